What follows belongs to an exercise in optimizing a design on an open flow for a short achievable clock period; a production flow would make more cautious choices.
Where RTL was checked, it was by simulation tests only, not by an equivalence proof against the original.
Order is by start time. A run may have started before the one above it ended, and the first run may already hold edits.
Not every run is shown, and edits may drop behaviour that the tests do not exercise.
Only the layout flow was run in runs 2 and 3; the RTL was not checked for function there.
The flow treats the clock pin as an ideal source, which a real chip does not have.
Power is estimated from default activity; no workload was simulated.

==> flow/config.mk <==
export PLATFORM = sky130hd
export DESIGN_NAME = mem_stage
export DESIGN_NICKNAME = mem_stage
export VERILOG_FILES = /design/flow/design.v
export SDC_FILE = /design/flow/constraint.sdc
export NUM_CORES = 4
export LEC_CHECK = 0
export CAP_MARGIN = 20
export CORE_MARGIN = 2
export CORE_UTILIZATION = 40
export SLEW_MARGIN = 20
==> flow/constraint.sdc <==
create_clock -name core_clock -period 6.0 [get_ports {clk}]
set_input_delay 1.2000 -clock core_clock [delete_from_list [all_inputs] [get_ports {clk}]]
set_output_delay 1.2000 -clock core_clock [all_outputs]
set_load 0.01 [all_outputs]
==> flow/design.v <==
module mem_stage #(
    parameter int DEPTH  = 256,
    parameter int ADDR_W = 8
) (
    input  logic        clk,
    input  logic        rst,
    input  logic [37:0] pipeline_reg_in,
    input  logic        stall,
    output logic [36:0] pipeline_reg_out,
    output logic [2:0]  mem_op_dest,
    output logic        mem_wb_en,
    output logic [15:0] store_count,
    output logic        mem_addr_err
);
    logic [15:0]       alu_result_s;
    logic              mem_write_en_s;
    logic [15:0]       mem_write_data_s;
    logic              wb_result_mux_s;
    logic [ADDR_W-1:0] addr_s;
    logic [15:0]       raw_read_s;
    logic [15:0]       load_data_s;
    logic              oob_s;
    logic              store_en_s;
    logic [15:0] mem_r [DEPTH];
    logic [36:0] out_r;
    logic [15:0] count_r;
    assign alu_result_s     = pipeline_reg_in[37:22];
    assign mem_write_en_s   = pipeline_reg_in[21];
    assign mem_write_data_s = pipeline_reg_in[20:5];
    assign wb_result_mux_s  = pipeline_reg_in[0];
    assign addr_s           = alu_result_s[ADDR_W-1:0];
    assign raw_read_s       = mem_r[addr_s];
    assign mem_op_dest = pipeline_reg_in[3:1];
    assign mem_wb_en   = pipeline_reg_in[4];
    always_comb begin
        oob_s       = 1'b0;
        load_data_s = raw_read_s;
        if (((alu_result_s >> ADDR_W) != 16'd0) && (mem_write_en_s || wb_result_mux_s) && !stall) begin
            oob_s       = 1'b1;
            load_data_s = 16'h0000;
        end else begin
            oob_s       = 1'b0;
            load_data_s = raw_read_s;
        end
        store_en_s = mem_write_en_s && !stall && !rst && !oob_s;
    end
    always_ff @(posedge clk) begin
        if (store_en_s) begin
            mem_r[addr_s] <= mem_write_data_s;
        end
    end
    always_ff @(posedge clk) begin
        if (rst) begin
            out_r   <= 37'd0;
            count_r <= 16'd0;
        end else if (!stall) begin
            out_r <= {load_data_s, alu_result_s, pipeline_reg_in[4:0]};
            if (store_en_s) begin
                count_r <= count_r + 16'd1;
            end
        end
    end
    logic err_r;
    always_ff @(posedge clk) begin
        if (rst) begin
            err_r <= 1'b0;
        end else if (oob_s) begin
            err_r <= 1'b1;
        end
    end
    assign mem_addr_err = err_r;
    assign pipeline_reg_out = out_r;
    assign store_count      = count_r;
endmodule
==> flow/run.sh <==
#!/bin/bash
# synth_recipe.tcl (not shown) runs the flow's synth.tcl, then flattens the netlist and writes it again
# the make line also repeats each setting of config.mk as NAME=value (left out here)
make -C /OpenROAD-flow-scripts/flow DESIGN_CONFIG=/design/flow/config.mk WORK_HOME=/design/flow/orfs CLKGATE_MAP_FILE= SYNTH_SCRIPT=/design/flow/synth_recipe.tcl finish
==> impl_metrics.tcl, run 1 <==
set metrics [dict create \
    outcome "finished clean" \
    setup_viol 0 \
    synth_edf_count 4096 \
    total_power_mw 59.8 \
    portBuffers 98 \
    p_int_mw 46.8 \
    hold_viol 0 \
    synth_area_leaders "edfxtp_1, mux4_2, mux2i_1" \
    cts_hold_buf 0 \
    drtPass1Iterations 6 \
    skew_ns 0.0581 \
    grt_overflow_total 0 \
    first_iter_violations 11290 \
    drc 0 \
    cts_buffer_depth 4 \
    grt_pass1_wl_mm 607 \
    clock_sinks 4150 \
    synth_area_sq_um 159000 \
    coreArea_sq_um 395000 \
    final_nets 8234 \
    syn_to_final_growth_pct 14.7 \
    seq_power_share_pct 53.3 \
    synth.largest_area_cell "edfxtp_1" \
    end_kind "flip-flop" \
    synth_flop_cell "edfxtp_1" \
    yosys_warnings 1 \
    cap_violations 0 \
    synthTopCellsByCount "edfxtp_1, mux4_2, mux2i_1" \
    drive_above_1_share_pct 23.3 \
    syn_nets 7655 \
    htreeDepth 5 \
    yosys.cell_count.top_type "edfxtp_1" \
    finalInstanceArea_sq_um 182000 \
    grt_max_degree 193 \
    fmax_ghz 0.201 \
    ios 99 \
    synth-async-reset-ratio_pct 0 \
    p_leak_nw 57.4 \
    post_cts_buffers 0 \
    grt_use_total_pct 21.1 \
    dp_hpwl_mm 259 \
    finalMaxSlewViolations 0 \
    rsz0062_at_grt "no" \
    criticalPathCategory "primary input to flip-flop" \
    syn_inst 7613 \
    power_density_nw_per_um2 328 \
    cts_resized 0 \
    fp.dieW_microns 634 \
    wl_mm 430 \
    p_sw_share_pct 21.7 \
    synth.distinct_cells 54 \
    peakVddDrop_v 0.000278 \
    p_switching_mw 13.0 \
    clockPowerShare_pct 42.0 \
    wl_per_cell_microns 31.2 \
    yosys.area.top_type_share_pct 77.5 \
    crit_arrival_ns 5.80 \
    initial_utilization_pct 40.1 \
    post_dp_cell_area_sq_um 169000 \
    tritoncts "built" \
    slew-limit-headroom_pct 16.1 \
    startpoint_type "primary input" \
    insertion_delay_ns 0.99 \
    cp.required_ns 6.82 \
    fin_crit_sh_pct 83.0 \
    hp-class "flip-flop to flip-flop" \
    ant_nets 0 \
    grt_pass1_vias 78694 \
    rows 231 \
    ys_seq_area_share_pct 78.2 \
    tightest_slew_ns 1.25 \
    antenna_found_initial 26 \
    dieArea_sq_um 402000 \
    fin_crit_ns 4.98 \
    clk_pin_slew_ns 0.06 \
    avgSynthCellArea_sq_um 20.8 \
    die_h_microns 634 \
    gp_congestion 0.844 \
    pwr-share-comb_pct 4.7 \
    path_max_fanout 44 \
    root_buffer "clkbuf_16" \
    ys_ff_latch 4150 \
    vias 80834 \
    routed_via_density 5.86 \
    cts_made_buffers 421 \
]
==> layout make-up <==
cell class                 count  area [sq um]
fill                       32725        213000
clock buffer                 509         10900
timing repair buffer         631          5800
sequential                  4150        124000
inverter                       6          26.3
clock inverter               266          2160
antenna                       14          35.0
multi-input combinational   2982         32500
tap                         5242          6560
==> worst max-delay path: stages <==
cell and delay [ns]:
buf_8 0.53, buf_12 0.34, buf_4 0.37, mux4_2 0.54, a32o_1 0.34, a211oi_1 0.89, o2111ai_1 0.46, nor4_2 0.84
o22ai_1 0.14
==> state kept, by name, indices dropped and copies added, names as in the netlist <==
name,count
err_r,1
out_r,37
mem_r,4096
count_r,16
==> stage by stage <==
stage | hold WS, ns | instances | util, % | setup WS, ns | setup TNS, ns
floorplan | 0.502 | 7613 | - | 2.00 | 0
global placement | 0.473 | 13005 | 42.7 | -0.456 | -1.16
detailed placement | 0.484 | 13008 | 42.7 | -0.102 | -0.102
CTS | 0.498 | 13783 | 46.0 | 0.981 | 0
global route | 0.528 | 13788 | 46.1 | 0.866 | 0
finish | 0.494 | 13800 | 46.1 | 1.02 | 0
==> path summary, 6_finish.rpt <==
kind                  startpoint        end  slack, ns  cells past startpoint
max          pipeline_reg_in[22]  out_r[21]       1.02                      9
min                    out_r[10]  out_r[10]       0.49                      2
max reg2reg        mem_r[123][3]  out_r[24]       2.20                      6
min reg2reg            out_r[10]  out_r[10]       0.49                      2
==> routing by layer <==
metal	part of all wire (%)	track usage (%)
met3	9.2	4.08
met4	3.1	6.33
met2	47	33.1
met5	0.011	0
met1	41	30.0
==> power groups by stage <==
stage | Clock [mW] | Combinational (mW) | Sequential [mW]
global placement | 0 | 2.77 | 32.5
finish | 25.1 | 2.81 | 31.9
CTS | 25.5 | 2.82 | 31.9
floorplan | 0 | 1.33 | 32.5
global route | 26.6 | 2.94 | 31.9
detailed placement | 0 | 2.82 | 32.5
==> cell usage in the layout (no fill, tap or decap), types with 107 or more instances in the layout <==
| master | synthesis | layout |
|---|---|---|
| edfxtp_1 | 4096 | 4096 |
| mux4_2 | 752 | 752 |
| mux2i_1 | 499 | 499 |
| buf_4 | 32 | 477 |
| clkbuf_16 | 0 | 424 |
| nor2_1 | 308 | 300 |
| o22ai_1 | 223 | 223 |
| a31oi_1 | 111 | 111 |
| a211oi_1 | 111 | 111 |
| a22oi_1 | 109 | 109 |
| clkinv_1 | 2 | 107 |
==> kinds of logic (layout without fill, tap and decap cells) <==
logic type | Yosys count | after routing | synth area share [%]
AOI/OAI and AO/OA | 839 | 839 | 3.54
xor gates and xnor gates | 12 | 12 | 0.0662
adders and majority gates | 1 | 1 | 0.00788
buffers and inverters | 481 | 1412 | 1.44
DFF | 4150 | 4150 | 78.2
muxes | 1315 | 1315 | 14.3
other | 0 | 14 | 0
and+or+nand+nor | 815 | 815 | 2.48
==> inputs of run 2 (changes only) <==
==> flow/design.v (replaced) <==
module mem_stage #(
    parameter int DEPTH  = 256,
    parameter int ADDR_W = 8
) (
    input  logic        clk,
    input  logic        rst,
    input  logic [37:0] pipeline_reg_in,
    input  logic        stall,
    output logic [36:0] pipeline_reg_out,
    output logic [2:0]  mem_op_dest,
    output logic        mem_wb_en,
    output logic [15:0] store_count,
    output logic        mem_addr_err
);
    localparam int HI_W = 4;                
    localparam int LO_W = ADDR_W - HI_W;    
    localparam int NHI  = 1 << HI_W;
    localparam int NLO  = 1 << LO_W;
    logic [15:0]       alu_result_s;
    logic              mem_write_en_s;
    logic [15:0]       mem_write_data_s;
    logic              wb_result_mux_s;
    logic [ADDR_W-1:0] addr_s;
    logic [HI_W-1:0]   addr_hi_s;
    logic [LO_W-1:0]   addr_lo_s;
    logic              oob_s;
    logic              store_en_s;
    logic [15:0] mem_r [DEPTH];
    logic [20:0] out_r;         
    logic [15:0] cand_r [NLO];  
    logic [NLO-1:0] sel_r;      
    logic [15:0] count_r;
    assign alu_result_s     = pipeline_reg_in[37:22];
    assign mem_write_en_s   = pipeline_reg_in[21];
    assign mem_write_data_s = pipeline_reg_in[20:5];
    assign wb_result_mux_s  = pipeline_reg_in[0];
    assign addr_s           = alu_result_s[ADDR_W-1:0];
    assign addr_hi_s        = addr_s[ADDR_W-1:LO_W];
    assign addr_lo_s        = addr_s[LO_W-1:0];
    assign mem_op_dest = pipeline_reg_in[3:1];
    assign mem_wb_en   = pipeline_reg_in[4];
    always_comb begin
        oob_s = 1'b0;
        oob_s = (alu_result_s[15:ADDR_W] != '0) && (mem_write_en_s || wb_result_mux_s) && !stall;
        store_en_s = mem_write_en_s && !stall && !rst && !oob_s;
    end
    always_ff @(posedge clk) begin
        if (store_en_s) begin
            mem_r[addr_s] <= mem_write_data_s;
        end
    end
    logic [NHI-1:0] hi_oh_s;
    logic [15:0]    cand_s [NLO];
    always_comb begin
        for (int h = 0; h < NHI; h++) hi_oh_s[h] = (addr_hi_s == HI_W'(h));
        for (int l = 0; l < NLO; l++) begin
            cand_s[l] = 16'h0000;
            for (int h = 0; h < NHI; h++) begin
                cand_s[l] = cand_s[l] | (mem_r[h * NLO + l] & {16{hi_oh_s[h]}});
            end
        end
    end
    always_ff @(posedge clk) begin
        if (!stall) begin
            for (int l = 0; l < NLO; l++) cand_r[l] <= cand_s[l];
        end
    end
    always_ff @(posedge clk) begin
        if (rst) begin
            sel_r <= '0;
        end else if (!stall) begin
            for (int l = 0; l < NLO; l++) sel_r[l] <= !oob_s && (addr_lo_s == LO_W'(l));
        end
    end
    logic [15:0] load_data_r;
    always_comb begin
        load_data_r = 16'h0000;
        for (int l = 0; l < NLO; l++) load_data_r = load_data_r | (cand_r[l] & {16{sel_r[l]}});
    end
    always_ff @(posedge clk) begin
        if (rst) begin
            out_r   <= 21'd0;
            count_r <= 16'd0;
        end else if (!stall) begin
            out_r <= {alu_result_s, pipeline_reg_in[4:0]};
            if (store_en_s) begin
                count_r <= count_r + 16'd1;
            end
        end
    end
    logic err_r;
    always_ff @(posedge clk) begin
        if (rst) begin
            err_r <= 1'b0;
        end else if (oob_s) begin
            err_r <= 1'b1;
        end
    end
    assign mem_addr_err = err_r;
    assign pipeline_reg_out = {load_data_r, out_r};
    assign store_count      = count_r;
endmodule
==> impl_metrics.tcl, run 2 <==
set metrics [dict create \
    outcome "finished clean" \
    finalMaxSlewViolations 0 \
    synthTopCellsByCount "edfxtp_1, a22oi_1, mux2i_1" \
    ys_ff_latch 4406 \
    synth_flop_cell "edfxtp_1" \
    ant_nets 0 \
    root_buffer "clkbuf_16" \
    regMostFlops "mem_r" \
    yosys_warnings 3 \
    nFillCells 34697 \
    post_dp_cell_area_sq_um 179000 \
    synth_edf_count 4352 \
    finalSetupTns_ns 0 \
    dieArea_sq_um 422000 \
    ios 99 \
    portBuffers 98 \
    cts_hold_buf 0 \
    stdcell_count 15698 \
    end_kind "primary output" \
    cts_made_buffers 438 \
    coreArea_sq_um 416000 \
    final_nets 9811 \
    power_density_nw_per_um2 343 \
    cts_resized 0 \
    clock_sinks 4406 \
    setup_viol 0 \
    fmax_ghz 0.174 \
    wl_per_cell_microns 43.9 \
    syn_inst 9216 \
    crit_arrival_ns 4.55 \
    cap_violations 0 \
    initial_utilization_pct 40.1 \
    synth_area_sq_um 167000 \
    startpoint_type "flip-flop" \
    fin_crit_sh_pct 95.8 \
    grt_use_total_pct 31.7 \
    drtPass1Iterations 13 \
    vias 106747 \
    total_power_mw 66.4 \
    placedCellCount 14822 \
    syn_nets 9258 \
    cp.required_ns 4.80 \
    grt_overflow_total 0 \
    drc 0 \
    final_common_cell "edfxtp_1" \
    synth-async-reset-ratio_pct 0 \
    dp_hpwl_mm 414 \
    hp-class "flip-flop to flip-flop" \
    grt_max_degree 145 \
    cts_buffer_depth 4 \
    post_cts_buffers 0 \
    tritoncts "built" \
    r2r_slack_ns 3.77 \
    synth_area_leaders "edfxtp_1, mux2i_1, a22oi_1" \
    p_leak_nw 62.1 \
    synth.largest_area_cell "edfxtp_1" \
    peakVddDrop_v 0.000270 \
    avgSynthCellArea_sq_um 18.1 \
    criticalPathCategory "flip-flop to primary output" \
    largest_reg_flops 4096 \
    die_h_microns 649 \
    syn_to_final_growth_pct 16.0 \
    yosys.cell_count.top_type "edfxtp_1" \
    drive_above_1_share_pct 18.9 \
    slew-limit-headroom_pct 9.88 \
    insertion_delay_ns 1.01 \
    mostFrequentLayoutCells "edfxtp_1, a22oi_1, buf_4" \
    gp_congestion 1.02 \
    fin_crit_ns 5.75 \
    grt_pass1_vias 98413 \
    skew_ns 0.0442 \
    antenna_found_initial 72 \
    wl_mm 689 \
    yosys.area.top_type_share_pct 78.4 \
    fp.dieW_microns 649 \
    path_max_fanout 12 \
    routed_via_density 6.80 \
    clk_pin_slew_ns 0.06 \
    grt_pass1_wl_mm 902 \
    hold_viol 0 \
    finalInstanceArea_sq_um 193000 \
    first_iter_violations 21300 \
    top_regs "mem_r x4096, cand_r x256, out_r x21" \
    rows 237 \
    ys_seq_area_share_pct 79.1 \
    htreeDepth 5 \
    rsz0062_at_grt "no" \
    fin_util_pct 46.5 \
    synth.distinct_cells 78 \
    tightest_slew_ns 1.35 \
]
==> run 2: changes by cell type after synthesis, moves of 86 or more <==
cell | before | now
o22a_1 | 0 | 106
nor2_1 | 308 | 475
mux2_2 | 62 | 157
edfxtp_1 | 4096 | 4352
a31oi_1 | 111 | 3
clkbuf_1 | 216 | 323
a211oi_1 | 111 | 19
a221oi_1 | 31 | 224
o221ai_1 | 2 | 88
a22oi_1 | 109 | 748
a22o_1 | 17 | 333
mux4_2 | 752 | 26
==> run 2: kinds of logic (layout without fill, tap and decap cells) <==
| logic type | count (synthesis) | count (layout) | synth area share (%) |
|---|---|---|---|
| AND/OR/NAND/NOR | 1100 | 1100 | 3.41 |
| buffers and inverters | 694 | 1617 | 1.99 |
| adder cells (fa/ha/maj) | 1 | 1 | 0.00751 |
| flip-flops | 4406 | 4406 | 79.1 |
| XOR/XNOR | 1 | 1 | 0.00526 |
| AO/OA/AOI/OAI | 2245 | 2245 | 10.6 |
| multiplexers | 769 | 769 | 4.94 |
| other | 0 | 62 | 0 |
==> run 2: area by class of cell <==
type	count	area, sq um	share of cell area [%]
diodes	62	155	0.0803
clock buffers	542	11500	5.96
clock inverters	268	3000	1.55
inverters	9	42.5	0.0220
multi-input cells	4116	32600	16.8
flip-flops and latches	4406	132000	68.2
well taps	5497	6880	3.56
repair buffers	798	7400	3.83
==> run 2: where the power goes <==
part | switching (mW) | internal (mW) | leakage (nW)
sequential | 0.321 | 34.0 | 39.8
combinational | 2.96 | 0.921 | 15.2
clock | 12.0 | 16.1 | 7.08
total | 15.3 | 51.0 | 62.1
==> run 2: metal layers <==
layer / vias to the layer above / share of wire, % / global-route usage [%]
met5: - / 0.054 / 0.294
met4: 27 / 7.8 / 21.1
met3: 2225 / 16 / 12.6
met2: 10449 / 42 / 45.0
met1: 54535 / 34 / 39.9
li1: 39511 / - / -
==> run 2: final timing paths <==
check | start | to | depth (start not counted)
setup reg to reg | mem_r[81][1] | cand_r[1][1] | 3
hold reg to reg | out_r[12] | out_r[12] | 2
hold / removal | out_r[12] | out_r[12] | 2
setup / recovery | sel_r[5] | pipeline_reg_out[24] | 5
==> run 2: through the flow <==
step / setup slack (ns) / hold WS (ns)
final: 0.251 / 0.497
after global routing: 0.589 / 0.527
after CTS: 0.566 / 0.503
after detailed placement: 1.00 / 0.491
after global placement: 1.07 / 0.477
after floorplan: 0.0568 / 0.504
==> run 2: critical path, cell delays in order (launching register included) <==
cell	delay (ns)
dfxtp_1	0.38
buf_4	0.26
a22o_1	0.34
a221oi_1	1.05
nand4_1	0.79
clkdlybuf4s50_1	0.69
==> inputs of run 3 (changes only) <==
==> flow/design.v (replaced) <==
module mem_stage #(
    parameter int DEPTH  = 256,
    parameter int ADDR_W = 8
) (
    input  logic        clk,
    input  logic        rst,
    input  logic [37:0] pipeline_reg_in,
    input  logic        stall,
    output logic [36:0] pipeline_reg_out,
    output logic [2:0]  mem_op_dest,
    output logic        mem_wb_en,
    output logic [15:0] store_count,
    output logic        mem_addr_err
);
    logic [15:0]       alu_result_s;
    logic              mem_write_en_s;
    logic [15:0]       mem_write_data_s;
    logic              wb_result_mux_s;
    logic [ADDR_W-1:0] addr_s;
    logic              oob_s;
    logic              store_en_s;
    logic              read_en_s;
    logic              hold_s;
    logic [15:0] mem_r [DEPTH];
    logic [20:0] out_r;    
    logic [15:0] ld_r;     
    logic [15:0] count_r;
    assign alu_result_s     = pipeline_reg_in[37:22];
    assign mem_write_en_s   = pipeline_reg_in[21];
    assign mem_write_data_s = pipeline_reg_in[20:5];
    assign wb_result_mux_s  = pipeline_reg_in[0];
    assign addr_s           = alu_result_s[ADDR_W-1:0];
    assign mem_op_dest = pipeline_reg_in[3:1];
    assign mem_wb_en   = pipeline_reg_in[4];
    always_comb begin
        oob_s = 1'b0;
        oob_s = (alu_result_s[15:ADDR_W] != '0) && (mem_write_en_s || wb_result_mux_s) && !stall;
        store_en_s = mem_write_en_s && !stall && !rst && !oob_s;
        read_en_s  = !stall && !rst && !oob_s;
        hold_s     = stall && !rst;
    end
    always_ff @(posedge clk) begin
        if (store_en_s) begin
            mem_r[addr_s] <= mem_write_data_s;
        end
    end
    logic [15:0] ld_s;
    always_comb begin
        ld_s = ld_r & {16{hold_s}};
        for (int i = 0; i < DEPTH; i++) begin
            ld_s = ld_s | (mem_r[i] & {16{read_en_s && (addr_s == ADDR_W'(i))}});
        end
    end
    always_ff @(posedge clk) begin
        ld_r <= ld_s;
    end
    always_ff @(posedge clk) begin
        if (rst) begin
            out_r   <= 21'd0;
            count_r <= 16'd0;
        end else if (!stall) begin
            out_r <= {alu_result_s, pipeline_reg_in[4:0]};
            if (store_en_s) begin
                count_r <= count_r + 16'd1;
            end
        end
    end
    logic err_r;
    always_ff @(posedge clk) begin
        if (rst) begin
            err_r <= 1'b0;
        end else if (oob_s) begin
            err_r <= 1'b1;
        end
    end
    assign mem_addr_err = err_r;
    assign pipeline_reg_out = {ld_r, out_r};
    assign store_count      = count_r;
endmodule
==> flow/flow/run.sh (new file) <==
#!/bin/bash
set -euo pipefail
M=${MARGIN:-3.3}
bash standard.sh synth > synth.log 2>&1
bash standard.sh SETUP_SLACK_MARGIN=0 floorplan > floorplan.log 2>&1
bash standard.sh SETUP_SLACK_MARGIN=0 place > place.log 2>&1
bash standard.sh SETUP_SLACK_MARGIN=$M cts > cts.log 2>&1
bash standard.sh SETUP_SLACK_MARGIN=$M route > route.log 2>&1
bash standard.sh SETUP_SLACK_MARGIN=$M finish > finish.log 2>&1
==> flow/standard.sh (new file) <==
#!/bin/bash
# synth_recipe.tcl (not shown) runs the flow's synth.tcl, then flattens the netlist and writes it again
# the make line also repeats each setting of config.mk as NAME=value (left out here)
make -C /OpenROAD-flow-scripts/flow DESIGN_CONFIG=/design/flow/config.mk WORK_HOME=/design/flow/orfs CLKGATE_MAP_FILE= SYNTH_SCRIPT=/design/flow/synth_recipe.tcl "${@:-finish}"
--- a/flow/config.mk
+++ b/flow/config.mk
@@ -5,6 +5,7 @@
 export SDC_FILE = /design/flow/constraint.sdc
 export NUM_CORES = 4
 export LEC_CHECK = 0
+export ABC_CLOCK_PERIOD_IN_PS = 2500
 export CAP_MARGIN = 20
 export CORE_MARGIN = 2
 export CORE_UTILIZATION = 40
removed: flow/run.sh
==> impl_metrics.tcl, run 3 <==
set metrics [dict create \
    avgSynthCellArea_sq_um 16.8 \
    ios 99 \
    synth-simple-area-share_pct 8.11 \
    synth_comb_area_leader "compound AO/OA/AOI/OAI gates" \
    synth-xor-area-share_pct 0.0727 \
    rows 229 \
    post_dp_cell_area_sq_um 188000 \
    synth_area_sq_um 157000 \
    synth-async-reset-ratio_pct 0 \
    synth_compound_area_share_pct 10.6 \
    yosys_warnings 1 \
    fp.dieW_microns 630 \
    syn_nets 9370 \
    cts_made_buffers 442 \
    synth.distinct_cells 75 \
    grt_use_total_pct 82.7 \
    grt_pass1_wl_mm 2070 \
    synth_flop_cell "edfxtp_1" \
    synth.area.mux_share_pct 0.332 \
    ys_ff_latch 4150 \
    yosys.cell_count.top_type "edfxtp_1" \
    synth.largest_area_cell "edfxtp_1" \
    synth_adder_area_share_pct 0.00799 \
    synth_area_leaders "edfxtp_1, a22oi_1, nand4_1" \
    syn_inst 9328 \
    grt_pass1_vias 157692 \
    synthTopCellsByCount "edfxtp_1, a22oi_1, nand4_1" \
    die_h_microns 630 \
    placedCellCount 16216 \
    clock_sinks 4150 \
    portBuffers 98 \
    initial_utilization_pct 40.2 \
    root_buffer "clkbuf_16" \
    cts_hold_buf 0 \
    outcome "aborted with a tool error" \
    cts_buffer_depth 4 \
    ys_seq_area_share_pct 79.2 \
    synth_edf_count 4096 \
    gp_congestion 1.31 \
    grt_overflow_total 263 \
    dpl_worst_slack_ns -0.439 \
    grt_max_degree 132 \
    dp_hpwl_mm 1010 \
    failing_step "global routing" \
    htreeDepth 5 \
    error_line "[ERROR GRT-0116] Global routing finished with congestion. Check the congestion regions in the DRC Viewer." \
    yosys.area.top_type_share_pct 78.5 \
]
## run 3: cell types whose count changed after synthesis, sizes merged, moves of 98 or more
cell    delta
mux2i    -541
nand4    +510
nor3     +335
edfxtp   -256
nand3    +219
a32oi    +191
mux2     -151
nand2    +141
a22o     -135
nor4     +119
a221oi   -107
a22oi     +99
o22a      -98
## run 3: what timing repair did
item	CTS
setup buffers	953
setup endpoints to repair	4186
resized for setup	2412
cloned	149
pin swaps	331
## run 3: worst min-delay path by stage
stage | slack [ns] | end | cells past startpoint
after floorplan | 0.49 | out_r[9] | 2
after global placement | 0.49 | out_r[11] | 2
after detailed placement | 0.49 | out_r[7] | 2
after CTS | 0.38 | out_r[1] | 3
## run 3: logic make-up after synthesis
family | Yosys count
mux | 51
xor+xnor | 13
compound gates | 2098
fa+ha+maj | 1
simple gates | 2372
buf+inv | 643
flops | 4150
## run 3: layer usage
| layer | overflow | global-route usage (%) |
|---|---|---|
| met4 | 107 | 77.2 |
| met5 | 2 | 67.7 |
| met1 | 8 | 83.6 |
| met3 | 5 | 78.4 |
| met2 | 141 | 88.9 |
## run 3: power by group through the flow
stage / sequential, mW / clock, mW / combinational, mW
global placement: 32.6 / 0 / 2.50
CTS: 31.9 / 27.8 / 3.15
floorplan: 32.5 / 0 / 0.478
detailed placement: 32.6 / 0 / 2.52
==> inputs of run 4 (changes only) <==
==> flow/design.v (replaced) <==
module mem_stage #(
    parameter int DEPTH  = 256,
    parameter int ADDR_W = 8
) (
    input  logic        clk,
    input  logic        rst,
    input  logic [37:0] pipeline_reg_in,
    input  logic        stall,
    output logic [36:0] pipeline_reg_out,
    output logic [2:0]  mem_op_dest,
    output logic        mem_wb_en,
    output logic [15:0] store_count,
    output logic        mem_addr_err
);
    logic [15:0]       alu_result_s;
    logic              mem_write_en_s;
    logic [15:0]       mem_write_data_s;
    logic              wb_result_mux_s;
    logic [ADDR_W-1:0] addr_s;
    logic [15:0]       raw_read_s;
    logic [15:0]       load_data_s;
    logic              oob_s;
    logic              store_en_s;
    logic [15:0] mem_r [DEPTH];
    logic [36:0] out_r;
    logic [15:0] count_r;
    assign alu_result_s     = pipeline_reg_in[37:22];
    assign mem_write_en_s   = pipeline_reg_in[21];
    assign mem_write_data_s = pipeline_reg_in[20:5];
    assign wb_result_mux_s  = pipeline_reg_in[0];
    assign addr_s           = alu_result_s[ADDR_W-1:0];
    assign raw_read_s       = mem_r[addr_s];
    assign mem_op_dest = pipeline_reg_in[3:1];
    assign mem_wb_en   = pipeline_reg_in[4];
    always_comb begin
        oob_s       = 1'b0;
        load_data_s = raw_read_s;
        if (((alu_result_s >> ADDR_W) != 16'd0) && (mem_write_en_s || wb_result_mux_s) && !stall) begin
            oob_s       = 1'b1;
            load_data_s = 16'h0000;
        end else begin
            oob_s       = 1'b0;
            load_data_s = raw_read_s;
        end
        store_en_s = mem_write_en_s && !stall && !rst && !oob_s;
    end
    always_ff @(posedge clk) begin
        if (store_en_s) begin
            mem_r[addr_s] <= mem_write_data_s;
        end
    end
    always_ff @(posedge clk) begin
        if (rst) begin
            out_r   <= 37'd0;
            count_r <= 16'd0;
        end else if (!stall) begin
            out_r <= {load_data_s, alu_result_s, pipeline_reg_in[4:0]};
            if (store_en_s) begin
                count_r <= count_r + 16'd1;
            end
        end
    end
    logic err_r;
    always_ff @(posedge clk) begin
        if (rst) begin
            err_r <= 1'b0;
        end else if (oob_s) begin
            err_r <= 1'b1;
        end
    end
    assign mem_addr_err = err_r;
    assign pipeline_reg_out = out_r;
    assign store_count      = count_r;
endmodule
==> flow/flow/run.sh (replaced) <==
#!/bin/bash
set -euo pipefail
M=${MARGIN:-3.3}
bash standard.sh synth > synth.log 2>&1
bash standard.sh SETUP_SLACK_MARGIN=0 floorplan > floorplan.log 2>&1
bash standard.sh SETUP_SLACK_MARGIN=0 place > place.log 2>&1
bash standard.sh SETUP_SLACK_MARGIN=$M TNS_END_PERCENT=5 cts > cts.log 2>&1
bash standard.sh SETUP_SLACK_MARGIN=$M TNS_END_PERCENT=5 route > route.log 2>&1
bash standard.sh SETUP_SLACK_MARGIN=$M finish > finish.log 2>&1
==> impl_metrics.tcl, run 4 <==
set metrics [dict create \
    outcome "finished clean" \
    synth_edf_count 4096 \
    nFillCells 32116 \
    whs_ns 0.485 \
    top_regs "mem_r x4096, out_r x37, count_r x16" \
    grt_max_degree 193 \
    startpoint_type "primary input" \
    dpl_worst_slack_ns -0.102 \
    power_density_nw_per_um2 321 \
    syn_inst 7613 \
    initial_utilization_pct 40.1 \
    ys_ff_latch 4150 \
    largest_reg_flops 4096 \
    fin_crit_ns 3.32 \
    ys_seq_area_share_pct 78.2 \
    synth_area_leaders "edfxtp_1, mux4_2, mux2i_1" \
    drive_above_1_share_pct 28.2 \
    dieArea_sq_um 402000 \
    synth-async-reset-ratio_pct 0 \
    antenna_found_initial 18 \
    grt_pass1_wl_mm 632 \
    final_nets 8433 \
    ant_nets 0 \
    synth_area_sq_um 159000 \
    clk_pin_slew_ns 0.06 \
    clock_sinks 4150 \
    grt_pass1_vias 80089 \
    first_iter_violations 11909 \
    rsz0062_at_grt "yes" \
    syn_to_final_growth_pct 18.3 \
    synth_flop_cell "edfxtp_1" \
    wl_per_cell_microns 32.6 \
    finalInstanceArea_sq_um 188000 \
    coreArea_sq_um 395000 \
    skew_ns 0.0537 \
    die_h_microns 634 \
    slew-limit-headroom_pct 18.5 \
    grt_overflow_total 0 \
    final_common_cell "edfxtp_1" \
    portBuffers 98 \
    setup_viol 0 \
    rows 231 \
    fp.dieW_microns 634 \
    synthTopCellsByCount "edfxtp_1, mux4_2, mux2i_1" \
    synth.largest_area_cell "edfxtp_1" \
    cts_buffer_depth 4 \
    routed_via_density 5.93 \
    syn_nets 7655 \
    hold_viol 0 \
    tightest_slew_ns 1.22 \
    gp_congestion 0.844 \
    insertion_delay_ns 0.99 \
    yosys.cell_count.top_type "edfxtp_1" \
    p_leak_nw 60.2 \
    synth.distinct_cells 54 \
    root_buffer "clkbuf_16" \
    crit_arrival_ns 4.17 \
    drtPass1Iterations 6 \
    criticalPathCategory "primary input to flip-flop" \
    dp_hpwl_mm 259 \
    yosys.area.top_type_share_pct 77.5 \
    ios 99 \
    regMostFlops "mem_r" \
    vias 82921 \
    yosys_warnings 1 \
    tritoncts "built" \
    fmax_ghz 0.302 \
    hold_depth 3 \
    grt_use_total_pct 22.2 \
    finalSetupTns_ns 0 \
    fin_crit_sh_pct 55.3 \
    htreeDepth 5 \
    end_kind "flip-flop" \
    mostFrequentLayoutCells "edfxtp_1, mux4_2, buf_4" \
    setup_ws_ns 2.68 \
    hp-class "primary input to flip-flop" \
    peakVddDrop_v 0.000280 \
    cp.required_ns 6.85 \
    post_dp_cell_area_sq_um 169000 \
    cts_made_buffers 421 \
    cap_violations 0 \
    path_max_fanout 22 \
    rr_worst_depth 7 \
    finalMaxSlewViolations 0 \
    avgSynthCellArea_sq_um 20.8 \
    drc 0 \
    wl_mm 456 \
]
==> run 4: cell count changes after synthesis, moves of 224 or more <==
| cell | before | now |
|---|---|---|
| a22oi_1 | 847 | 109 |
| mux2i_1 | 43 | 499 |
| nand4_1 | 567 | 32 |
| nand2_1 | 328 | 104 |
| mux4_2 | 0 | 752 |
| nor3_1 | 344 | 49 |
==> run 4: layout make-up <==
| cell class | count | area [sq um] | area share, % |
|---|---|---|---|
| Sequential cell | 4150 | 124000 | 66.1 |
| Clock inverter | 266 | 2160 | 1.15 |
| Multi-Input combinational cell | 2984 | 34500 | 18.4 |
| Clock buffer | 509 | 10900 | 5.82 |
| Timing Repair Buffer | 828 | 9380 | 5.00 |
| Antenna cell | 10 | 25.0 | 0.0133 |
| Inverter | 6 | 32.5 | 0.0173 |
| Tap cell | 5242 | 6560 | 3.49 |
==> run 4: final timing paths <==
| path | endpoint | from | slack (ns) |
|---|---|---|---|
| max | out_r[22] | pipeline_reg_in[23] | 2.68 |
| min | out_r[2] | pipeline_reg_in[2] | 0.49 |
| max reg2reg | out_r[26] | mem_r[154][5] | 3.15 |
| min reg2reg | out_r[5] | out_r[5] | 0.49 |
==> run 4: kinds of logic (layout without fill, tap and decap cells) <==
family,after synthesis,in the layout,synth area share (%)
AND/OR/NAND/NOR,815,817,2.48
AO/OA/AOI/OAI,839,839,3.54
buffers and inverters,481,1609,1.44
adder cells (fa/ha/maj),1,1,0.00788
other,0,10,0
XOR/XNOR,12,12,0.0662
flip-flops,4150,4150,78.2
multiplexers,1315,1315,14.3
==> run 4: report_power, final <==
part,internal [mW],switching (mW)
Sequential,31.8,0.0225
Combinational,1.18,2.10
Clock,14.0,11.2
Total,47.1,13.3
==> run 4: what timing repair did <==
item,in CTS,in global routing
setup buffers,91,52
setup endpoints to repair,4165,2963
gates cloned,45,13
pin swaps,85,30
resized for setup,641,104
hold buffers,0,0
==> run 4: per-stage QoR <==
step                utilization (%)  std cells  power, mW
floorplan                         -       7613       33.8
global placement               42.7      13005       35.3
detailed placement             42.7      13008       35.3
CTS                            47.2      13919       60.6
global route                   47.5      13987       61.8
finish                         47.5      13995       60.3
==> run 4: layer usage <==
| metal | global-route usage (%) | wire, microns | vias to the layer above |
|---|---|---|---|
| met3 | 4.15 | 44800 | 677 |
| met4 | 6.96 | 15600 | 8 |
| met5 | 0 | 54 | - |
| li1 | - | - | 33555 |
| met1 | 31.6 | 182000 | 44395 |
| met2 | 34.7 | 213000 | 4286 |
==> run 4: worst max-delay path, cell delays in order <==
cell,delay (ns)
buf_16,0.17
buf_12,0.16
buf_6,0.18
buf_12,0.21
mux4_2,0.41
nand3_1,0.11
nand4_1,0.20
a211oi_4,0.48
o2111ai_4,0.29
nor4_4,0.49
o22ai_1,0.12
==> inputs of run 5 (changes only) <==
==> flow/flow/run.sh (replaced) <==
#!/bin/bash
set -euo pipefail
M=${MARGIN:-3.3}
F="MATCH_CELL_FOOTPRINT=0"
bash standard.sh synth > synth.log 2>&1
bash standard.sh $F SETUP_SLACK_MARGIN=0 floorplan > floorplan.log 2>&1
bash standard.sh $F SETUP_SLACK_MARGIN=0 place > place.log 2>&1
bash standard.sh $F SETUP_SLACK_MARGIN=$M TNS_END_PERCENT=5 cts > cts.log 2>&1
bash standard.sh $F SETUP_SLACK_MARGIN=$M TNS_END_PERCENT=5 route > route.log 2>&1
bash standard.sh $F SETUP_SLACK_MARGIN=$M finish > finish.log 2>&1
==> impl_metrics.tcl, run 5 <==
set metrics [dict create \
    first_iter_violations 12394 \
    seq_power_share_pct 52.8 \
    insertion_delay_ns 1.02 \
    startpoint "pipeline_reg_in[22]" \
    clockPowerShare_pct 41.7 \
    synth-simple-area-share_pct 2.48 \
    hp-class "primary input to flip-flop" \
    wl_met3_mm 44.5 \
    synth.area.mux_share_pct 14.3 \
    path_buf_inv 3 \
    htreeDepth 5 \
    path_cells "buf_16, buf_16, mux4_2, mux4_2, nand2_1, nand4_1, nor4_2, buf_4, o22ai_1" \
    path_max_fanout 11 \
    wl_per_cell_microns 32.6 \
    skew_ns 0.0481 \
    synth-xor-area-share_pct 0.0662 \
    hold_start "pipeline_reg_in[2]" \
    finalInstanceArea_sq_um 188000 \
    hold_viol 0 \
    routed_via_density 5.93 \
    post_dp_cell_area_sq_um 169000 \
    criticalPathCategory "primary input to flip-flop" \
    antenna_found_initial 21 \
    cp_top_family "multiplexers" \
    outcome "finished clean" \
    fin_util_pct 47.5 \
    ys_seq_area_share_pct 78.2 \
    final_nets 8448 \
    drtPass1Iterations 5 \
    slew-limit-headroom_pct 19.5 \
    fmax_ghz 0.313 \
    topRoutingLayerUsed "met5" \
    regMostFlops "mem_r" \
    ant_nets 0 \
    pwr-share-comb_pct 5.4 \
    die_h_microns 634 \
    ys_ff_latch 4150 \
    multi_input_area_sq_um 34400 \
    syn_inst 7613 \
    cts_hold_buf 0 \
    avgSynthCellArea_sq_um 20.8 \
    synth_adder_area_share_pct 0.00788 \
    top_regs "mem_r x4096, out_r x37, count_r x16" \
    fp.dieW_microns 634 \
    final_common_cell "edfxtp_1" \
    p_sw_share_pct 22.0 \
    p_switching_mw 13.3 \
    synth_area_leaders "edfxtp_1, mux4_2, mux2i_1" \
    grt_max_degree 193 \
    regArea_sq_um 124000 \
    initial_utilization_pct 40.1 \
    clock_sinks 4150 \
    p_leak_nw 60.6 \
    setup_viol 0 \
    rows 231 \
    ios 99 \
    cpPeakStageDelay_ns 0.56 \
    coreArea_sq_um 395000 \
    synth.largest_area_cell "edfxtp_1" \
    cp.required_ns 6.87 \
    fin_crit_ns 3.20 \
    drc 0 \
    p_int_mw 47.0 \
    yosys_warnings 1 \
    r2r_start "mem_r[154][5]" \
    peakVddDrop_v 0.000281 \
    synth-async-reset-ratio_pct 0 \
    synth_edf_count 4096 \
    yosys.area.top_type_share_pct 77.5 \
    gp_congestion 0.844 \
    synth_flop_cell "edfxtp_1" \
    synth_comb_area_leader "multiplexers" \
    dp_hpwl_mm 259 \
    grt_overflow_total 0 \
    drive_above_1_share_pct 28.2 \
    nFillCells 32163 \
    synth_area_sq_um 159000 \
    end_kind "flip-flop" \
    power_density_nw_per_um2 321 \
    tritoncts "built" \
    synthTopCellsByCount "edfxtp_1, mux4_2, mux2i_1" \
    vias 83067 \
    rsz0062_at_grt "yes" \
    grt_pass1_wl_mm 632 \
    syn_to_final_growth_pct 18.3 \
    portBuffers 98 \
    grt_use_total_pct 22.2 \
    finalMaxSlewViolations 0 \
    largest_reg_flops 4096 \
    mostFrequentLayoutCells "edfxtp_1, mux4_2, buf_4" \
    tightest_slew_ns 1.21 \
    wl_mm 456 \
    fin_crit_sh_pct 53.3 \
    critPathSlowestCell "mux4_2" \
    drt-met1-wl_mm 184 \
    grt_pass1_vias 80007 \
    yosys.cell_count.top_type "edfxtp_1" \
    syn_nets 7655 \
    cap_violations 0 \
    synth.distinct_cells 54 \
    synth_compound_area_share_pct 3.54 \
    dieArea_sq_um 402000 \
    root_buffer "clkbuf_16" \
    cts_made_buffers 421 \
    crit_arrival_ns 4.07 \
    dr_wl_met2_mm 214 \
    clk_pin_slew_ns 0.06 \
    cts_buffer_depth 4 \
    startpoint_type "primary input" \
]
==> run 5: timing repair <==
action	in CTS	in global routing
pin swaps	74	28
gates cloned	46	12
endpoints found under the setup margin	4165	2231
setup buffers	83	73
resized for setup	618	112
==> run 5: worst min-delay path, stage by stage <==
cell and delay (ns):
dlymetal6s2s_1 0.11, mux2i_1 0.07, nor2_1 0.08
==> run 5: layout make-up <==
cell class	count	share of cell area [%]
Timing Repair Buffer	843	5.06
Inverter	6	0.0200
Clock buffer	509	5.82
Tap cell	5242	3.49
Sequential cell	4150	66.1
Antenna cell	15	0.0200
Clock inverter	266	1.15
Multi-Input combinational cell	2984	18.3
==> run 5: kinds of logic after synthesis <==
group | count (synthesis)
flops | 4150
fa+ha+maj | 1
simple gates | 815
buf+inv | 481
xor+xnor | 12
mux | 1315
compound gates | 839
==> run 5: final timing paths <==
check,end,cells after the start,slack (ns)
worst max-delay path,out_r[26],9,2.80
worst min-delay path,out_r[2],3,0.47
worst max register to register,out_r[26],7,3.11
worst min register to register,out_r[5],2,0.49
==> run 5: power groups by stage <==
| stage | registers [mW] | clock network [mW] | logic, mW |
|---|---|---|---|
| 2_1_floorplan | 32.5 | 0 | 1.33 |
| 3_3_place_gp | 32.5 | 0 | 2.77 |
| 3_5_place_dp | 32.5 | 0 | 2.82 |
| 4_1_cts | 31.9 | 25.5 | 3.16 |
| 5_1_grt | 31.8 | 26.6 | 3.38 |
| 6_report | 31.9 | 25.2 | 3.27 |
==> run 5: per-layer routing <==
layer,vias up,GRT usage (%)
li1,33589,-
met1,44439,31.6
met2,4377,34.7
met3,650,4.20
met4,12,6.72
met5,-,0
==> run 5: through the flow <==
step / setup WS (ns) / TNS [ns] / power (mW) / hold WS [ns] / instances
6_report: 2.80 / 0 / 60.3 / 0.466 / 14015
5_1_grt: 2.87 / 0 / 61.8 / 0.500 / 14010
4_1_cts: 2.92 / 0 / 60.5 / 0.454 / 13912
3_5_place_dp: -0.102 / -0.102 / 35.3 / 0.484 / 13008
3_3_place_gp: -0.456 / -1.16 / 35.3 / 0.473 / 13005
2_1_floorplan: 2.00 / 0 / 33.8 / 0.502 / 7613
==> inputs of run 6 (changes only) <==
==> flow/flow/run.sh (replaced) <==
#!/bin/bash
set -euo pipefail
M=${MARGIN:-3.3}
F="MATCH_CELL_FOOTPRINT=0"
H="POST_CTS_TCL=$PWD/flow/post_cts.tcl"
export EXTRA_MARGINS="2.9 3.1 3.3"
bash standard.sh synth > synth.log 2>&1
bash standard.sh $F SETUP_SLACK_MARGIN=0 floorplan > floorplan.log 2>&1
bash standard.sh $F SETUP_SLACK_MARGIN=0 place > place.log 2>&1
bash standard.sh $F "$H" SETUP_SLACK_MARGIN=$M TNS_END_PERCENT=5 cts > cts.log 2>&1
bash standard.sh $F SETUP_SLACK_MARGIN=$M TNS_END_PERCENT=5 route > route.log 2>&1
bash standard.sh $F SETUP_SLACK_MARGIN=$M finish > finish.log 2>&1
==> flow/flow/post_cts.tcl (new file) <==
# Extra setup repair after CTS (sourced by ORFS's cts.tcl through POST_CTS_TCL).
# The port buffers that buffer_ports inserts are delay-cell sized; give them a
# plain buffer first, then repair setup in rounds of rising margin so that each
# round works on the paths that are worst at that point.
foreach inst [get_cells -quiet {input* output*}] {
  set ref [get_property $inst ref_name]
  if {[string match "sky130_fd_sc_hd__clkdlybuf*" $ref] || [string match "sky130_fd_sc_hd__dlymetal*" $ref]
      || [string match "sky130_fd_sc_hd__dlygate*" $ref] || [string match "sky130_fd_sc_hd__buf_1" $ref]} {
    replace_cell $inst sky130_fd_sc_hd__buf_8
  }
}
estimate_parasitics -placement
report_worst_slack -max
foreach m $::env(EXTRA_MARGINS) {
  repair_timing -setup -setup_margin $m -repair_tns 100 -max_passes 200 -verbose
  report_worst_slack -max
}
set result [catch { detailed_placement } msg]
if { $result != 0 } {
  error "Detailed placement failed after extra repair: $msg"
}
check_placement -verbose
estimate_parasitics -placement
report_worst_slack -max
==> impl_metrics.tcl, run 6 <==
set metrics [dict create \
    cp.required_ns 6.84 \
    fin_crit_ns 3.16 \
    yosys_warnings 1 \
    grt_pass1_wl_mm 635 \
    die_h_microns 634 \
    path_max_fanout 7 \
    power_density_nw_per_um2 320 \
    met1_usage_pct 31.7 \
    grtUsageMet3_pct 4.39 \
    multi_input_area_sq_um 34600 \
    ios 99 \
    peakVddDrop_v 0.000282 \
    mostFrequentLayoutCells "edfxtp_1, mux4_2, buf_4" \
    yosys.cell_count.top_type "edfxtp_1" \
    grt_most_used_layer "met2" \
    drtPass1Iterations 8 \
    coreArea_sq_um 395000 \
    hp-class "primary input to flip-flop" \
    grt_max_degree 193 \
    path_cells "buf_16, clkbuf_16, buf_4, mux4_2, mux4_2, nand2_2, nand4_1, nor4_2, buf_4, o22ai_1" \
    synth_area_leaders "edfxtp_1, mux4_2, mux2i_1" \
    r2r-end "out_r[26]" \
    clk_pin_slew_ns 0.06 \
    yosys.area.top_type_share_pct 77.5 \
    final_nets 8508 \
    clock_sinks 4150 \
    p_leak_nw 60.6 \
    grt_pass1_vias 80336 \
    fin_crit_sh_pct 52.7 \
    regMostFlops "mem_r" \
    r2r_slack_ns 3.14 \
    synthTopCellsByCount "edfxtp_1, mux4_2, mux2i_1" \
    wl_mm 459 \
    synth-async-reset-ratio_pct 0 \
    skew_ns 0.0490 \
    outcome "finished clean" \
    criticalPathCategory "primary input to flip-flop" \
    routed_via_density 5.93 \
    wl_per_cell_microns 32.6 \
    hold_depth 3 \
    grt_overflow_total 0 \
    tritoncts "built" \
    grt_use_total_pct 22.3 \
    whs_ns 0.443 \
    r2r_start "mem_r[154][5]" \
    setup_viol 0 \
    hold_start "pipeline_reg_in[2]" \
    rows 231 \
    crit_arrival_ns 4.01 \
    hold_viol 0 \
    rsz0062_at_grt "yes" \
    syn_inst 7613 \
    top_regs "mem_r x4096, out_r x37, count_r x16" \
    synth_area_sq_um 159000 \
    vias 83458 \
    hold_end "out_r[2]" \
    tightest_slew_ns 1.21 \
    nFillCells 32052 \
    initial_utilization_pct 40.1 \
    fmax_ghz 0.316 \
    finalInstanceArea_sq_um 189000 \
    synth_edf_count 4096 \
    gr-usage-met2_pct 34.8 \
    critPathSlowestCell "mux4_2" \
    post_dp_cell_area_sq_um 169000 \
    startpoint_type "primary input" \
    drive_above_1_share_pct 30.0 \
    largest_reg_flops 4096 \
    synth.distinct_cells 54 \
    syn_nets 7655 \
    cap_violations 0 \
    avgSynthCellArea_sq_um 20.8 \
    synth_flop_cell "edfxtp_1" \
    antenna_found_initial 19 \
    finalMaxSlewViolations 0 \
    ys_ff_latch 4150 \
    first_iter_violations 12692 \
    startpoint "pipeline_reg_in[22]" \
    cpPeakStageDelay_ns 0.55 \
    syn_to_final_growth_pct 19.0 \
    portBuffers 98 \
    regArea_sq_um 124000 \
    fp.dieW_microns 634 \
    insertion_delay_ns 0.99 \
    ys_seq_area_share_pct 78.2 \
    rr_worst_depth 7 \
    slew-limit-headroom_pct 19.0 \
    end_kind "flip-flop" \
    gp_congestion 0.844 \
    ant_nets 0 \
    dieArea_sq_um 402000 \
    dp_hpwl_mm 259 \
    drc 0 \
    final_common_cell "edfxtp_1" \
    synth.largest_area_cell "edfxtp_1" \
]
-- run 6: through the flow --
step / util (%) / setup TNS, ns / instances / setup slack (ns) / power [mW]
floorplan: - / 0 / 7613 / 2.00 / 33.8
global placement: 42.7 / -1.16 / 13005 / -0.456 / 35.3
detailed placement: 42.7 / -0.102 / 13008 / -0.102 / 35.3
global route: 47.8 / 0 / 14062 / 2.86 / 61.9
finish: 47.8 / 0 / 14069 / 2.84 / 60.4
-- run 6: critical path: cells and delay by family --
kind                   cells  cell delay (ns)
and+or+nand+nor            3             0.95
AOI/OAI and AO/OA          1             0.07
buffers and inverters      4             0.67
muxes                      2             1.04
-- run 6: per-layer routing --
layer / part of all wire [%] / vias to the layer above
met2: 47 / 4456
met5: 0.012 / -
met4: 3.1 / 8
met3: 10 / 629
met1: 40 / 44671
li1: - / 33694
-- run 6: power breakdown --
part	leakage [nW]	switching [mW]	internal [mW]
Clock	6.42	11.1	14.0
Combinational	16.9	2.13	1.23
Sequential	37.3	0.0260	31.8
-- run 6: cell type report --
cell class | instances | share of cell area (%)
flip-flops and latches | 4150 | 65.7
multi-input cells | 2984 | 18.3
clock buffers | 509 | 5.78
repair buffers | 903 | 5.50
well taps | 5242 | 3.47
clock inverters | 266 | 1.14
inverters | 6 | 0.0159
diodes | 9 | 0.0119
-- run 6: cell families after synthesis --
logic type	synth area share [%]
flops	78.2
mux	14.3
compound gates	3.54
simple gates	2.48
buf+inv	1.44
xor+xnor	0.0662
fa+ha+maj	0.00788
-- run 6: how the worst max path moves through the flow --
stage,endpoint,depth (start not counted)
2_1_floorplan,mem_r[83][0],11
3_3_place_gp,out_r[21],9
3_5_place_dp,out_r[21],9
5_1_grt,out_r[22],10
6_report,out_r[24],10
==> inputs of run 7 (changes only) <==
--- a/flow/design.v
+++ b/flow/design.v
@@ -21,15 +21,20 @@
     logic [15:0]       load_data_s;
     logic              oob_s;
     logic              store_en_s;
+    logic              fwd_s;
     logic [15:0] mem_r [DEPTH];
     logic [36:0] out_r;
     logic [15:0] count_r;
+    logic              wbuf_valid_r;
+    logic [ADDR_W-1:0] wbuf_addr_r;
+    logic [15:0]       wbuf_data_r;
     assign alu_result_s     = pipeline_reg_in[37:22];
     assign mem_write_en_s   = pipeline_reg_in[21];
     assign mem_write_data_s = pipeline_reg_in[20:5];
     assign wb_result_mux_s  = pipeline_reg_in[0];
     assign addr_s           = alu_result_s[ADDR_W-1:0];
-    assign raw_read_s       = mem_r[addr_s];
+    assign fwd_s            = wbuf_valid_r && (wbuf_addr_r == addr_s);
+    assign raw_read_s       = fwd_s ? wbuf_data_r : mem_r[addr_s];
     assign mem_op_dest = pipeline_reg_in[3:1];
     assign mem_wb_en   = pipeline_reg_in[4];
     always_comb begin
@@ -45,8 +50,11 @@
         store_en_s = mem_write_en_s && !stall && !rst && !oob_s;
     end
     always_ff @(posedge clk) begin
-        if (store_en_s) begin
-            mem_r[addr_s] <= mem_write_data_s;
+        wbuf_valid_r <= store_en_s;
+        wbuf_addr_r  <= addr_s;
+        wbuf_data_r  <= mem_write_data_s;
+        if (wbuf_valid_r) begin
+            mem_r[wbuf_addr_r] <= wbuf_data_r;
         end
     end
     always_ff @(posedge clk) begin
==> impl_metrics.tcl, run 7 <==
set metrics [dict create \
    outcome "finished clean" \
    top_regs "mem_r x4096, out_r x37" \
    syn_inst 7571 \
    regMostFlops "mem_r" \
    fin_crit_sh_pct 53.6 \
    startpoint "pipeline_reg_in[26]" \
    cap_violations 0 \
    clock_sinks 4175 \
    final_common_cell "edfxtp_1" \
    skew_ns 0.0760 \
    fmax_ghz 0.311 \
    final_nets 8584 \
    path_cells "buf_16, buf_12, buf_4, nand2b_4, buf_6, nor2_1, or3_4, o21ai_4, nand4_1, nand3_1, a221o_1" \
    grtUsageMet3_pct 6.92 \
    synth.distinct_cells 78 \
    rows 232 \
    synth.largest_area_cell "edfxtp_1" \
    fp.dieW_microns 638 \
    drive_above_1_share_pct 36.2 \
    drc 0 \
    wl_per_cell_microns 37.4 \
    first_iter_violations 14558 \
    p_leak_nw 61.3 \
    finalMaxSlewViolations 0 \
    yosys.area.top_type_share_pct 76.5 \
    slew-limit-headroom_pct 15.4 \
    syn_nets 7613 \
    power_density_nw_per_um2 320 \
    cp.required_ns 6.94 \
    criticalPathCategory "primary input to flip-flop" \
    ant_nets 0 \
    pwr-share-comb_pct 6.1 \
    finalInstanceArea_sq_um 194000 \
    wl_mm 530 \
    vias 87900 \
    tightest_slew_ns 1.27 \
    grt_most_used_layer "met2" \
    peakVddDrop_v 0.000290 \
    cpPeakStageDelay_ns 0.59 \
    crit_arrival_ns 4.16 \
    drtPass1Iterations 6 \
    hp-class "primary input to flip-flop" \
    die_h_microns 638 \
    yosys_warnings 1 \
    startpoint_type "primary input" \
    synth_flop_cell "edfxtp_1" \
    syn_to_final_growth_pct 20.5 \
    gr-usage-met2_pct 38.7 \
    synthTopCellsByCount "edfxtp_1, mux4_2, nor2_1" \
    largest_reg_flops 4096 \
    portBuffers 98 \
    coreArea_sq_um 400000 \
    avgSynthCellArea_sq_um 21.2 \
    grt_pass1_wl_mm 718 \
    gp_congestion 0.954 \
    grt_pass1_vias 84993 \
    finalSetupTns_ns 0 \
    post_dp_cell_area_sq_um 171000 \
    synth_area_leaders "edfxtp_1, mux4_2, mux2i_1" \
    grt_use_total_pct 25.5 \
    p_int_mw 48.0 \
    rsz0062_at_grt "yes" \
    end_kind "flip-flop" \
    whs_ns 0.302 \
    seq_power_share_pct 51.9 \
    dp_hpwl_mm 316 \
    p_switching_mw 13.9 \
    r2r_slack_ns 3.11 \
    synth-async-reset-ratio_pct 0 \
    clk_pin_slew_ns 0.07 \
    grt_overflow_total 0 \
    initial_utilization_pct 40.2 \
    r2r_start "wbuf_addr_r[5]" \
    routed_via_density 6.20 \
    ys_ff_latch 4175 \
    antenna_found_initial 28 \
    critPathSlowestCell "nand4_1" \
    grt_max_degree 210 \
    tritoncts "built" \
    dieArea_sq_um 407000 \
    fin_crit_ns 3.22 \
    endpoint "out_r[30]" \
    ys_seq_area_share_pct 77.5 \
    insertion_delay_ns 1.03 \
    ios 99 \
    setup_viol 0 \
    synth_area_sq_um 161000 \
    nFillCells 31824 \
    rr_worst_depth 9 \
    path_max_fanout 43 \
    hold_viol 0 \
    mostFrequentLayoutCells "edfxtp_1, mux4_2, buf_4" \
    r2r-end "out_r[26]" \
    met1_usage_pct 34.3 \
    synth_edf_count 4096 \
    p_sw_share_pct 22.5 \
    yosys.cell_count.top_type "edfxtp_1" \
    clockPowerShare_pct 42.1 \
]
-- run 7: cell types whose count changed after synthesis, sizes merged, moves of 62 or more --
cell	delta
a211oi	-62
a31oi	-81
clkbuf	-64
mux2i	-214
mux4	+173
nand2	+133
nor2	+125
o22ai	-67
-- run 7: cell families after synthesis --
kind of cell	after synthesis	synth area share, %
XOR/XNOR	20	0.109
flip-flops	4175	77.5
multiplexers	1249	15.0
AO/OA/AOI/OAI	675	2.88
buffers and inverters	460	1.69
adder cells (fa/ha/maj)	1	0.00778
AND/OR/NAND/NOR	991	2.78
-- run 7: metrics by stage --
step,total power [mW],setup slack [ns],instances,utilization [%]
after global routing,63.3,2.91,14161,48.5
after floorplan,34.4,1.37,7571,-
final,62.0,2.78,14172,48.5
after detailed placement,35.8,0.733,13000,42.7
after global placement,35.7,0.148,12994,42.7
-- run 7: critical path: cells and delay by family --
| family | cells | cell delay [ns] |
|---|---|---|
| and+or+nand+nor | 5 | 1.40 |
| buffers and inverters | 4 | 0.84 |
| AOI/OAI and AO/OA | 2 | 0.43 |
-- run 7: worst min path at each step --
stage / cells after the start / slack, ns / start / endpoint
finish: 1 / 0.30 / pipeline_reg_in[19] / wbuf_data_r[14]
global route: 1 / 0.27 / pipeline_reg_in[18] / wbuf_data_r[13]
detailed placement: 2 / 0.48 / err_r / err_r
global placement: 2 / 0.46 / err_r / err_r
floorplan: 2 / 0.50 / err_r / err_r
-- run 7: final cells by class --
cell class | count | area [sq um] | area share [%]
multi-input combinational | 2936 | 36900 | 19.1
clock inverter | 250 | 2320 | 1.20
inverter | 12 | 129 | 0.0665
antenna | 12 | 30.0 | 0.0155
timing repair buffer | 990 | 11600 | 6.00
sequential | 4175 | 125000 | 64.4
clock buffer | 532 | 11300 | 5.83
tap | 5265 | 6590 | 3.40
-- run 7: layer usage --
metal,vias to the layer above,part of all wire (%)
li1,33777,-
met1,46935,37
met2,5971,45
met3,1209,12
met4,8,5.9
met5,-,0.013
-- run 7: power groups by stage --
stage,Combinational (mW),Sequential [mW],Clock (mW)
after floorplan,1.47,33.0,0
after global placement,2.97,32.8,0
after detailed placement,3.01,32.8,0
after global routing,3.82,32.1,27.4
final,3.75,32.2,26.1
==> inputs of run 8 (changes only) <==
==> flow/flow/run.sh (replaced) <==
#!/bin/bash
set -euo pipefail
M=${MARGIN:-3.3}
F="MATCH_CELL_FOOTPRINT=0"
export EXTRA_MARGINS="2.9 3.1 3.3"
export EXTRA_MARGINS_GRT="3.0 3.2 3.4"
bash standard.sh synth > synth.log 2>&1
bash standard.sh $F SETUP_SLACK_MARGIN=0 floorplan > floorplan.log 2>&1
bash standard.sh $F SETUP_SLACK_MARGIN=0 place > place.log 2>&1
bash standard.sh $F "POST_CTS_TCL=$PWD/flow/post_cts.tcl" SETUP_SLACK_MARGIN=$M TNS_END_PERCENT=5 cts > cts.log 2>&1
bash standard.sh $F "POST_GLOBAL_ROUTE_TCL=$PWD/flow/post_grt.tcl" SETUP_SLACK_MARGIN=$M TNS_END_PERCENT=5 route > route.log 2>&1
bash standard.sh $F SETUP_SLACK_MARGIN=$M finish > finish.log 2>&1
==> flow/flow/post_grt.tcl (new file) <==
# Extra setup repair after global routing (sourced by ORFS's global_route.tcl
# through POST_GLOBAL_ROUTE_TCL), on global-route parasitics and over every
# violating endpoint, in rounds of rising margin; then legalize and reroute the
# nets that changed.
estimate_parasitics -global_routing
report_worst_slack -max
foreach m $::env(EXTRA_MARGINS_GRT) {
  repair_timing -setup -setup_margin $m -repair_tns 100 -max_passes 200 -verbose
  report_worst_slack -max
}
global_route -start_incremental
detailed_placement
global_route -end_incremental
estimate_parasitics -global_routing
report_worst_slack -max
==> impl_metrics.tcl, run 8 <==
set metrics [dict create \
    synth.distinct_cells 78 \
    yosys.area.top_type_share_pct 76.5 \
    syn_nets 7613 \
    criticalPathCategory "primary input to flip-flop" \
    syn_to_final_growth_pct 21.1 \
    stdcell_count 14222 \
    cap_violations 0 \
    final_common_cell "edfxtp_1" \
    fmax_ghz 0.314 \
    end_kind "flip-flop" \
    finalInstanceArea_sq_um 195000 \
    finalMaxSlewViolations 0 \
    synth.largest_area_cell "edfxtp_1" \
    drtPass1Iterations 8 \
    gp_congestion 0.954 \
    fin_crit_ns 3.18 \
    finalSetupTns_ns 0 \
    power_density_nw_per_um2 319 \
    largest_reg_flops 4096 \
    dpl_worst_slack_ns 0.733 \
    path_max_fanout 43 \
    antenna_found_initial 28 \
    grt_max_degree 210 \
    slew-limit-headroom_pct 17.7 \
    startpoint "pipeline_reg_in[26]" \
    ys_seq_area_share_pct 77.5 \
    cp.required_ns 6.91 \
    fin_util_pct 48.7 \
    grt_overflow_total 0 \
    top_regs "mem_r x4096, out_r x37" \
    grt_pass1_wl_mm 718 \
    ant_nets 0 \
    avgSynthCellArea_sq_um 21.2 \
    setup_ws_ns 2.82 \
    final_nets 8635 \
    vias 88080 \
    clk_pin_slew_ns 0.06 \
    rows 232 \
    yosys.cell_count.top_type "edfxtp_1" \
    synthTopCellsByCount "edfxtp_1, mux4_2, nor2_1" \
    peakVddDrop_v 0.000292 \
    drive_above_1_share_pct 37.1 \
    skew_ns 0.0708 \
    initial_utilization_pct 40.2 \
    die_h_microns 638 \
    syn_inst 7571 \
    ys_ff_latch 4175 \
    first_iter_violations 14107 \
    routed_via_density 6.19 \
    drc 0 \
    hold_viol 0 \
    crit_arrival_ns 4.09 \
    synth_flop_cell "edfxtp_1" \
    yosys_warnings 1 \
    synth-async-reset-ratio_pct 0 \
    mostFrequentLayoutCells "edfxtp_1, mux4_2, buf_4" \
    outcome "finished clean" \
    tritoncts "built" \
    whs_ns 0.304 \
    dieArea_sq_um 407000 \
    r2r_slack_ns 3.11 \
    grt_use_total_pct 25.5 \
    portBuffers 98 \
    synth_area_leaders "edfxtp_1, mux4_2, mux2i_1" \
    clock_sinks 4175 \
    p_leak_nw 61.6 \
    ios 99 \
    r2r-end "out_r[26]" \
    synth_edf_count 4096 \
    rr_worst_depth 9 \
    post_dp_cell_area_sq_um 171000 \
    setup_viol 0 \
    placedCellCount 13000 \
    endpoint "out_r[26]" \
    insertion_delay_ns 1.02 \
    startpoint_type "primary input" \
    wl_mm 532 \
    wl_per_cell_microns 37.4 \
    tightest_slew_ns 1.24 \
    fin_crit_sh_pct 53.1 \
    regMostFlops "mem_r" \
    coreArea_sq_um 400000 \
    r2r_start "wbuf_addr_r[6]" \
    dp_hpwl_mm 316 \
    fp.dieW_microns 638 \
    synth_area_sq_um 161000 \
    grt_pass1_vias 84993 \
    total_power_mw 62.0 \
    hp-class "primary input to flip-flop" \
]
[run 8: worst min path at each step]
stage	start	to	slack, ns	cells after the start
2_1_floorplan	err_r	err_r	0.50	2
3_3_place_gp	err_r	err_r	0.46	2
3_5_place_dp	err_r	err_r	0.48	2
6_report	pipeline_reg_in[19]	wbuf_data_r[14]	0.30	1
[run 8: layout make-up]
type | count | area, sq um
Fill cell | 31734 | 205000
Sequential cell | 4175 | 125000
Multi-Input combinational cell | 2936 | 37300
Timing Repair Buffer | 1041 | 12200
Clock buffer | 532 | 11300
Tap cell | 5265 | 6590
Clock inverter | 250 | 2320
Inverter | 12 | 129
Antenna cell | 11 | 27.5
[run 8: per-layer routing]
| layer | global-route usage, % | part of all wire, % |
|---|---|---|
| met1 | 34.3 | 37 |
| met4 | 12.1 | 5.8 |
| met5 | 0 | 0.0088 |
| met2 | 38.7 | 45 |
| met3 | 6.92 | 12 |
[run 8: cells by family (layout without fill, tap and decap cells)]
kind of cell | after synthesis | count (layout) | share of synthesized area, %
flops | 4175 | 4175 | 77.5
mux | 1249 | 1249 | 15.0
simple gates | 991 | 991 | 2.78
compound gates | 675 | 675 | 2.88
buf+inv | 460 | 1835 | 1.69
xor+xnor | 20 | 20 | 0.109
fa+ha+maj | 1 | 1 | 0.00778
other cells | 0 | 11 | 0
[run 8: worst max-delay path, cell delays in order]
cell and delay, ns:
buf_16 0.14, buf_6 0.36, nand2_1 0.31, nor2_4 0.20, a22oi_2 0.55, o211ai_1 0.46
nor4_1 0.36, nand4_1 0.13, o211ai_1 0.12
[run 8: where the power goes]
group          internal, mW  leakage (nW)  switching [mW]
Combinational          1.42          17.5            2.39
Sequential             32.0          37.5           0.137
Clock                  14.6          6.64            11.4
Total                  48.1          61.6            13.9
==> inputs of run 9 (changes only) <==
--- a/flow/design.v
+++ b/flow/design.v
@@ -17,13 +17,13 @@
     logic [15:0]       mem_write_data_s;
     logic              wb_result_mux_s;
     logic [ADDR_W-1:0] addr_s;
-    logic [15:0]       raw_read_s;
-    logic [15:0]       load_data_s;
+    logic [15:0]       half_s [2];
     logic              oob_s;
     logic              store_en_s;
     logic              fwd_s;
     logic [15:0] mem_r [DEPTH];
-    logic [36:0] out_r;
+    logic [20:0] out_r;      
+    logic [15:0] half_r [2];  
     logic [15:0] count_r;
     logic              wbuf_valid_r;
     logic [ADDR_W-1:0] wbuf_addr_r;
@@ -34,20 +34,20 @@
     assign wb_result_mux_s  = pipeline_reg_in[0];
     assign addr_s           = alu_result_s[ADDR_W-1:0];
     assign fwd_s            = wbuf_valid_r && (wbuf_addr_r == addr_s);
-    assign raw_read_s       = fwd_s ? wbuf_data_r : mem_r[addr_s];
     assign mem_op_dest = pipeline_reg_in[3:1];
     assign mem_wb_en   = pipeline_reg_in[4];
     always_comb begin
-        oob_s       = 1'b0;
-        load_data_s = raw_read_s;
-        if (((alu_result_s >> ADDR_W) != 16'd0) && (mem_write_en_s || wb_result_mux_s) && !stall) begin
-            oob_s       = 1'b1;
-            load_data_s = 16'h0000;
-        end else begin
-            oob_s       = 1'b0;
-            load_data_s = raw_read_s;
+        oob_s = 1'b0;
+        oob_s = ((alu_result_s >> ADDR_W) != 16'd0) && (mem_write_en_s || wb_result_mux_s) && !stall;
+        store_en_s = mem_write_en_s && !stall && !rst && !oob_s;
+    end
+    always_comb begin
+        for (int h = 0; h < 2; h++) begin
+            half_s[h] = 16'h0000;
+            if (!oob_s && addr_s[ADDR_W-1] == 1'(h)) begin
+                half_s[h] = fwd_s ? wbuf_data_r : mem_r[{1'(h), addr_s[ADDR_W-2:0]}];
+            end
         end
-        store_en_s = mem_write_en_s && !stall && !rst && !oob_s;
     end
     always_ff @(posedge clk) begin
         wbuf_valid_r <= store_en_s;
@@ -59,10 +59,14 @@
     end
     always_ff @(posedge clk) begin
         if (rst) begin
-            out_r   <= 37'd0;
-            count_r <= 16'd0;
+            half_r[0] <= 16'd0;
+            half_r[1] <= 16'd0;
+            out_r     <= 21'd0;
+            count_r   <= 16'd0;
         end else if (!stall) begin
-            out_r <= {load_data_s, alu_result_s, pipeline_reg_in[4:0]};
+            half_r[0] <= half_s[0];
+            half_r[1] <= half_s[1];
+            out_r     <= {alu_result_s, pipeline_reg_in[4:0]};
             if (store_en_s) begin
                 count_r <= count_r + 16'd1;
             end
@@ -77,6 +81,6 @@
         end
     end
     assign mem_addr_err = err_r;
-    assign pipeline_reg_out = out_r;
+    assign pipeline_reg_out = {half_r[0] | half_r[1], out_r};
     assign store_count      = count_r;
 endmodule
==> impl_metrics.tcl, run 9 <==
set metrics [dict create \
    dpl_worst_slack_ns 1.01 \
    critPathSlowestCell "dfxtp_4" \
    drive_above_1_share_pct 30.5 \
    outcome "finished clean" \
    antenna_found_initial 24 \
    setup_ws_ns 2.97 \
    synth-async-reset-ratio_pct 0 \
    drc 0 \
    synth.area.mux_share_pct 14.1 \
    placedCellCount 12934 \
    coreArea_sq_um 399000 \
    end_kind "primary output" \
    cpPeakStageDelay_ns 0.39 \
    die_h_microns 636 \
    insertion_delay_ns 1.01 \
    final_common_cell "edfxtp_1" \
    p_int_mw 47.9 \
    hp-class "primary input to flip-flop" \
    synth_edf_count 4096 \
    ys_seq_area_share_pct 78.1 \
    mostFrequentLayoutCells "edfxtp_1, mux4_2, mux2i_1" \
    clockPowerShare_pct 42.1 \
    largest_reg_flops 4096 \
    power_density_nw_per_um2 324 \
    syn_inst 7609 \
    synthTopCellsByCount "edfxtp_1, mux4_2, mux2i_1" \
    synth_area_sq_um 160000 \
    clk_pin_slew_ns 0.06 \
    final_nets 8352 \
    syn_to_final_growth_pct 18.2 \
    clock_sinks 4191 \
    synth.distinct_cells 39 \
    portBuffers 98 \
    ant_nets 0 \
    wl_per_cell_microns 33.5 \
    dp_hpwl_mm 265 \
    criticalPathCategory "flip-flop to primary output" \
    crit_arrival_ns 1.83 \
    regMostFlops "mem_r" \
    grt_pass1_wl_mm 638 \
    grt_overflow_total 0 \
    slew-limit-headroom_pct 7.61 \
    wl_mm 467 \
    synth_compound_area_share_pct 4.54 \
    synth-xor-area-share_pct 0.104 \
    rows 232 \
    grt_max_degree 150 \
    synth_comb_area_leader "multiplexers" \
    path_max_fanout 2 \
    top_regs "mem_r x4096, half_r x32, out_r x21" \
    grt_pass1_vias 79859 \
    peakVddDrop_v 0.000247 \
    ys_ff_latch 4191 \
    p_switching_mw 13.3 \
    p_leak_nw 60.4 \
    setup_viol 0 \
    fmax_ghz 0.330 \
    gp_congestion 0.894 \
    seq_power_share_pct 52.7 \
    vias 82995 \
    cap_violations 0 \
    synth-simple-area-share_pct 1.62 \
    synth_area_leaders "edfxtp_1, mux4_2, mux2i_1" \
    tritoncts "built" \
    tightest_slew_ns 1.39 \
    finalMaxSlewViolations 0 \
    skew_ns 0.0617 \
    synth.largest_area_cell "edfxtp_1" \
    stdcell_count 13940 \
    pwr-share-comb_pct 5.2 \
    finalInstanceArea_sq_um 189000 \
    cp.required_ns 4.80 \
    first_iter_violations 12528 \
    synth_flop_cell "edfxtp_1" \
    grt_use_total_pct 22.2 \
    startpoint_type "flip-flop" \
    fin_crit_ns 3.03 \
    avgSynthCellArea_sq_um 21.0 \
    fp.dieW_microns 636 \
    yosys.area.top_type_share_pct 76.9 \
    post_dp_cell_area_sq_um 169000 \
    syn_nets 7651 \
    drtPass1Iterations 6 \
    finalSetupTns_ns 0 \
    p_sw_share_pct 21.7 \
    ios 99 \
    yosys_warnings 3 \
    fin_crit_sh_pct 50.6 \
    nFillCells 32480 \
    path_cells "or2_4, buf_6" \
    synth_adder_area_share_pct 0.00782 \
    routed_via_density 5.95 \
    hold_viol 0 \
    initial_utilization_pct 40.1 \
    dieArea_sq_um 405000 \
    yosys.cell_count.top_type "edfxtp_1" \
]
[run 9: final timing paths]
kind,startpoint,to,slack [ns],depth (start not counted)
worst max register to register,wbuf_addr_r[6],mem_r[119][4],3.37,4
worst min register to register,err_r,err_r,0.49,2
worst max-delay path,half_r[0][11],pipeline_reg_out[32],2.97,2
worst min-delay path,pipeline_reg_in[16],wbuf_data_r[11],0.30,1
[run 9: cell families (layout without fill, tap and decap cells)]
group,count (synthesis),count (layout)
DFF,4191,4191
muxes,1301,1301
AOI/OAI and AO/OA,1003,1003
and+or+nand+nor,610,614
buffers and inverters,484,1534
xor gates and xnor gates,19,19
adders and majority gates,1,1
other,0,12
[run 9: routing by layer]
metal  part of all wire [%]  track usage (%)  wire length [microns]  vias to the layer above
met4                    4.8             9.58                  22600                        0
met2                     48             35.6                 224000                     4548
met3                    9.0             3.50                  41800                      787
li1                       -                -                      -                    33374
met5                      0                0                      0                        -
met1                     38             30.2                 179000                    44286
[run 9: through the flow]
step,utilization (%),power (mW),hold WS (ns)
after detailed placement,42.5,35.6,0.470
after global placement,42.5,35.5,0.469
final,47.4,61.2,0.298
after floorplan,-,34.5,0.466
[run 9: final cells by class]
cell class,instances,area (sq um),share of cell area (%)
Antenna cell,12,30.0,0.0159
Clock buffer,528,11200,5.93
Clock inverter,250,2230,1.18
Inverter,5,18.8,0.00993
Multi-Input combinational cell,2938,35100,18.6
Sequential cell,4191,125000,66.2
Tap cell,5265,6590,3.48
Timing Repair Buffer,751,8820,4.66
[run 9: worst max-delay path: cells and delay by family (launching register included)]
| kind | cells | cell delay [ns] |
|---|---|---|
| flip-flops | 1 | 0.39 |
| AND/OR/NAND/NOR | 1 | 0.31 |
| buffers and inverters | 1 | 0.14 |
[run 9: power by group through the flow]
stage	logic (mW)	clock network, mW	registers [mW]
2_1_floorplan	1.38	0	33.1
3_3_place_gp	2.68	0	32.9
3_5_place_dp	2.71	0	32.9
6_report	3.18	25.8	32.2
==> inputs of run 10 (changes only) <==
--- a/flow/design.v
+++ b/flow/design.v
@@ -23,7 +23,7 @@
     logic              fwd_s;
     logic [15:0] mem_r [DEPTH];
     logic [20:0] out_r;      
-    logic [15:0] half_r [2];  
+    logic [15:0] half_n_r [2];  
     logic [15:0] count_r;
     logic              wbuf_valid_r;
     logic [ADDR_W-1:0] wbuf_addr_r;
@@ -59,13 +59,13 @@
     end
     always_ff @(posedge clk) begin
         if (rst) begin
-            half_r[0] <= 16'd0;
-            half_r[1] <= 16'd0;
+            half_n_r[0] <= 16'hffff;
+            half_n_r[1] <= 16'hffff;
             out_r     <= 21'd0;
             count_r   <= 16'd0;
         end else if (!stall) begin
-            half_r[0] <= half_s[0];
-            half_r[1] <= half_s[1];
+            half_n_r[0] <= ~half_s[0];
+            half_n_r[1] <= ~half_s[1];
             out_r     <= {alu_result_s, pipeline_reg_in[4:0]};
             if (store_en_s) begin
                 count_r <= count_r + 16'd1;
@@ -81,6 +81,6 @@
         end
     end
     assign mem_addr_err = err_r;
-    assign pipeline_reg_out = {half_r[0] | half_r[1], out_r};
+    assign pipeline_reg_out = {~(half_n_r[0] & half_n_r[1]), out_r};
     assign store_count      = count_r;
 endmodule
==> impl_metrics.tcl, run 10 <==
set metrics [dict create \
    yosys_warnings 3 \
    final_common_cell "edfxtp_1" \
    routed_via_density 6.01 \
    grt_pass1_wl_mm 660 \
    r2r_slack_ns 3.18 \
    initial_utilization_pct 40.2 \
    fin_crit_sh_pct 48.6 \
    wl_met3_mm 51.0 \
    criticalPathCategory "primary input to flip-flop" \
    crit_arrival_ns 3.74 \
    ys_seq_area_share_pct 78.0 \
    insertion_delay_ns 1.00 \
    synth-async-reset-ratio_pct 0 \
    path_cells "buf_16, buf_6, or2_4, buf_12, buf_12, o221ai_2, a21oi_1, o21ai_2, o211ai_1, a2111oi_4, a221oi_2" \
    portBuffers 98 \
    avgSynthCellArea_sq_um 20.9 \
    ios 99 \
    vias 84858 \
    synthTopCellsByCount "edfxtp_1, mux4_2, mux2i_1" \
    drtPass1Iterations 9 \
    tritoncts "built" \
    fin_crit_ns 2.92 \
    path_buf_inv 4 \
    grt_pass1_vias 82513 \
    grt_overflow_total 0 \
    total_power_mw 61.5 \
    mostFrequentLayoutCells "edfxtp_1, mux4_2, mux2i_1" \
    cpPeakStageDelay_ns 0.49 \
    path_max_fanout 7 \
    end_kind "flip-flop" \
    hold_viol 0 \
    grt_max_degree 206 \
    rr_worst_depth 4 \
    antenna_found_initial 24 \
    p_leak_nw 61.4 \
    synth_flop_cell "edfxtp_1" \
    topRoutingLayerUsed "met5" \
    drive_above_1_share_pct 31.5 \
    regMostFlops "mem_r" \
    power_density_nw_per_um2 321 \
    gp_congestion 0.863 \
    synth.distinct_cells 58 \
    cp.required_ns 6.82 \
    largest_reg_flops 4096 \
    syn_inst 7655 \
    rows 232 \
    yosys.area.top_type_share_pct 76.8 \
    drt-met1-wl_mm 186 \
    cp_top_family "compound AO/OA/AOI/OAI gates" \
    skew_ns 0.0800 \
    hp-class "primary input to flip-flop" \
    dp_hpwl_mm 265 \
    coreArea_sq_um 399000 \
    dieArea_sq_um 405000 \
    finalMaxSlewViolations 0 \
    wl_mm 489 \
    cp.depth 11 \
    outcome "finished clean" \
    ant_nets 0 \
    tightest_slew_ns 1.42 \
    drc 0 \
    first_iter_violations 12081 \
    ys_ff_latch 4191 \
    grt_use_total_pct 23.1 \
    synth_edf_count 4096 \
    fp.dieW_microns 637 \
    cp_common_cell "buf_12" \
    yosys.cell_count.top_type "edfxtp_1" \
    peakVddDrop_v 0.000281 \
    startpoint_type "primary input" \
    cap_violations 0 \
    final_nets 8544 \
    dr_wl_met2_mm 232 \
    finalSetupTns_ns 0 \
    top_regs "mem_r x4096, half_n_r x32, out_r x21" \
    setup_viol 0 \
    clk_pin_slew_ns 0.07 \
    die_h_microns 637 \
    syn_to_final_growth_pct 19.8 \
    synth_area_leaders "edfxtp_1, mux4_2, mux2i_1" \
    synth_area_sq_um 160000 \
    wl_per_cell_microns 34.6 \
    slew-limit-headroom_pct 5.56 \
    fmax_ghz 0.343 \
    clock_sinks 4191 \
    synth.largest_area_cell "edfxtp_1" \
    nFillCells 32128 \
    syn_nets 7697 \
    critPathSlowestCell "a2111oi_4" \
    hold_depth 1 \
]
## run 10: path summary, 6_finish.rpt
| kind | start | end |
|---|---|---|
| worst max-delay path | pipeline_reg_in[23] | half_n_r[0][0] |
| worst min-delay path | pipeline_reg_in[7] | wbuf_data_r[2] |
| worst max register to register | wbuf_addr_r[7] | mem_r[172][4] |
| worst min register to register | err_r | err_r |
## run 10: layer usage
| layer | vias up | global-route usage (%) |
|---|---|---|
| met5 | - | 0 |
| met4 | 8 | 8.45 |
| met3 | 837 | 5.51 |
| met2 | 4784 | 36.7 |
| met1 | 45426 | 31.1 |
| li1 | 33803 | - |
## run 10: layout make-up
| type | count | area, sq um | share of cell area (%) |
|---|---|---|---|
| Antenna cell | 12 | 30.0 | 0.0157 |
| Clock buffer | 515 | 11200 | 5.83 |
| Clock inverter | 260 | 2240 | 1.17 |
| Inverter | 8 | 61.3 | 0.0320 |
| Multi-Input combinational cell | 2998 | 35900 | 18.7 |
| Sequential cell | 4191 | 125000 | 65.2 |
| Tap cell | 5265 | 6590 | 3.43 |
| Timing Repair Buffer | 879 | 10600 | 5.54 |
| Timing Repair inverter | 1 | 11.3 | 0.00587 |
## run 10: power by group
| part | switching (mW) | internal, mW | leakage (nW) | total, mW |
|---|---|---|---|---|
| logic | 2.17 | 1.28 | 17.2 | 3.45 |
| registers | 0.112 | 32.1 | 37.6 | 32.2 |
| clock network | 11.1 | 14.7 | 6.56 | 25.9 |
| total | 13.4 | 48.1 | 61.4 | 61.5 |
## run 10: through the flow
| step | util (%) | setup slack, ns | instance area, sq um | hold WS [ns] | std cells |
|---|---|---|---|---|---|
| floorplan | - | 1.71 | 160000 | 0.476 | 7655 |
| finish | 48.1 | 3.08 | 192000 | 0.310 | 14129 |
| global placement | 42.5 | 0.210 | 169000 | 0.475 | 13028 |
| detailed placement | 42.5 | 0.224 | 170000 | 0.484 | 13029 |
## run 10: cell families (layout without fill, tap and decap cells)
kind of cell | after synthesis | in the layout | share of synthesized area [%]
flops | 4191 | 4191 | 78.0
fa+ha+maj | 1 | 1 | 0.00781
compound gates | 898 | 898 | 3.98
mux | 1337 | 1337 | 14.4
xor+xnor | 18 | 18 | 0.0984
buf+inv | 472 | 1663 | 1.61
other cells | 0 | 12 | 0
simple gates | 738 | 744 | 1.92
==> inputs of run 11 (changes only) <==
--- a/flow/flow/run.sh
+++ b/flow/flow/run.sh
@@ -4,6 +4,7 @@
 F="MATCH_CELL_FOOTPRINT=0"
 export EXTRA_MARGINS="2.9 3.1 3.3"
 export EXTRA_MARGINS_GRT="3.0 3.2 3.4"
+export RC_SCALE=1.3
 bash standard.sh synth > synth.log 2>&1
 bash standard.sh $F SETUP_SLACK_MARGIN=0 floorplan > floorplan.log 2>&1
 bash standard.sh $F SETUP_SLACK_MARGIN=0 place > place.log 2>&1
==> flow/flow/pessimistic_rc.tcl (new file) <==
# Per-layer wire RC for the extra repair rounds: the platform's values
# (platforms/sky130hd/setRC.tcl) scaled up by RC_SCALE, so that repair leaves
# headroom on wire-heavy paths for what detailed routing adds.
set s $::env(RC_SCALE)
foreach {layer c r} {li1 1.499e-04 7.176e-02 met1 1.72375E-04 8.929e-04 met2 1.36233E-04 8.929e-04
                     met3 2.14962E-04 1.567e-04 met4 1.48128E-04 1.567e-04 met5 1.54087E-04 1.781e-05} {
  set_layer_rc -layer $layer -capacitance [expr {$c * $s}] -resistance [expr {$r * $s}]
}
set_wire_rc -signal -layer met1
set_wire_rc -clock -layer met3
--- a/flow/flow/post_cts.tcl
+++ b/flow/flow/post_cts.tcl
@@ -9,6 +9,7 @@
     replace_cell $inst sky130_fd_sc_hd__buf_8
   }
 }
+source [file join [file dirname [info script]] pessimistic_rc.tcl]
 estimate_parasitics -placement
 report_worst_slack -max
 foreach m $::env(EXTRA_MARGINS) {
--- a/flow/flow/post_grt.tcl
+++ b/flow/flow/post_grt.tcl
@@ -2,6 +2,7 @@
 # through POST_GLOBAL_ROUTE_TCL), on global-route parasitics and over every
 # violating endpoint, in rounds of rising margin; then legalize and reroute the
 # nets that changed.
+source [file join [file dirname [info script]] pessimistic_rc.tcl]
 estimate_parasitics -global_routing
 report_worst_slack -max
 foreach m $::env(EXTRA_MARGINS_GRT) {
==> impl_metrics.tcl, run 11 <==
set metrics [dict create \
    routed_via_density 6.02 \
    insertion_delay_ns 1.00 \
    synthTopCellsByCount "edfxtp_1, mux4_2, mux2i_1" \
    syn_to_final_growth_pct 20.9 \
    final_nets 8632 \
    outcome "finished clean" \
    cp.required_ns 6.83 \
    die_h_microns 637 \
    coreArea_sq_um 399000 \
    nFillCells 31924 \
    drtPass1Iterations 6 \
    hold_depth 1 \
    ant_nets 0 \
    grt_overflow_total 0 \
    initial_utilization_pct 40.2 \
    yosys.area.top_type_share_pct 76.8 \
    power_density_nw_per_um2 319 \
    fp.dieW_microns 637 \
    yosys_warnings 3 \
    synth_area_leaders "edfxtp_1, mux4_2, mux2i_1" \
    portBuffers 98 \
    grt_max_degree 206 \
    ys_ff_latch 4191 \
    criticalPathCategory "primary input to flip-flop" \
    grt_pass1_vias 83657 \
    dp_hpwl_mm 265 \
    top_regs "mem_r x4096, half_n_r x32, out_r x21" \
    hold_viol 0 \
    path_max_fanout 6 \
    synth_edf_count 4096 \
    drive_above_1_share_pct 32.8 \
    end_kind "flip-flop" \
    avgSynthCellArea_sq_um 20.9 \
    rr_worst_depth 6 \
    largest_reg_flops 4096 \
    total_power_mw 61.7 \
    syn_nets 7697 \
    setup_ws_ns 3.01 \
    clock_sinks 4191 \
    gp_congestion 0.863 \
    ys_seq_area_share_pct 78.0 \
    yosys.cell_count.top_type "edfxtp_1" \
    wl_mm 494 \
    fin_crit_ns 2.99 \
    hold_start "pipeline_reg_in[7]" \
    dpl_worst_slack_ns 0.224 \
    wl_per_cell_microns 34.8 \
    peakVddDrop_v 0.000281 \
    finalMaxSlewViolations 0 \
    synth_area_sq_um 160000 \
    startpoint_type "primary input" \
    tritoncts "built" \
    vias 85611 \
    rows 232 \
    synth_flop_cell "edfxtp_1" \
    fmax_ghz 0.335 \
    cap_violations 0 \
    ios 99 \
    drc 0 \
    finalSetupTns_ns 0 \
    hp-class "primary input to flip-flop" \
    hold_end "wbuf_data_r[2]" \
    slew-limit-headroom_pct 8.51 \
    grt_pass1_wl_mm 673 \
    regMostFlops "mem_r" \
    synth-async-reset-ratio_pct 0 \
    tightest_slew_ns 1.37 \
    skew_ns 0.0772 \
    clk_pin_slew_ns 0.07 \
    r2r_start "wbuf_addr_r[4]" \
    grt_use_total_pct 23.6 \
    synth.largest_area_cell "edfxtp_1" \
    dieArea_sq_um 405000 \
    fin_crit_sh_pct 49.8 \
    antenna_found_initial 13 \
    syn_inst 7655 \
    r2r-end "mem_r[90][1]" \
    setup_viol 0 \
    first_iter_violations 12060 \
    synth.distinct_cells 58 \
    crit_arrival_ns 3.82 \
    mostFrequentLayoutCells "edfxtp_1, mux4_2, buf_4" \
    fin_util_pct 48.5 \
    p_leak_nw 62.2 \
    final_common_cell "edfxtp_1" \
    r2r_slack_ns 3.46 \
]
[run 11: logic make-up after synthesis]
family	count (synthesis)	synth area share (%)
flops	4191	78.0
mux	1337	14.4
compound gates	898	3.98
simple gates	738	1.92
buf+inv	472	1.61
xor+xnor	18	0.0984
fa+ha+maj	1	0.00781
[run 11: routing by layer]
| layer | vias to the layer above | global-route usage (%) | routed length (microns) | part of all wire (%) |
|---|---|---|---|---|
| li1 | 33978 | - | - | - |
| met1 | 45667 | 31.8 | 186000 | 38 |
| met2 | 5051 | 37.5 | 232000 | 47 |
| met3 | 911 | 5.35 | 53200 | 11 |
| met4 | 4 | 9.15 | 22300 | 4.5 |
| met5 | - | 0 | 146 | 0.030 |
[run 11: worst max-delay path by stage]
| stage | from | end | cells past startpoint |
|---|---|---|---|
| floorplan | wbuf_data_r[0] | mem_r[0][0] | 0 |
| global placement | pipeline_reg_in[24] | half_n_r[0][8] | 9 |
| detailed placement | pipeline_reg_in[22] | half_n_r[0][10] | 9 |
| finish | pipeline_reg_in[26] | half_n_r[1][9] | 13 |
[run 11: power breakdown]
part           leakage [nW]  switching (mW)  total, mW  internal [mW]
sequential             37.6           0.109       32.2           32.1
clock                  6.56            11.2       25.9           14.7
combinational          18.0            2.22       3.56           1.34
total                  62.2            13.5       61.7           48.2
[run 11: layout make-up]
class,count,area (sq um),share of cell area (%)
multi-input combinational,2998,36500,18.8
antenna,11,27.5,0.0142
clock buffer,515,11200,5.78
timing repair inverter,1,11.3,0.00582
tap,5265,6590,3.40
inverter,8,61.3,0.0317
timing repair buffer,967,11800,6.11
sequential,4191,125000,64.7
clock inverter,260,2240,1.16
[run 11: critical path, cell delays in order]
cell	delay, ns
buf_16	0.13
or3b_4	0.45
buf_6	0.14
buf_12	0.12
buf_4	0.12
buf_6	0.11
buf_12	0.13
clkbuf_16	0.19
o22ai_4	0.17
a2111oi_1	0.08
buf_4	0.20
a2111oi_4	0.57
a31oi_1	0.16
[run 11: through the flow]
step	cell area (sq um)	cells	hold slack, ns
after floorplan	160000	7655	0.476
final	194000	14216	0.311
after detailed placement	170000	13029	0.484
after global placement	169000	13028	0.475
==> inputs of run 12 (changes only) <==
--- a/flow/design.v
+++ b/flow/design.v
@@ -23,7 +23,7 @@
     logic              fwd_s;
     logic [15:0] mem_r [DEPTH];
     logic [20:0] out_r;      
-    logic [15:0] half_n_r [2];  
+    logic [15:0] half_r [2];  
     logic [15:0] count_r;
     logic              wbuf_valid_r;
     logic [ADDR_W-1:0] wbuf_addr_r;
@@ -59,13 +59,13 @@
     end
     always_ff @(posedge clk) begin
         if (rst) begin
-            half_n_r[0] <= 16'hffff;
-            half_n_r[1] <= 16'hffff;
+            half_r[0] <= 16'd0;
+            half_r[1] <= 16'd0;
             out_r     <= 21'd0;
             count_r   <= 16'd0;
         end else if (!stall) begin
-            half_n_r[0] <= ~half_s[0];
-            half_n_r[1] <= ~half_s[1];
+            half_r[0] <= half_s[0];
+            half_r[1] <= half_s[1];
             out_r     <= {alu_result_s, pipeline_reg_in[4:0]};
             if (store_en_s) begin
                 count_r <= count_r + 16'd1;
@@ -81,6 +81,6 @@
         end
     end
     assign mem_addr_err = err_r;
-    assign pipeline_reg_out = {~(half_n_r[0] & half_n_r[1]), out_r};
+    assign pipeline_reg_out = {half_r[0] | half_r[1], out_r};
     assign store_count      = count_r;
 endmodule
==> impl_metrics.tcl, run 12 <==
set metrics [dict create \
    ant_nets 0 \
    routed_via_density 5.96 \
    seq_power_share_pct 52.5 \
    grt_pass1_wl_mm 643 \
    synth_flop_cell "edfxtp_1" \
    vias 83486 \
    yosys.area.top_type_share_pct 76.9 \
    tightest_slew_ns 1.33 \
    initial_utilization_pct 40.1 \
    synth_compound_area_share_pct 4.54 \
    grt_max_degree 150 \
    clock_sinks 4191 \
    crit_arrival_ns 1.83 \
    stdcell_count 13996 \
    drc 0 \
    wl_per_cell_microns 33.9 \
    p_sw_share_pct 21.8 \
    syn_inst 7609 \
    synth_edf_count 4096 \
    drive_above_1_share_pct 32.5 \
    p_switching_mw 13.4 \
    synthTopCellsByCount "edfxtp_1, mux4_2, mux2i_1" \
    wl_mm 474 \
    placedCellCount 12934 \
    grt_overflow_total 0 \
    finalSetupTns_ns 0 \
    drtPass1Iterations 6 \
    peakVddDrop_v 0.000250 \
    tritoncts "built" \
    dp_hpwl_mm 265 \
    synth-async-reset-ratio_pct 0 \
    portBuffers 98 \
    synth_adder_area_share_pct 0.00782 \
    fin_crit_ns 3.03 \
    synth_area_leaders "edfxtp_1, mux4_2, mux2i_1" \
    coreArea_sq_um 399000 \
    ios 99 \
    hold_viol 0 \
    grt_use_total_pct 22.3 \
    cp.required_ns 4.80 \
    final_common_cell "edfxtp_1" \
    fin_crit_sh_pct 50.5 \
    finalMaxSlewViolations 0 \
    regArea_sq_um 125000 \
    syn_to_final_growth_pct 19.6 \
    mostFrequentLayoutCells "edfxtp_1, mux4_2, mux2i_1" \
    pwr-share-comb_pct 5.5 \
    yosys.cell_count.top_type "edfxtp_1" \
    gp_congestion 0.894 \
    clockPowerShare_pct 42.0 \
    synth-simple-area-share_pct 1.62 \
    nFillCells 32213 \
    power_density_nw_per_um2 321 \
    clk_pin_slew_ns 0.06 \
    syn_nets 7651 \
    ys_seq_area_share_pct 78.1 \
    path_max_fanout 2 \
    r2r_start "wbuf_addr_r[2]" \
    dieArea_sq_um 405000 \
    avgSynthCellArea_sq_um 21.0 \
    first_iter_violations 13080 \
    end_kind "primary output" \
    synth_comb_area_leader "multiplexers" \
    cap_violations 0 \
    yosys_warnings 3 \
    startpoint "half_r[0][10]" \
    insertion_delay_ns 1.02 \
    skew_ns 0.0690 \
    ys_ff_latch 4191 \
    synth.distinct_cells 39 \
    grt_pass1_vias 80313 \
    die_h_microns 636 \
    startpoint_type "flip-flop" \
    synth-xor-area-share_pct 0.104 \
    fmax_ghz 0.330 \
    top_regs "mem_r x4096, half_r x32, out_r x21" \
    hold_start "pipeline_reg_in[16]" \
    criticalPathCategory "flip-flop to primary output" \
    largest_reg_flops 4096 \
    multi_input_area_sq_um 36200 \
    outcome "finished clean" \
    synth.area.mux_share_pct 14.1 \
    final_nets 8415 \
    p_leak_nw 61.1 \
    synth.largest_area_cell "edfxtp_1" \
    rows 232 \
    setup_viol 0 \
    regMostFlops "mem_r" \
    slew-limit-headroom_pct 11.2 \
    fp.dieW_microns 636 \
    antenna_found_initial 20 \
    p_int_mw 48.0 \
    synth_area_sq_um 160000 \
    hp-class "primary input to flip-flop" \
]
## run 12: cell types whose count changed after synthesis, moves of 28 or more
cell	previous run	this run
a2111oi_0	36	0
a211o_1	27	128
a211oi_1	174	128
a21oi_1	82	166
a22o_1	28	128
clkbuf_1	184	216
mux2i_1	561	533
nand2_1	235	59
nor2_1	379	423
o21ai_0	65	37
o221ai_1	31	0
o22ai_1	223	256
## run 12: area by class of cell
type | count | area share [%]
multi-input combinational | 2938 | 18.9
antenna | 5 | 0.00654
timing repair buffer | 814 | 5.21
tap | 5265 | 3.44
inverter | 5 | 0.00981
sequential | 4191 | 65.4
clock buffer | 528 | 5.86
clock inverter | 250 | 1.17
## run 12: final timing paths
check / end / slack (ns) / cells after the start
hold / removal: wbuf_data_r[11] / 0.29 / 1
setup reg to reg: mem_r[164][14] / 3.54 / 5
hold reg to reg: err_r / 0.50 / 2
setup / recovery: pipeline_reg_out[31] / 2.97 / 2
## run 12: logic make-up (layout without fill, tap and decap cells)
family                   Yosys count  count (layout)
buffers and inverters            484            1597
adder cells (fa/ha/maj)            1               1
XOR/XNOR                          19              19
flip-flops                      4191            4191
AO/OA/AOI/OAI                   1003            1003
multiplexers                    1301            1301
other                              0               5
AND/OR/NAND/NOR                  610             614
## run 12: power by group through the flow
| stage | combinational (mW) | clock (mW) | sequential (mW) |
|---|---|---|---|
| 3_5_place_dp | 2.71 | 0 | 32.9 |
| 3_3_place_gp | 2.68 | 0 | 32.9 |
| 2_1_floorplan | 1.38 | 0 | 33.1 |
| 6_report | 3.35 | 25.8 | 32.2 |
## run 12: per-layer routing
metal / part of all wire [%] / vias up / GRT usage, %
li1: - / 33522 / -
met1: 38 / 44386 / 30.4
met2: 48 / 4694 / 35.9
met3: 9.2 / 884 / 3.52
met4: 5.2 / 0 / 9.71
met5: 0 / - / 0
## run 12: per-stage QoR
step | cell area, sq um | power (mW) | util [%] | hold slack (ns) | setup WS [ns]
floorplan | 160000 | 34.5 | - | 0.466 | 1.64
finish | 191000 | 61.4 | 48.0 | 0.293 | 2.97
detailed placement | 169000 | 35.6 | 42.5 | 0.470 | 1.01
global placement | 169000 | 35.5 | 42.5 | 0.469 | 1.10
## run 12: worst max-delay path, cell delays in order (launching register included)
cell and delay (ns):
dfxtp_4 0.38, or2_4 0.31, buf_6 0.14
==> inputs of run 13 (changes only) <==
--- a/flow/design.v
+++ b/flow/design.v
@@ -23,7 +23,7 @@
     logic              fwd_s;
     logic [15:0] mem_r [DEPTH];
     logic [20:0] out_r;      
-    logic [15:0] half_r [2];  
+    logic [15:0] half_n_r [2];  
     logic [15:0] count_r;
     logic              wbuf_valid_r;
     logic [ADDR_W-1:0] wbuf_addr_r;
@@ -59,13 +59,13 @@
     end
     always_ff @(posedge clk) begin
         if (rst) begin
-            half_r[0] <= 16'd0;
-            half_r[1] <= 16'd0;
+            half_n_r[0] <= 16'hffff;
+            half_n_r[1] <= 16'hffff;
             out_r     <= 21'd0;
             count_r   <= 16'd0;
         end else if (!stall) begin
-            half_r[0] <= half_s[0];
-            half_r[1] <= half_s[1];
+            half_n_r[0] <= ~half_s[0];
+            half_n_r[1] <= ~half_s[1];
             out_r     <= {alu_result_s, pipeline_reg_in[4:0]};
             if (store_en_s) begin
                 count_r <= count_r + 16'd1;
@@ -81,6 +81,6 @@
         end
     end
     assign mem_addr_err = err_r;
-    assign pipeline_reg_out = {half_r[0] | half_r[1], out_r};
+    assign pipeline_reg_out = {~(half_n_r[0] & half_n_r[1]), out_r};
     assign store_count      = count_r;
 endmodule
--- a/flow/flow/run.sh
+++ b/flow/flow/run.sh
@@ -4,7 +4,6 @@
 F="MATCH_CELL_FOOTPRINT=0"
 export EXTRA_MARGINS="2.9 3.1 3.3"
 export EXTRA_MARGINS_GRT="3.0 3.2 3.4"
-export RC_SCALE=1.3
 bash standard.sh synth > synth.log 2>&1
 bash standard.sh $F SETUP_SLACK_MARGIN=0 floorplan > floorplan.log 2>&1
 bash standard.sh $F SETUP_SLACK_MARGIN=0 place > place.log 2>&1
--- a/flow/flow/post_cts.tcl
+++ b/flow/flow/post_cts.tcl
@@ -9,7 +9,6 @@
     replace_cell $inst sky130_fd_sc_hd__buf_8
   }
 }
-source [file join [file dirname [info script]] pessimistic_rc.tcl]
 estimate_parasitics -placement
 report_worst_slack -max
 foreach m $::env(EXTRA_MARGINS) {
--- a/flow/flow/post_grt.tcl
+++ b/flow/flow/post_grt.tcl
@@ -2,7 +2,6 @@
 # through POST_GLOBAL_ROUTE_TCL), on global-route parasitics and over every
 # violating endpoint, in rounds of rising margin; then legalize and reroute the
 # nets that changed.
-source [file join [file dirname [info script]] pessimistic_rc.tcl]
 estimate_parasitics -global_routing
 report_worst_slack -max
 foreach m $::env(EXTRA_MARGINS_GRT) {
--- a/flow/config.mk
+++ b/flow/config.mk
@@ -9,4 +9,5 @@
 export CAP_MARGIN = 20
 export CORE_MARGIN = 2
 export CORE_UTILIZATION = 40
+export PLACE_DENSITY = 0.7
 export SLEW_MARGIN = 20
removed: flow/flow/pessimistic_rc.tcl
==> impl_metrics.tcl, run 13 <==
set metrics [dict create \
    grt_overflow_total 0 \
    first_iter_violations 14490 \
    outcome "finished clean" \
    synth_area_leaders "edfxtp_1, mux4_2, mux2i_1" \
    setup_ws_ns 2.97 \
    wl_mm 479 \
    total_power_mw 60.4 \
    drc 0 \
    synth.distinct_cells 58 \
    slew-limit-headroom_pct 20.1 \
    path_max_fanout 8 \
    cp.required_ns 6.76 \
    synth_area_sq_um 160000 \
    rows 232 \
    met1_usage_pct 30.3 \
    fin_crit_sh_pct 50.4 \
    final_common_cell "edfxtp_1" \
    final_nets 8594 \
    fp.dieW_microns 637 \
    hold_start "pipeline_reg_in[19]" \
    clock_sinks 4191 \
    crit_arrival_ns 3.78 \
    top_regs "mem_r x4096, half_n_r x32, out_r x21" \
    clk_pin_slew_ns 0.06 \
    dieArea_sq_um 405000 \
    syn_to_final_growth_pct 20.3 \
    fin_crit_ns 3.03 \
    grt_pass1_vias 82885 \
    coreArea_sq_um 399000 \
    skew_ns 0.0916 \
    end_kind "flip-flop" \
    grt_max_degree 199 \
    ios 99 \
    setup_viol 0 \
    synthTopCellsByCount "edfxtp_1, mux4_2, mux2i_1" \
    syn_inst 7655 \
    yosys.area.top_type_share_pct 76.8 \
    cpPeakStageDelay_ns 0.47 \
    multi_input_area_sq_um 36300 \
    regArea_sq_um 125000 \
    criticalPathCategory "primary input to flip-flop" \
    drive_above_1_share_pct 33.0 \
    hp-class "primary input to flip-flop" \
    cap_violations 0 \
    fmax_ghz 0.330 \
    ys_ff_latch 4191 \
    tightest_slew_ns 1.20 \
    yosys_warnings 3 \
    avgSynthCellArea_sq_um 20.9 \
    wl_per_cell_microns 33.8 \
    p_leak_nw 61.7 \
    dpl_worst_slack_ns 0.638 \
    gp_congestion 0.887 \
    power_density_nw_per_um2 314 \
    nFillCells 31083 \
    r2r_start "wbuf_addr_r[0]" \
    dp_hpwl_mm 256 \
    ant_nets 0 \
    grt_pass1_wl_mm 648 \
    rr_worst_depth 5 \
    ys_seq_area_share_pct 78.0 \
    synth_edf_count 4096 \
    grt_use_total_pct 22.4 \
    portBuffers 98 \
    grt_most_used_layer "met2" \
    yosys.cell_count.top_type "edfxtp_1" \
    drtPass1Iterations 6 \
    synth-async-reset-ratio_pct 0 \
    grtUsageMet3_pct 5.85 \
    routed_via_density 6.14 \
    mostFrequentLayoutCells "edfxtp_1, mux4_2, buf_4" \
    syn_nets 7697 \
    finalMaxSlewViolations 0 \
    regMostFlops "mem_r" \
    critPathSlowestCell "or3b_4" \
    synth_flop_cell "edfxtp_1" \
    initial_utilization_pct 40.2 \
    hold_end "wbuf_data_r[14]" \
    hold_viol 0 \
    path_cells "buf_16, or3b_4, buf_12, buf_4, buf_8, o22ai_4, a211oi_2, o21ai_1, o211ai_1, a2111oi_4, buf_4, a221oi_1" \
    vias 86949 \
    startpoint_type "primary input" \
    antenna_found_initial 14 \
    synth.largest_area_cell "edfxtp_1" \
    peakVddDrop_v 0.000245 \
    die_h_microns 637 \
    cp_common_cell "buf_4" \
    gr-usage-met2_pct 34.3 \
    r2r_slack_ns 3.39 \
    largest_reg_flops 4096 \
    tritoncts "built" \
    insertion_delay_ns 0.98 \
    hold_depth 1 \
    startpoint "pipeline_reg_in[24]" \
    r2r-end "mem_r[177][10]" \
    finalSetupTns_ns 0 \
]
## run 13: changes by cell type after synthesis, moves of 31 or more
| cell | before | now |
|---|---|---|
| nand2_1 | 59 | 235 |
| a211o_1 | 128 | 27 |
| a22o_1 | 128 | 28 |
| a21oi_1 | 166 | 82 |
| a211oi_1 | 128 | 174 |
| nor2_1 | 423 | 379 |
| a2111oi_0 | 0 | 36 |
| o22ai_1 | 256 | 223 |
| clkbuf_1 | 216 | 184 |
| o221ai_1 | 0 | 31 |
## run 13: cell type report
cell class / count / share of cell area (%)
multi-input cells: 2999 / 18.9
clock buffers: 494 / 5.49
flip-flops and latches: 4191 / 65.0
well taps: 5265 / 3.42
inverters: 8 / 0.0305
diodes: 6 / 0.00779
repair buffers: 955 / 6.12
clock inverters: 241 / 1.10
## run 13: worst max-delay path, delay by kind of cell
family          cells  cell delay, ns
compound gates      6            1.27
simple gates        1            0.47
buf+inv             5            0.77
## run 13: worst max-delay path by stage
| stage | slack [ns] | to |
|---|---|---|
| 3_3_place_gp | 0.58 | half_n_r[1][2] |
| 2_1_floorplan | 1.71 | mem_r[0][0] |
| 3_5_place_dp | 0.64 | half_n_r[1][2] |
| 6_report | 2.97 | half_n_r[0][6] |
## run 13: layer usage
| layer | routed length, microns | part of all wire [%] |
|---|---|---|
| met5 | 0 | 0 |
| met4 | 24100 | 5.0 |
| met3 | 67800 | 14 |
| met2 | 219000 | 46 |
| met1 | 168000 | 35 |
## run 13: per-stage QoR
stage	util, %	hold WS, ns	cells	instance area, sq um
finish	48.3	0.331	14159	193000
detailed placement	42.5	0.486	13012	169000
global placement	42.5	0.476	13010	169000
floorplan	-	0.476	7655	160000
## run 13: cell families (layout without fill, tap and decap cells)
group	Yosys count	after routing	share of synthesized area, %
flops	4191	4191	78.0
simple gates	738	745	1.92
other cells	0	6	0
compound gates	898	898	3.98
xor+xnor	18	18	0.0984
fa+ha+maj	1	1	0.00781
mux	1337	1337	14.4
buf+inv	472	1698	1.61
## run 13: report_power, final
part / internal (mW) / switching (mW) / total (mW)
clock: 13.8 / 10.9 / 24.7
sequential: 32.1 / 0.157 / 32.3
combinational: 1.33 / 2.11 / 3.44
total: 47.2 / 13.2 / 60.4
==> inputs of run 14 (changes only) <==
--- a/flow/design.v
+++ b/flow/design.v
@@ -23,7 +23,7 @@
     logic              fwd_s;
     logic [15:0] mem_r [DEPTH];
     logic [20:0] out_r;      
-    logic [15:0] half_n_r [2];  
+    logic [15:0] half_r [2];  
     logic [15:0] count_r;
     logic              wbuf_valid_r;
     logic [ADDR_W-1:0] wbuf_addr_r;
@@ -59,13 +59,13 @@
     end
     always_ff @(posedge clk) begin
         if (rst) begin
-            half_n_r[0] <= 16'hffff;
-            half_n_r[1] <= 16'hffff;
+            half_r[0] <= 16'd0;
+            half_r[1] <= 16'd0;
             out_r     <= 21'd0;
             count_r   <= 16'd0;
         end else if (!stall) begin
-            half_n_r[0] <= ~half_s[0];
-            half_n_r[1] <= ~half_s[1];
+            half_r[0] <= half_s[0];
+            half_r[1] <= half_s[1];
             out_r     <= {alu_result_s, pipeline_reg_in[4:0]};
             if (store_en_s) begin
                 count_r <= count_r + 16'd1;
@@ -81,6 +81,6 @@
         end
     end
     assign mem_addr_err = err_r;
-    assign pipeline_reg_out = {~(half_n_r[0] & half_n_r[1]), out_r};
+    assign pipeline_reg_out = {half_r[0] | half_r[1], out_r};
     assign store_count      = count_r;
 endmodule
--- a/flow/config.mk
+++ b/flow/config.mk
@@ -8,6 +8,6 @@
 export ABC_CLOCK_PERIOD_IN_PS = 2500
 export CAP_MARGIN = 20
 export CORE_MARGIN = 2
-export CORE_UTILIZATION = 40
-export PLACE_DENSITY = 0.7
+export CORE_UTILIZATION = 60
+export PLACE_DENSITY = 0.75
 export SLEW_MARGIN = 20
==> impl_metrics.tcl, run 14 <==
set metrics [dict create \
    ant_nets 0 \
    clk_pin_slew_ns 0.06 \
    synth_area_leaders "edfxtp_1, mux4_2, mux2i_1" \
    die_h_microns 520 \
    grt_pass1_vias 81577 \
    drtPass1Iterations 9 \
    ys_seq_area_share_pct 78.1 \
    fp.dieW_microns 520 \
    r2r_start "wbuf_addr_r[7]" \
    vias 84503 \
    fin_crit_sh_pct 50.2 \
    post_dp_cell_area_sq_um 167000 \
    cpPeakStageDelay_ns 0.39 \
    rows 189 \
    grt_overflow_total 0 \
    fmax_ghz 0.332 \
    final_nets 8250 \
    gp_congestion 0.903 \
    synth.largest_area_cell "edfxtp_1" \
    portBuffers 98 \
    clock_sinks 4191 \
    cap_violations 0 \
    slew-limit-headroom_pct 7.74 \
    crit_arrival_ns 1.81 \
    grt_max_degree 179 \
    first_iter_violations 13751 \
    yosys_warnings 3 \
    initial_utilization_pct 60.3 \
    synth-async-reset-ratio_pct 0 \
    hp-class "primary input to flip-flop" \
    synth_area_sq_um 160000 \
    criticalPathCategory "flip-flop to primary output" \
    regMostFlops "mem_r" \
    startpoint_type "flip-flop" \
    avgSynthCellArea_sq_um 21.0 \
    dp_hpwl_mm 232 \
    antenna_found_initial 17 \
    cp.required_ns 4.80 \
    dieArea_sq_um 271000 \
    syn_to_final_growth_pct 16.0 \
    finalInstanceArea_sq_um 186000 \
    ys_ff_latch 4191 \
    drc 0 \
    grt_pass1_wl_mm 600 \
    path_max_fanout 3 \
    drive_above_1_share_pct 29.1 \
    outcome "finished clean" \
    routed_via_density 6.99 \
    path_buf_inv 1 \
    startpoint "half_r[0][8]" \
    cp_top_family "flip-flops" \
    fin_crit_ns 3.01 \
    synth_edf_count 4096 \
    end_kind "primary output" \
    ios 99 \
    tritoncts "built" \
    setup_viol 0 \
    skew_ns 0.0625 \
    wl_mm 442 \
    final_common_cell "edfxtp_1" \
    path_cells "or2_4, buf_8" \
    synthTopCellsByCount "edfxtp_1, mux4_2, mux2i_1" \
    synth.distinct_cells 39 \
    finalMaxSlewViolations 0 \
    syn_inst 7609 \
    top_regs "mem_r x4096, half_r x32, out_r x21" \
    largest_reg_flops 4096 \
    wl_per_cell_microns 36.5 \
    hold_viol 0 \
    yosys.area.top_type_share_pct 76.9 \
    insertion_delay_ns 0.98 \
    power_density_nw_per_um2 325 \
    p_leak_nw 59.7 \
    mostFrequentLayoutCells "edfxtp_1, mux4_2, mux2i_1" \
    syn_nets 7651 \
    coreArea_sq_um 265000 \
    tightest_slew_ns 1.38 \
    finalSetupTns_ns 0 \
    hold_start "pipeline_reg_in[6]" \
    critPathSlowestCell "dfxtp_4" \
    yosys.cell_count.top_type "edfxtp_1" \
    synth_flop_cell "edfxtp_1" \
    peakVddDrop_v 0.000261 \
    grt_use_total_pct 31.1 \
]
-- run 14: through the flow --
step	hold slack (ns)	setup WS (ns)	util (%)	total power, mW	cells
floorplan	0.466	1.64	-	34.5	7609
global placement	0.451	1.13	62.9	35.3	11157
detailed placement	0.476	1.05	62.9	35.4	11158
finish	0.328	2.99	70.0	60.4	12095
-- run 14: final cells by class --
cell class / instances / area (sq um)
Clock buffer: 512 / 10700
Timing Repair Buffer: 666 / 7960
Fill cell: 14950 / 79500
Tap cell: 3533 / 4420
Antenna cell: 10 / 25.0
Inverter: 5 / 18.8
Clock inverter: 239 / 2370
Multi-Input combinational cell: 2939 / 34900
Sequential cell: 4191 / 125000
-- run 14: worst paths after layout --
kind,end,slack [ns],depth (start not counted)
min reg2reg,mem_r[186][4],0.50,0
min,wbuf_data_r[1],0.33,1
max,pipeline_reg_out[29],2.99,2
max reg2reg,mem_r[49][1],3.26,4
-- run 14: logic make-up (layout without fill, tap and decap cells) --
logic type | after synthesis | in the layout | share of synthesized area, %
DFF | 4191 | 4191 | 78.1
AOI/OAI and AO/OA | 1003 | 1003 | 4.54
xor gates and xnor gates | 19 | 19 | 0.104
buffers and inverters | 484 | 1422 | 1.49
adders and majority gates | 1 | 1 | 0.00782
and+or+nand+nor | 610 | 615 | 1.62
other | 0 | 10 | 0
muxes | 1301 | 1301 | 14.1
-- run 14: report_power, final --
group,internal [mW],switching (mW),total [mW]
clock,14.1,11.0,25.1
sequential,32.1,0.133,32.2
combinational,1.08,1.92,3.00
-- run 14: routing by layer --
layer  share of wire (%)  vias up  global-route usage (%)
met4                 5.9       10                    14.1
met2                  47     6569                    48.0
li1                    -    33113                       -
met1                  34    43715                    42.9
met3                  13     1096                    7.36
met5               0.058        -                       0
==> inputs of run 15 (changes only) <==
--- a/flow/config.mk
+++ b/flow/config.mk
@@ -8,6 +8,6 @@
 export ABC_CLOCK_PERIOD_IN_PS = 2500
 export CAP_MARGIN = 20
 export CORE_MARGIN = 2
-export CORE_UTILIZATION = 60
-export PLACE_DENSITY = 0.75
+export CORE_UTILIZATION = 50
+export PLACE_DENSITY = 0.65
 export SLEW_MARGIN = 20
==> impl_metrics.tcl, run 15 <==
set metrics [dict create \
    outcome "finished clean" \
    synthTopCellsByCount "edfxtp_1, mux4_2, mux2i_1" \
    rows 207 \
    fin_util_pct 58.6 \
    ys_seq_area_share_pct 78.1 \
    finalInstanceArea_sq_um 186000 \
    gp_congestion 0.890 \
    insertion_delay_ns 1.01 \
    first_iter_violations 12505 \
    cap_violations 0 \
    grt_overflow_total 0 \
    grt_pass1_vias 80547 \
    syn_inst 7609 \
    tightest_slew_ns 1.34 \
    ant_nets 0 \
    synth.area.mux_share_pct 14.1 \
    dp_hpwl_mm 254 \
    dieArea_sq_um 324000 \
    startpoint_type "flip-flop" \
    tritoncts "built" \
    synth-simple-area-share_pct 1.62 \
    largest_reg_flops 4096 \
    drc 0 \
    peakVddDrop_v 0.000229 \
    antenna_found_initial 19 \
    stdcell_count 12797 \
    fin_crit_ns 3.03 \
    avgSynthCellArea_sq_um 21.0 \
    synth_comb_area_leader "multiplexers" \
    crit_arrival_ns 1.83 \
    fp.dieW_microns 570 \
    yosys.cell_count.top_type "edfxtp_1" \
    final_nets 8281 \
    fmax_ghz 0.330 \
    yosys_warnings 3 \
    synth-xor-area-share_pct 0.104 \
    ys_ff_latch 4191 \
    vias 83353 \
    grt_use_total_pct 26.9 \
    slew-limit-headroom_pct 10.3 \
    synth_area_leaders "edfxtp_1, mux4_2, mux2i_1" \
    ios 99 \
    routed_via_density 6.51 \
    portBuffers 98 \
    cp.required_ns 4.80 \
    placedCellCount 11832 \
    synth.largest_area_cell "edfxtp_1" \
    synth.distinct_cells 39 \
    coreArea_sq_um 318000 \
    power_density_nw_per_um2 327 \
    finalSetupTns_ns 0 \
    synth_adder_area_share_pct 0.00782 \
    skew_ns 0.0632 \
    regMostFlops "mem_r" \
    rr_worst_depth 7 \
    grt_pass1_wl_mm 618 \
    syn_to_final_growth_pct 16.5 \
    synth_edf_count 4096 \
    synth_flop_cell "edfxtp_1" \
    p_leak_nw 59.8 \
    clock_sinks 4191 \
    clk_pin_slew_ns 0.06 \
    setup_viol 0 \
    wl_mm 450 \
    synth_compound_area_share_pct 4.54 \
    yosys.area.top_type_share_pct 76.9 \
    wl_per_cell_microns 35.1 \
    criticalPathCategory "flip-flop to primary output" \
    synth_area_sq_um 160000 \
    die_h_microns 570 \
    path_max_fanout 3 \
    synth-async-reset-ratio_pct 0 \
    initial_utilization_pct 50.3 \
    syn_nets 7651 \
    drtPass1Iterations 7 \
    end_kind "primary output" \
    nFillCells 22557 \
    post_dp_cell_area_sq_um 168000 \
    hold_viol 0 \
    fin_crit_sh_pct 50.6 \
    mostFrequentLayoutCells "edfxtp_1, mux4_2, mux2i_1" \
    drive_above_1_share_pct 29.1 \
    final_common_cell "edfxtp_1" \
    hold_depth 1 \
    top_regs "mem_r x4096, half_r x32, out_r x21" \
    finalMaxSlewViolations 0 \
    hp-class "primary input to flip-flop" \
    grt_max_degree 165 \
]
run 15: cell counts after synthesis:
No cell type changed its count.
run 15: worst max-delay path, stage by stage (launching register included):
cell	delay, ns
dfxtp_4	0.39
or2_4	0.29
buf_6	0.13
run 15: routing by layer:
layer  global-route usage, %  vias up  wire [microns]
met5                       0        -              21
met4                    11.3        4           19900
met3                    5.01      815           47600
met2                    41.3     5174          211000
met1                    38.2    44122          171000
li1                        -    33238               -
run 15: area by class of cell:
type                       count  area, sq um  area share [%]
sequential                  4191       125000            67.2
multi-input combinational   2939        34500            18.5
clock buffer                 537        11300            6.04
timing repair buffer         679         7940            4.26
tap                         4180         5230            2.81
clock inverter               255         2180            1.17
antenna                       11         27.5          0.0148
inverter                       5         18.8          0.0101
run 15: logic make-up after synthesis:
| logic type | count (synthesis) |
|---|---|
| and+or+nand+nor | 610 |
| muxes | 1301 |
| AOI/OAI and AO/OA | 1003 |
| buffers and inverters | 484 |
| adders and majority gates | 1 |
| DFF | 4191 |
| xor gates and xnor gates | 19 |
run 15: worst paths after layout:
path | slack, ns | endpoint | from
worst max register to register | 3.34 | mem_r[250][14] | wbuf_addr_r[3]
worst min register to register | 0.51 | half_r[1][14] | half_r[1][14]
worst max-delay path | 2.97 | pipeline_reg_out[34] | half_r[0][13]
worst min-delay path | 0.29 | wbuf_data_r[8] | pipeline_reg_in[13]
run 15: power breakdown:
part | switching, mW | leakage, nW | total, mW | internal [mW]
clock | 11.1 | 6.57 | 25.6 | 14.5
sequential | 0.116 | 37.6 | 32.2 | 32.1
combinational | 1.94 | 15.6 | 3.02 | 1.08
run 15: stage by stage:
stage / setup WS (ns) / total power [mW] / hold slack [ns]
3_3_place_gp: 0.910 / 35.5 / 0.480
2_1_floorplan: 1.64 / 34.5 / 0.466
3_5_place_dp: 0.891 / 35.5 / 0.493
6_report: 2.97 / 60.9 / 0.288
==> inputs of run 16 (changes only) <==
--- a/flow/design.v
+++ b/flow/design.v
@@ -24,6 +24,8 @@
     logic [15:0] mem_r [DEPTH];
     logic [20:0] out_r;      
     logic [15:0] half_r [2];  
+    logic [15:0] load_data_r;
+    assign load_data_r = half_r[0] | half_r[1];
     logic [15:0] count_r;
     logic              wbuf_valid_r;
     logic [ADDR_W-1:0] wbuf_addr_r;
@@ -63,7 +65,10 @@
             half_r[1] <= 16'd0;
             out_r     <= 21'd0;
             count_r   <= 16'd0;
-        end else if (!stall) begin
+        end else if (stall) begin
+            half_r[0] <= load_data_r;
+            half_r[1] <= 16'd0;
+        end else begin
             half_r[0] <= half_s[0];
             half_r[1] <= half_s[1];
             out_r     <= {alu_result_s, pipeline_reg_in[4:0]};
@@ -81,6 +86,6 @@
         end
     end
     assign mem_addr_err = err_r;
-    assign pipeline_reg_out = {half_r[0] | half_r[1], out_r};
+    assign pipeline_reg_out = {load_data_r, out_r};
     assign store_count      = count_r;
 endmodule
--- a/flow/config.mk
+++ b/flow/config.mk
@@ -8,6 +8,5 @@
 export ABC_CLOCK_PERIOD_IN_PS = 2500
 export CAP_MARGIN = 20
 export CORE_MARGIN = 2
-export CORE_UTILIZATION = 50
-export PLACE_DENSITY = 0.65
+export CORE_UTILIZATION = 40
 export SLEW_MARGIN = 20
==> impl_metrics.tcl, run 16 <==
set metrics [dict create \
    initial_utilization_pct 40.1 \
    antenna_found_initial 21 \
    clock_sinks 4191 \
    dp_hpwl_mm 254 \
    r2r-end "half_r[1][15]" \
    yosys.area.top_type_share_pct 77.0 \
    syn_inst 7263 \
    p_sw_share_pct 21.4 \
    p_int_mw 48.3 \
    drc 0 \
    rr_worst_depth 3 \
    synth-xor-area-share_pct 0.121 \
    portBuffers 98 \
    slew-limit-headroom_pct 13.9 \
    crit_arrival_ns 1.85 \
    power_density_nw_per_um2 326 \
    hold_depth 1 \
    final_nets 8001 \
    nFillCells 32139 \
    drt-met1-wl_mm 175 \
    synth.largest_area_cell "edfxtp_1" \
    fp.dieW_microns 636 \
    synth.distinct_cells 47 \
    dieArea_sq_um 405000 \
    outcome "finished clean" \
    hp-class "primary input to flip-flop" \
    gp_congestion 0.921 \
    tritoncts "built" \
    cpPeakStageDelay_ns 0.38 \
    hold_end "wbuf_data_r[0]" \
    grt_max_degree 211 \
    synthTopCellsByCount "edfxtp_1, mux4_2, nor2_1" \
    ios 99 \
    clk_pin_slew_ns 0.06 \
    synth-simple-area-share_pct 2.00 \
    path_max_fanout 2 \
    synth_edf_count 4096 \
    insertion_delay_ns 0.99 \
    wl_per_cell_microns 32.6 \
    mostFrequentLayoutCells "edfxtp_1, mux4_2, clkbuf_16" \
    topRoutingLayerUsed "met5" \
    finalSetupTns_ns 0 \
    path_cells "or2_4, buf_6" \
    hold_viol 0 \
    synth_area_sq_um 160000 \
    synth_compound_area_share_pct 2.58 \
    largest_reg_flops 4096 \
    fin_crit_ns 3.05 \
    synth_area_leaders "edfxtp_1, mux4_2, mux2i_1" \
    grt_overflow_total 0 \
    top_regs "mem_r x4096, half_r x32, out_r x21" \
    drtPass1Iterations 8 \
    hold_start "pipeline_reg_in[5]" \
    ys_ff_latch 4191 \
    pwr-share-comb_pct 5.0 \
    yosys_warnings 3 \
    cap_violations 0 \
    final_common_cell "edfxtp_1" \
    tightest_slew_ns 1.29 \
    peakVddDrop_v 0.000292 \
    grt_pass1_vias 78635 \
    synth-async-reset-ratio_pct 0 \
    critPathSlowestCell "dfxtp_4" \
    yosys.cell_count.top_type "edfxtp_1" \
    synth_flop_cell "edfxtp_1" \
    criticalPathCategory "flip-flop to primary output" \
    seq_power_share_pct 52.5 \
    drive_above_1_share_pct 33.1 \
    r2r_slack_ns 3.32 \
    p_leak_nw 59.3 \
    cp.required_ns 4.80 \
    wl_mm 443 \
    grt_pass1_wl_mm 616 \
    p_switching_mw 13.1 \
    dr_wl_met2_mm 209 \
    clockPowerShare_pct 42.5 \
    vias 79620 \
    ant_nets 0 \
    synth_adder_area_share_pct 0.00783 \
    finalMaxSlewViolations 0 \
    whs_ns 0.334 \
    ys_seq_area_share_pct 78.2 \
    first_iter_violations 11047 \
    grt_use_total_pct 21.3 \
    routed_via_density 5.86 \
    syn_nets 7305 \
    setup_viol 0 \
    synth_comb_area_leader "multiplexers" \
    syn_to_final_growth_pct 17.9 \
    end_kind "primary output" \
    synth.area.mux_share_pct 15.8 \
    total_power_mw 61.4 \
    fmax_ghz 0.328 \
    die_h_microns 636 \
    wl_met3_mm 40.8 \
    r2r_start "wbuf_data_r[15]" \
    skew_ns 0.102 \
    regMostFlops "mem_r" \
    startpoint_type "flip-flop" \
    rows 232 \
    coreArea_sq_um 399000 \
    avgSynthCellArea_sq_um 22.0 \
    fin_crit_sh_pct 50.8 \
]
-- run 16: metal layers --
layer / vias up / GRT usage (%)
li1: 32099 / -
met1: 42741 / 29.8
met2: 4045 / 33.8
met3: 723 / 3.75
met4: 12 / 7.51
met5: - / 0
-- run 16: per-stage QoR --
stage,cell area (sq um),util [%],setup WS (ns),std cells
6_report,188000,47.3,2.95,13589
2_1_floorplan,160000,-,1.73,7263
3_5_place_dp,170000,42.5,1.22,12620
3_3_place_gp,169000,42.5,1.07,12617
-- run 16: logic make-up (layout without fill, tap and decap cells) --
family	count (synthesis)	count (layout)
adders and majority gates	1	1
DFF	4191	4191
AOI/OAI and AO/OA	590	590
muxes	1300	1300
other	0	11
buffers and inverters	440	1487
and+or+nand+nor	719	722
xor gates and xnor gates	22	22
-- run 16: worst max-delay path by stage --
stage,startpoint,end,cells past startpoint
final,half_r[1][13],pipeline_reg_out[34],2
after detailed placement,pipeline_reg_in[22],half_r[0][14],9
after global placement,pipeline_reg_in[28],half_r[0][15],7
after floorplan,wbuf_data_r[0],mem_r[0][0],0
-- run 16: layout make-up --
class	instances	area, sq um	share of cell area (%)
inverter	5	22.5	0.0120
tap	5265	6590	3.50
clock inverter	225	2190	1.16
multi-input combinational	2635	35100	18.6
timing repair buffer	703	7890	4.19
antenna	11	27.5	0.0146
sequential	4191	125000	66.4
clock buffer	554	11500	6.08
-- run 16: power by group through the flow --
stage	Sequential, mW	Clock [mW]	Combinational (mW)
final	32.3	26.1	3.04
after detailed placement	32.9	0	2.68
after global placement	32.9	0	2.64
after floorplan	33.1	0	1.40
-- run 16: worst max-delay path: cells and delay by family (launching register included) --
kind | cells | cell delay [ns]
DFF | 1 | 0.38
and+or+nand+nor | 1 | 0.33
buffers and inverters | 1 | 0.15
==> inputs of run 17 (changes only) <==
--- a/flow/config.mk
+++ b/flow/config.mk
@@ -8,5 +8,6 @@
 export ABC_CLOCK_PERIOD_IN_PS = 2500
 export CAP_MARGIN = 20
 export CORE_MARGIN = 2
-export CORE_UTILIZATION = 40
+export CORE_UTILIZATION = 50
+export PLACE_DENSITY = 0.65
 export SLEW_MARGIN = 20
==> impl_metrics.tcl, run 17 <==
set metrics [dict create \
    insertion_delay_ns 0.98 \
    cpPeakStageDelay_ns 0.39 \
    mostFrequentLayoutCells "edfxtp_1, mux4_2, buf_4" \
    rows 207 \
    hold_viol 0 \
    rr_worst_depth 6 \
    outcome "finished clean" \
    power_density_nw_per_um2 325 \
    synth-async-reset-ratio_pct 0 \
    total_power_mw 61.3 \
    drtPass1Iterations 6 \
    fin_crit_sh_pct 49.9 \
    synthTopCellsByCount "edfxtp_1, mux4_2, nor2_1" \
    endpoint "pipeline_reg_out[36]" \
    largest_reg_flops 4096 \
    yosys_warnings 3 \
    slew-limit-headroom_pct 21.2 \
    peakVddDrop_v 0.000254 \
    fp.dieW_microns 569 \
    grt_max_degree 194 \
    wl_per_cell_microns 35.1 \
    grt_pass1_vias 78647 \
    coreArea_sq_um 318000 \
    cp.required_ns 4.80 \
    ys_ff_latch 4191 \
    dieArea_sq_um 324000 \
    pwr-share-comb_pct 5.1 \
    clock_sinks 4191 \
    top_regs "mem_r x4096, half_r x32, out_r x21" \
    syn_nets 7305 \
    synth_edf_count 4096 \
    fmax_ghz 0.334 \
    avgSynthCellArea_sq_um 22.0 \
    clk_pin_slew_ns 0.07 \
    finalMaxSlewViolations 0 \
    grt_overflow_total 0 \
    criticalPathCategory "flip-flop to primary output" \
    wl_mm 441 \
    yosys.cell_count.top_type "edfxtp_1" \
    synth.largest_area_cell "edfxtp_1" \
    finalSetupTns_ns 0 \
    regArea_sq_um 125000 \
    nFillCells 22088 \
    grt_most_used_layer "met2" \
    regMostFlops "mem_r" \
    yosys.area.top_type_share_pct 77.0 \
    fin_crit_ns 2.99 \
    crit_arrival_ns 1.79 \
    cap_violations 0 \
    grt_use_total_pct 26.4 \
    p_int_mw 48.1 \
    synth_area_sq_um 160000 \
    dp_hpwl_mm 245 \
    final_nets 8065 \
    met1_usage_pct 37.5 \
    setup_viol 0 \
    p_sw_share_pct 21.5 \
    vias 80716 \
    multi_input_area_sq_um 35600 \
    final_common_cell "edfxtp_1" \
    syn_to_final_growth_pct 18.0 \
    end_kind "primary output" \
    r2r-end "mem_r[111][0]" \
    clockPowerShare_pct 42.2 \
    gr-usage-met2_pct 40.7 \
    startpoint_type "flip-flop" \
    initial_utilization_pct 50.2 \
    hp-class "primary input to flip-flop" \
    seq_power_share_pct 52.7 \
    drive_above_1_share_pct 34.4 \
    portBuffers 98 \
    tritoncts "built" \
    p_leak_nw 60.0 \
    ys_seq_area_share_pct 78.2 \
    syn_inst 7263 \
    grtUsageMet3_pct 5.38 \
    path_cells "or2_4, clkbuf_2" \
    startpoint "half_r[1][15]" \
    r2r_start "wbuf_addr_r[2]" \
    drc 0 \
    critPathSlowestCell "dfxtp_4" \
    synth_area_leaders "edfxtp_1, mux4_2, mux2i_1" \
    die_h_microns 569 \
    path_max_fanout 2 \
    grt_pass1_wl_mm 604 \
    first_iter_violations 11586 \
    r2r_slack_ns 3.38 \
    synth.distinct_cells 47 \
    p_switching_mw 13.2 \
    routed_via_density 6.42 \
    tightest_slew_ns 1.18 \
    synth_flop_cell "edfxtp_1" \
    antenna_found_initial 20 \
    ant_nets 0 \
    skew_ns 0.0627 \
    gp_congestion 0.901 \
    ios 99 \
]
-- run 17: stage by stage --
stage / area [sq um] / hold WS [ns] / setup WS (ns) / utilization [%] / std cells
floorplan: 160000 / 0.503 / 1.73 / - / 7263
detailed placement: 168000 / 0.472 / 0.652 / 52.8 / 11492
global placement: 168000 / 0.448 / 0.671 / 52.7 / 11491
finish: 189000 / 0.328 / 3.01 / 59.3 / 12569
-- run 17: power by group through the flow --
stage | combinational [mW] | clock (mW) | sequential [mW]
after floorplan | 1.40 | 0 | 33.1
after global placement | 2.57 | 0 | 32.9
after detailed placement | 2.61 | 0 | 32.9
final | 3.15 | 25.8 | 32.3
-- run 17: layer usage --
| layer | up-vias | routed length, microns | share of wire [%] |
|---|---|---|---|
| li1 | 32242 | - | - |
| met1 | 43102 | 166000 | 38 |
| met2 | 4655 | 210000 | 48 |
| met3 | 713 | 45900 | 10 |
| met4 | 4 | 18600 | 4.2 |
| met5 | - | 27 | 0.0061 |
-- run 17: logic make-up after synthesis --
| kind of cell | synth area share (%) |
|---|---|
| buffers and inverters | 1.29 |
| multiplexers | 15.8 |
| AO/OA/AOI/OAI | 2.58 |
| flip-flops | 78.2 |
| XOR/XNOR | 0.121 |
| adder cells (fa/ha/maj) | 0.00783 |
| AND/OR/NAND/NOR | 2.00 |
-- run 17: how the worst min path moves through the flow --
stage	startpoint	to	slack [ns]	cells past startpoint
global placement	err_r	err_r	0.45	2
finish	pipeline_reg_in[12]	wbuf_data_r[7]	0.33	1
floorplan	err_r	err_r	0.50	2
detailed placement	err_r	err_r	0.47	2
-- run 17: final cells by class --
class / count / area share, %
Antenna cell: 8 / 0.0106
Clock buffer: 512 / 5.78
Clock inverter: 264 / 1.38
Inverter: 5 / 0.00995
Multi-Input combinational cell: 2638 / 18.9
Sequential cell: 4191 / 66.4
Tap cell: 4180 / 2.77
Timing Repair Buffer: 771 / 4.79
-- run 17: worst max-delay path: cells and delay by family (launching register included) --
| kind | cells | cell delay (ns) |
|---|---|---|
| buffers and inverters | 1 | 0.14 |
| DFF | 1 | 0.39 |
| and+or+nand+nor | 1 | 0.29 |
==> inputs of run 18 (changes only) <==
--- a/flow/design.v
+++ b/flow/design.v
@@ -17,15 +17,13 @@
     logic [15:0]       mem_write_data_s;
     logic              wb_result_mux_s;
     logic [ADDR_W-1:0] addr_s;
-    logic [15:0]       half_s [2];
+    logic [15:0]       half_n_s [2];
     logic              oob_s;
     logic              store_en_s;
     logic              fwd_s;
     logic [15:0] mem_r [DEPTH];
     logic [20:0] out_r;      
-    logic [15:0] half_r [2];  
-    logic [15:0] load_data_r;
-    assign load_data_r = half_r[0] | half_r[1];
+    logic [15:0] half_n_r [2];  
     logic [15:0] count_r;
     logic              wbuf_valid_r;
     logic [ADDR_W-1:0] wbuf_addr_r;
@@ -45,32 +43,29 @@
     end
     always_comb begin
         for (int h = 0; h < 2; h++) begin
-            half_s[h] = 16'h0000;
+            half_n_s[h] = 16'hffff;
             if (!oob_s && addr_s[ADDR_W-1] == 1'(h)) begin
-                half_s[h] = fwd_s ? wbuf_data_r : mem_r[{1'(h), addr_s[ADDR_W-2:0]}];
+                half_n_s[h] = fwd_s ? wbuf_data_r : mem_r[{1'(h), addr_s[ADDR_W-2:0]}];
             end
         end
     end
     always_ff @(posedge clk) begin
         wbuf_valid_r <= store_en_s;
         wbuf_addr_r  <= addr_s;
-        wbuf_data_r  <= mem_write_data_s;
+        wbuf_data_r  <= ~mem_write_data_s;
         if (wbuf_valid_r) begin
             mem_r[wbuf_addr_r] <= wbuf_data_r;
         end
     end
     always_ff @(posedge clk) begin
         if (rst) begin
-            half_r[0] <= 16'd0;
-            half_r[1] <= 16'd0;
+            half_n_r[0] <= 16'hffff;
+            half_n_r[1] <= 16'hffff;
             out_r     <= 21'd0;
             count_r   <= 16'd0;
-        end else if (stall) begin
-            half_r[0] <= load_data_r;
-            half_r[1] <= 16'd0;
-        end else begin
-            half_r[0] <= half_s[0];
-            half_r[1] <= half_s[1];
+        end else if (!stall) begin
+            half_n_r[0] <= half_n_s[0];
+            half_n_r[1] <= half_n_s[1];
             out_r     <= {alu_result_s, pipeline_reg_in[4:0]};
             if (store_en_s) begin
                 count_r <= count_r + 16'd1;
@@ -86,6 +81,6 @@
         end
     end
     assign mem_addr_err = err_r;
-    assign pipeline_reg_out = {load_data_r, out_r};
+    assign pipeline_reg_out = {~(half_n_r[0] & half_n_r[1]), out_r};
     assign store_count      = count_r;
 endmodule
--- a/flow/config.mk
+++ b/flow/config.mk
@@ -8,6 +8,5 @@
 export ABC_CLOCK_PERIOD_IN_PS = 2500
 export CAP_MARGIN = 20
 export CORE_MARGIN = 2
-export CORE_UTILIZATION = 50
-export PLACE_DENSITY = 0.65
+export CORE_UTILIZATION = 40
 export SLEW_MARGIN = 20
==> impl_metrics.tcl, run 18 <==
set metrics [dict create \
    outcome "finished clean" \
    ys_seq_area_share_pct 76.7 \
    hp-class "primary input to flip-flop" \
    tightest_slew_ns 1.43 \
    power_density_nw_per_um2 320 \
    wl_mm 507 \
    grt_pass1_vias 85418 \
    first_iter_violations 13612 \
    post_dp_cell_area_sq_um 172000 \
    startpoint "pipeline_reg_in[24]" \
    synth_area_leaders "edfxtp_1, mux4_2, mux2i_1" \
    synth_flop_cell "edfxtp_1" \
    startpoint_type "primary input" \
    syn_to_final_growth_pct 19.8 \
    coreArea_sq_um 406000 \
    finalSetupTns_ns 0 \
    hold_viol 0 \
    rr_worst_depth 9 \
    syn_nets 8002 \
    cp.required_ns 6.91 \
    peakVddDrop_v 0.000286 \
    finalInstanceArea_sq_um 195000 \
    vias 88475 \
    regMostFlops "mem_r" \
    cap_violations 0 \
    final_nets 8919 \
    fmax_ghz 0.334 \
    gp_congestion 0.860 \
    insertion_delay_ns 1.01 \
    avgSynthCellArea_sq_um 20.5 \
    dp_hpwl_mm 277 \
    cpPeakStageDelay_ns 0.67 \
    r2r_start "wbuf_valid_r" \
    die_h_microns 642 \
    finalMaxSlewViolations 0 \
    final_common_cell "edfxtp_1" \
    drive_above_1_share_pct 30.9 \
    critPathSlowestCell "nor3_1" \
    synth_area_sq_um 163000 \
    end_kind "flip-flop" \
    grt_overflow_total 0 \
    largest_reg_flops 4096 \
    initial_utilization_pct 40.1 \
    path_cells "buf_16, or2_4, buf_4, buf_12, o221ai_1, o22ai_1, nor3_1, o21ai_0, a41oi_2" \
    wl_per_cell_microns 34.6 \
    drtPass1Iterations 7 \
    syn_inst 7960 \
    fp.dieW_microns 642 \
    dieArea_sq_um 412000 \
    rows 234 \
    hold_end "wbuf_data_r[12]" \
    criticalPathCategory "primary input to flip-flop" \
    r2r_slack_ns 3.12 \
    placedCellCount 13469 \
    yosys.area.top_type_share_pct 75.5 \
    ys_ff_latch 4191 \
    path_max_fanout 43 \
    synth.largest_area_cell "edfxtp_1" \
    synth-async-reset-ratio_pct 0 \
    tritoncts "built" \
    clock_sinks 4191 \
    portBuffers 98 \
    setup_ws_ns 3.00 \
    synthTopCellsByCount "edfxtp_1, mux2i_1, mux4_2" \
    ios 99 \
    mostFrequentLayoutCells "edfxtp_1, mux4_2, mux2i_1" \
    crit_arrival_ns 3.90 \
    routed_via_density 6.04 \
    hold_start "pipeline_reg_in[17]" \
    r2r-end "half_n_r[1][14]" \
    synth.distinct_cells 91 \
    drc 0 \
    grt_pass1_wl_mm 688 \
    p_leak_nw 63.3 \
    yosys_warnings 3 \
    setup_viol 0 \
    whs_ns 0.340 \
    nFillCells 32920 \
    yosys.cell_count.top_type "edfxtp_1" \
    fin_crit_ns 3.00 \
    antenna_found_initial 27 \
    grt_use_total_pct 23.6 \
    slew-limit-headroom_pct 4.93 \
    ant_nets 0 \
    dpl_worst_slack_ns 0.765 \
    fin_crit_sh_pct 49.9 \
    grt_max_degree 163 \
    clk_pin_slew_ns 0.06 \
    synth_edf_count 4096 \
    skew_ns 0.0791 \
    top_regs "mem_r x4096, half_n_r x32, out_r x21" \
    stdcell_count 14659 \
    hold_depth 2 \
]
[run 18: cell count changes in the layout (fill, tap and decap cells not counted), moves of 105 or more]
cell      before  now
mux2i_1      259  667
a22oi_1      190   20
mux4_2       978  687
o221ai_1      12  187
buf_4        466  599
a21oi_1       37  142
[run 18: metrics by stage]
stage | power, mW | util (%)
after floorplan | 34.7 | -
after global placement | 35.9 | 42.3
after detailed placement | 35.9 | 42.4
final | 62.5 | 48.1
[run 18: cell type report]
class                      count  area, sq um  area share, %
antenna                        8         20.0         0.0103
clock buffer                 534        11200           5.75
clock inverter               239         2470           1.27
inverter                      24          116         0.0596
multi-input combinational   3255        37600           19.3
sequential                  4191       125000           64.1
tap                         5428         6790           3.48
timing repair buffer         980        11800           6.05
[run 18: worst max-delay path by stage]
stage | cells after the start | slack [ns] | endpoint
after floorplan | 0 | 1.73 | mem_r[0][14]
after global placement | 9 | -0.07 | half_n_r[1][8]
after detailed placement | 8 | 0.77 | half_n_r[1][3]
final | 9 | 3.00 | half_n_r[1][1]
[run 18: layer usage]
metal	up-vias	GRT usage, %	part of all wire, %
met5	-	0	0.044
met3	1027	4.81	11
met2	5390	36.9	46
met4	14	10.7	5.1
li1	35067	-	-
met1	46977	31.9	38
[run 18: kinds of logic after synthesis]
family	count (synthesis)	synth area share (%)
flops	4191	76.7
compound gates	913	3.94
simple gates	867	2.30
buf+inv	516	2.26
mux	1452	14.7
xor+xnor	20	0.108
fa+ha+maj	1	0.00768
[run 18: where the power goes]
group / switching, mW / total [mW] / internal [mW]
Combinational: 2.43 / 3.87 / 1.44
Clock: 11.3 / 26.4 / 15.1
Sequential: 0.121 / 32.2 / 32.1
[run 18: worst max-delay path: cells and delay by family]
kind | cells | cell delay, ns
AO/OA/AOI/OAI | 4 | 1.04
buffers and inverters | 3 | 0.48
AND/OR/NAND/NOR | 2 | 1.00

what the ideal ports hide:
The flow's constraints put no driver on any port. The routed layouts listed below were extracted and timed again, unchanged, in two steps.
Step 1 sets driving cells, clkbuf_16 on the clock port and buf_2 on the other inputs (assumed; they add their load-dependent delay and slew).
Step 2 also shifts input and output timing later by t, the mid clock arrival at the registers, as if the neighbouring blocks saw the same clock.
Slacks: ideal ports / drivers / drivers and shift; pairs: ideal ports / drivers.
run	shift t [ns]	slack for setup (ns)	worst hold slack (ns)
run 1	1.081	1.018 / 1.081 / 0.001	0.494 / 0.494 / 0.494
run 2	1.111	0.251 / 0.129 / 0.855	0.497 / 0.480 / 0.497
run 4	1.095	2.684 / 2.382 / 1.287	0.485 / 0.411 / 0.490
run 5	1.100	2.804 / 2.352 / 1.252	0.466 / 0.416 / 0.490
run 6	1.086	2.839 / 2.371 / 1.285	0.443 / 0.387 / 0.517
run 7	1.107	2.784 / 2.627 / 1.520	0.302 / 0.240 / 0.495
run 8	1.107	2.815 / 2.625 / 1.517	0.304 / 0.240 / 0.494
run 9	1.084	2.967 / 2.858 / 1.864	0.298 / 0.240 / 0.494
run 10	1.067	3.081 / 2.636 / 1.569	0.310 / 0.251 / 0.500
run 11	1.069	3.011 / 2.570 / 1.501	0.311 / 0.255 / 0.500
run 12	1.087	2.968 / 2.860 / 1.944	0.293 / 0.237 / 0.495
run 13	1.045	2.974 / 2.487 / 1.442	0.331 / 0.280 / 0.510
run 14	1.045	2.987 / 2.887 / 1.859	0.328 / 0.278 / 0.504
run 15	1.068	2.966 / 2.877 / 1.854	0.288 / 0.249 / 0.508
run 16	1.039	2.953 / 2.755 / 1.716	0.334 / 0.280 / 0.514
run 17	1.050	3.006 / 2.807 / 1.756	0.328 / 0.278 / 0.496
run 18	1.083	3.003 / 2.785 / 1.702	0.340 / 0.303 / 0.512
After both steps setup and hold are still met in every run listed. For run 6, which loses most, drivers alone change the setup slack by -0.468 ns; drivers and shift together by -1.554 ns.
